Source: an optimization exercise on an open RTL-to-GDS flow (aim: small area, a short achievable clock period and few clock cycles). Production flows keep margins and buffers that such runs may drop.
The RTL was checked by simulation tests, not by an equivalence proof against the original design.
The runs stand in the order in which they began. Some may have run side by side, so a run need not build on the results above it, and the first need not be the original design.
Some runs may be left out. An edit can pass the tests and still lose a function that they never use.
Power figures rest on the tool's default switching activity, not on a simulated workload.

==> design.v <==
package cdp_pkg;
	localparam int DATA_W = 8;
	localparam int REG_W = 16;
	localparam int RAM_ADDR_W = 8;  
	localparam int RAM_DEPTH = 256;
	localparam logic [3:0] RESET_P = 4'd0;
	localparam logic [3:0] RESET_X = 4'd0;
	typedef enum logic [3:0] {
		OP_IDL_LDN = 4'h0,
		OP_INC     = 4'h1,
		OP_DEC     = 4'h2,
		OP_BRANCH  = 4'h3,
		OP_LDA     = 4'h4,
		OP_STR     = 4'h5,
		OP_IO      = 4'h6,
		OP_MISC    = 4'h7,
		OP_GLO     = 4'h8,
		OP_GHI     = 4'h9,
		OP_PLO     = 4'ha,
		OP_PHI     = 4'hb,
		OP_LBR     = 4'hc,
		OP_SEP     = 4'hd,
		OP_SEX     = 4'he,
		OP_ALU     = 4'hf
	} major_op_e;
	typedef enum logic [2:0] {
		ALU_LOAD, ALU_OR, ALU_AND, ALU_XOR, ALU_ADD, ALU_SD, ALU_SHIFT, ALU_SM
	} alu_op_e;
	typedef enum logic [2:0] {
		ST_HALT, ST_FETCH, ST_FETCH_WAIT, ST_EXEC, ST_MEM_WAIT
	} core_state_e;
endpackage
`timescale 1ns/1ps
import cdp_pkg::*;
module cpu_alu (
	input  logic [2:0]        op,
	input  logic              shift_left,
	input  logic [DATA_W-1:0] d_in,
	input  logic              df_in,
	input  logic [DATA_W-1:0] operand,
	output logic [DATA_W-1:0] d_out,
	output logic              df_out
);
	logic [DATA_W:0] sum;
	logic [DATA_W:0] diff_sd;
	logic [DATA_W:0] diff_sm;
	assign sum = {1'b0, d_in} + {1'b0, operand};
	assign diff_sd = {1'b0, operand} - {1'b0, d_in};  
	assign diff_sm = {1'b0, d_in} - {1'b0, operand};  
	always_comb begin
		d_out = d_in;
		df_out = df_in;
		case (op)
			ALU_LOAD: d_out = operand;
			ALU_OR:   d_out = d_in | operand;
			ALU_AND:  d_out = d_in & operand;
			ALU_XOR:  d_out = d_in ^ operand;
			ALU_ADD: begin
				d_out = sum[DATA_W-1:0];
				df_out = sum[DATA_W];  
			end
			ALU_SD: begin
				d_out = diff_sd[DATA_W-1:0];
				df_out = ~diff_sd[DATA_W];  
			end
			ALU_SM: begin
				d_out = diff_sm[DATA_W-1:0];
				df_out = ~diff_sm[DATA_W];
			end
			ALU_SHIFT: begin
				if (shift_left) begin
					d_out = {d_in[DATA_W-2:0], 1'b0};
					df_out = d_in[DATA_W-1];
				end else begin
					d_out = {1'b0, d_in[DATA_W-1:1]};
					df_out = d_in[0];
				end
			end
		endcase
	end
endmodule
`timescale 1ns/1ps
import cdp_pkg::*;
module cpu_core (
	input  logic                  clk,
	input  logic                  rst_n,
	input  logic                  run,
	input  logic                  cpu_ack,
	input  logic [DATA_W-1:0]     cpu_rdata,
	output logic                  cpu_req,
	output logic                  cpu_we,
	output logic [RAM_ADDR_W-1:0] cpu_addr,
	output logic [DATA_W-1:0]     cpu_wdata,
	output logic                  q,
	output logic                  idle
);
	logic [REG_W-1:0] regs [16];
	logic [3:0] p;
	logic [3:0] x;
	logic [DATA_W-1:0] d;
	logic df;
	logic [DATA_W-1:0] ir;
	cdp_pkg::core_state_e state;
	logic [3:0] major;
	logic [2:0] alu_op;
	logic [3:0] n;
	logic branch_cond;
	logic take_branch;
	logic [DATA_W-1:0] alu_d;
	logic alu_df;
	logic mem_go;
	logic mem_we;
	logic [3:0] mem_ptr;
	logic ptr_inc;
	assign major = ir[7:4];
	assign n = ir[3:0];
	assign alu_op = (major == OP_ALU) ? ir[2:0] : ALU_LOAD;  
	always_comb begin
		case (ir[2:0])
			3'd0:    branch_cond = 1'b1;
			3'd1:    branch_cond = q;
			3'd2:    branch_cond = (d == '0);
			3'd3:    branch_cond = df;
			default: branch_cond = 1'b0;  
		endcase
	end
	assign take_branch = branch_cond ^ ir[3];
	always_comb begin
		mem_go = 1'b0;
		mem_we = 1'b0;
		mem_ptr = n;
		ptr_inc = 1'b0;
		case (major)
			OP_IDL_LDN: mem_go = (n != 4'd0);
			OP_BRANCH: begin
				mem_go = take_branch;  
				mem_ptr = p;
			end
			OP_LDA: begin
				mem_go = 1'b1;
				ptr_inc = 1'b1;
			end
			OP_STR: begin
				mem_go = 1'b1;
				mem_we = 1'b1;
			end
			OP_ALU: begin
				if (alu_op != ALU_SHIFT) begin
					mem_go = 1'b1;
					mem_ptr = ir[3] ? p : x;  
					ptr_inc = ir[3];
				end
			end
			default: ;
		endcase
	end
	cpu_alu i_cpu_alu (
		.op(alu_op),
		.shift_left(ir[3]),
		.d_in(d),
		.df_in(df),
		.operand(cpu_rdata),
		.d_out(alu_d),
		.df_out(alu_df)
	);
	always_ff @(posedge clk) begin
		if (!rst_n) begin
			state <= ST_HALT;
			p <= RESET_P;
			x <= RESET_X;
			regs[RESET_P] <= '0;
			d <= '0;
			df <= 1'b0;
			q <= 1'b0;
			idle <= 1'b0;
			cpu_req <= 1'b0;
			cpu_we <= 1'b0;
			cpu_addr <= '0;
			cpu_wdata <= '0;
		end else begin
			case (state)
				ST_HALT: if (run && !idle) state <= ST_FETCH;  
				ST_FETCH: begin
					if (!run) begin
						state <= ST_HALT;
					end else begin
						cpu_req <= 1'b1;
						cpu_we <= 1'b0;
						cpu_addr <= regs[p][RAM_ADDR_W-1:0];
						regs[p] <= regs[p] + 1'b1;
						state <= ST_FETCH_WAIT;
					end
				end
				ST_FETCH_WAIT: begin
					if (cpu_ack) begin
						cpu_req <= 1'b0;
						ir <= cpu_rdata;
						state <= ST_EXEC;
					end
				end
				ST_EXEC: begin
					if (mem_go) begin
						cpu_req <= 1'b1;
						cpu_we <= mem_we;
						cpu_addr <= regs[mem_ptr][RAM_ADDR_W-1:0];
						cpu_wdata <= d;
						state <= ST_MEM_WAIT;
					end else begin
						state <= ST_FETCH;
					end
					if (ptr_inc)
						regs[mem_ptr] <= regs[mem_ptr] + 1'b1;
					case (major)
						OP_IDL_LDN: begin
							if (n == 4'd0) begin
								idle <= 1'b1;
								state <= ST_HALT;
							end
						end
						OP_INC:    regs[n] <= regs[n] + 1'b1;
						OP_DEC:    regs[n] <= regs[n] - 1'b1;
						OP_BRANCH: if (!take_branch) regs[p] <= regs[p] + 1'b1;  
						OP_MISC: begin
							if (n == 4'ha)
								q <= 1'b0;  
							else if (n == 4'hb)
								q <= 1'b1;  
						end
						OP_GLO: d <= regs[n][DATA_W-1:0];
						OP_GHI: d <= regs[n][REG_W-1:DATA_W];
						OP_PLO: regs[n][DATA_W-1:0] <= d;
						OP_PHI: regs[n][REG_W-1:DATA_W] <= d;
						OP_SEP: p <= n;
						OP_SEX: x <= n;
						OP_ALU: begin
							if (alu_op == ALU_SHIFT) begin
								d <= alu_d;
								df <= alu_df;
							end
						end
						default: ;  
					endcase
				end
				ST_MEM_WAIT: begin
					if (cpu_ack) begin
						cpu_req <= 1'b0;
						state <= ST_FETCH;
						if (major == OP_BRANCH) begin
							regs[p][DATA_W-1:0] <= cpu_rdata;
						end else if (!cpu_we) begin
							d <= alu_d;
							df <= alu_df;
						end
					end
				end
				default: state <= ST_HALT;
			endcase
		end
	end
endmodule
`timescale 1ns/1ps
import cdp_pkg::*;
module mem_arbiter (
	input  logic                  clk,
	input  logic                  rst_n,
	input  logic                  host_req,
	input  logic                  host_we,
	input  logic [RAM_ADDR_W-1:0] host_addr,
	input  logic [DATA_W-1:0]     host_wdata,
	input  logic                  cpu_req,
	input  logic                  cpu_we,
	input  logic [RAM_ADDR_W-1:0] cpu_addr,
	input  logic [DATA_W-1:0]     cpu_wdata,
	input  logic [DATA_W-1:0]     ram_rdata,
	output logic                  host_ack,
	output logic [DATA_W-1:0]     host_rdata,
	output logic                  cpu_ack,
	output logic [DATA_W-1:0]     cpu_rdata,
	output logic                  ram_en,
	output logic                  ram_we,
	output logic [RAM_ADDR_W-1:0] ram_addr,
	output logic [DATA_W-1:0]     ram_wdata
);
	logic host_gnt;
	logic cpu_gnt;
	assign host_gnt = host_req && !host_ack;
	assign cpu_gnt = cpu_req && !cpu_ack && !host_gnt;  
	assign ram_en = host_gnt || cpu_gnt;
	assign ram_we = host_gnt ? host_we : (cpu_gnt && cpu_we);
	assign ram_addr = host_gnt ? host_addr : cpu_addr;
	assign ram_wdata = host_gnt ? host_wdata : cpu_wdata;
	always_ff @(posedge clk) begin
		if (!rst_n) begin
			host_ack <= 1'b0;
			cpu_ack <= 1'b0;
		end else begin
			host_ack <= host_gnt;
			cpu_ack <= cpu_gnt;
		end
	end
	assign host_rdata = host_ack ? ram_rdata : '0;
	assign cpu_rdata = cpu_ack ? ram_rdata : '0;
endmodule
`timescale 1ns/1ps
import cdp_pkg::*;
module scratch_ram (
	input  logic                  clk,
	input  logic                  en,
	input  logic                  we,
	input  logic [RAM_ADDR_W-1:0] addr,
	input  logic [DATA_W-1:0]     wdata,
	output logic [DATA_W-1:0]     rdata
);
	logic [DATA_W-1:0] mem [RAM_DEPTH];
	always_ff @(posedge clk) begin
		if (en) begin
			if (we)
				mem[addr] <= wdata;
			else
				rdata <= mem[addr];  
		end
	end
endmodule
`timescale 1ns/1ps
import cdp_pkg::*;
module cdp_top (
	input  logic                  clk,
	input  logic                  rst_n,
	input  logic                  run,
	input  logic                  host_req,
	input  logic                  host_we,
	input  logic [RAM_ADDR_W-1:0] host_addr,
	input  logic [DATA_W-1:0]     host_wdata,
	output logic                  host_ack,
	output logic [DATA_W-1:0]     host_rdata,
	output logic                  q,
	output logic                  idle
);
	logic cpu_req;
	logic cpu_we;
	logic [RAM_ADDR_W-1:0] cpu_addr;
	logic [DATA_W-1:0] cpu_wdata;
	logic cpu_ack;
	logic [DATA_W-1:0] cpu_rdata;
	logic ram_en;
	logic ram_we;
	logic [RAM_ADDR_W-1:0] ram_addr;
	logic [DATA_W-1:0] ram_wdata;
	logic [DATA_W-1:0] ram_rdata;
	cpu_core i_cpu_core (
		.clk(clk),
		.rst_n(rst_n),
		.run(run),
		.cpu_ack(cpu_ack),
		.cpu_rdata(cpu_rdata),
		.cpu_req(cpu_req),
		.cpu_we(cpu_we),
		.cpu_addr(cpu_addr),
		.cpu_wdata(cpu_wdata),
		.q(q),
		.idle(idle)
	);
	mem_arbiter i_mem_arbiter (
		.clk(clk),
		.rst_n(rst_n),
		.host_req(host_req),
		.host_we(host_we),
		.host_addr(host_addr),
		.host_wdata(host_wdata),
		.cpu_req(cpu_req),
		.cpu_we(cpu_we),
		.cpu_addr(cpu_addr),
		.cpu_wdata(cpu_wdata),
		.ram_rdata(ram_rdata),
		.host_ack(host_ack),
		.host_rdata(host_rdata),
		.cpu_ack(cpu_ack),
		.cpu_rdata(cpu_rdata),
		.ram_en(ram_en),
		.ram_we(ram_we),
		.ram_addr(ram_addr),
		.ram_wdata(ram_wdata)
	);
	scratch_ram i_scratch_ram (
		.clk(clk),
		.en(ram_en),
		.we(ram_we),
		.addr(ram_addr),
		.wdata(ram_wdata),
		.rdata(ram_rdata)
	);
endmodule
==> run.sh <==
#!/bin/bash
# synth_recipe.tcl (not shown) runs the flow's synth.tcl, then flattens the netlist and writes it again
# the make line also repeats each setting of config.mk as NAME=value (left out here)
make -C /OpenROAD-flow-scripts/flow DESIGN_CONFIG=/design/flow/config.mk WORK_HOME=/design/flow/orfs CLKGATE_MAP_FILE= SYNTH_SCRIPT=/design/flow/synth_recipe.tcl finish
==> config.mk <==
export PLATFORM = sky130hd
export DESIGN_NAME = cdp_top
export DESIGN_NICKNAME = cdp_top
export VERILOG_FILES = /design/flow/design.v
export SDC_FILE = /design/flow/constraint.sdc
export NUM_CORES = 4
export LEC_CHECK = 0
export CAP_MARGIN = 20
export CORE_MARGIN = 2
export CORE_UTILIZATION = 50
export SLEW_MARGIN = 20
==> constraint.sdc <==
create_clock -name core_clock -period 11.0 [get_ports {clk}]
set_input_delay 2.2000 -clock core_clock [delete_from_list [all_inputs] [get_ports {clk}]]
set_output_delay 2.2000 -clock core_clock [all_outputs]
set_load 0.01 [all_outputs]
==> run summary, run 1 <==
* CP startpoint kind: register
* Initial DRC count at 7429
* Share of total power in combinational logic at 6.2%
* Crit-path max FO at 50
* Xor and xnor area share after synthesis at 0.381%
* DRC errors left at 0
* Power per cell area at 177 nW/um^2
* Net Sw Power at approximately 4.3 mW
* Final min period at 6530 ps
* Clock power frac at 41.2%
* Clk latency of the worst-skew pair at roughly 880 ps
* Rel. slew slack at 14.1%
* Average cell area after synthesis at 15.9 um^2
* Detail Route Antenna Nets at 0
* Flop pwr share at 52.7%
* Root Driver: clkbuf_16
* Effective utilization at floorplan at 50.2%
* Worst Skew at 48.9 ps
* Netlist cell types at 84
* Max_cap viols at 0
* PostCTS Resize Cnt at 0
* Share of layout cells above drive strength 1 at 11.5%
* Setup violations, final at 0
* GRT busiest layer: met2
* Arr. time, crit path at between 6000 and 7000 ps
* Syn. warnings at 4
* Outcome: timing/DRC/antenna clean
* Cells after Synth at 6061
* Die Width at 443 um
* # fillers at 15000
* Largest family of logic cells by synthesized area: compound AO/OA/AOI/OAI gates
* Rows at 161
* Hold_buf cts at 0
* CTS tree: built
* PnR worst setup slack at 4470 ps
* Post-CTS Repair Setup Buffers at 0
* Post-route setup TNS at 0 ps
* Seq/Total Area, Yosys at 73.2%
* Place WS at roughly 3900 ps
* Synthesized-area fraction occupied by adder cells at less than 1%
* Clock sinks at 2370
* Slew @ Worst Pin at 1280 ps
* Post-synth EDFFs at 2320
* Mux cell area share after synthesis at under 10%
* Initial antenna violation count at 6
* Fmax at 0.153 GHz
* Dpl cells at 8280
* Unrepaired setup endpoints after global routing: no
* IO buf count at 31
* CP endpoint kind: register
* Post-DR vias/cell at 6.72
* Post-synthesis compound-gate area fraction at 14.5%
* Max-slew violations at 0
* TritonCTS Buffers at 231
* First-pass GRT wire length at 403 mm
* Vias in the first global route at 56600
* Most used flip-flop cell after synthesis: edfxtp_1
* Total Routing Usage GR at 28.0%
* Sw Ratio at around 23%
* Clock buffer depth at 3
* Layout Cells excl Fill at between 8000 and 9000
* Int Pwr at around 15 mW
* M2 GR Usage at between 40% and 50%
* # IOs at 32
* Total congestion overflow at 0
* Drt pass-1 iters at 6
* Worst Hold Class: reg -> reg
* Overall power at about 19 mW
* Flops & latches, synth at 2370
* Post-synthesis simple-gate area fraction at ~4.1%
* Worst vdd ir at 176 uV
* Post-Synthesis Cell Area at 96500 um^2
* Critical path class: reg -> reg
* Core area at 192000 um^2
* Final Hold Viols at 0
* Die area at 196000 um^2
* Reg clk slew, reported paths at 70 ps
* CTS H-tree depth at 4
* Async SR Flop Fraction at 0%
* Fin crit share at 59.4%
* Met3 Usage GRT at ~4.6%
* # nets final at 6063
* Die extent in y at 443 um
* DR WL/cell at 32.2 um
* Vias at 58500
* Post-synthesis net count at between 6000 and 7000
* Worst endpoint required time at 11390 ps
* Grt met1 use at between 30% and 40%
* Layout area overhead at 10.9%
* Routed wire length at 280 mm
* Dpl hpwl at 163 mm
* Gp weighted congestion at 0.924
* Largest net degree at the start of global routing at 185
* Leak at 33.3 nW
==> per-layer routing <==
layer	vias up	part of all wire [%]
met3	561	8.6
met2	3029	48
met1	30000	39
met4	6	4.6
li1	24900	-
met5	-	0.012
==> power by group through the flow <==
stage | Clock, mW | Combinational [mW] | Sequential, mW
after detailed placement | 0 | 1.16 | 10.2
after global placement | 0 | 1.15 | 10.2
final | 7.80 | 1.17 | 9.98
after CTS | 7.87 | 1.16 | 9.98
after global routing | 8.22 | 1.24 | 9.97
after floorplan | 0 | 0.665 | 10.2
==> cells by family (layout without fill, tap and decap cells) <==
family                     after synthesis  count (layout)
and+or+nand+nor                        878             878
buffers and inverters                  515             635
adders and majority gates               53              53
DFF                                   2370            2370
AOI/OAI and AO/OA                     1936            1936
muxes                                  267             267
other                                    0               7
xor gates and xnor gates                42              42
==> worst max-delay path, cell delays in order (launching register included) <==
cell      delay (ps)
edfxtp_1         720
nand2_1          260
nor3_4           540
o21a_4           710
buf_4            720
mux2i_1          160
a221oi_1         320
or4_1            380
nand4b_1         600
nor3_1           710
a311o_1          260
nand4b_1         560
==> area by class of cell <==
cell class                 count  area [um^2]  share of cell area [%]
clock inverter               134         1280                    1.20
clock buffer                 291         6100                    5.70
tap                         2526         3160                    2.95
inverter                      39          146                   0.137
sequential                  2370        70700                    66.0
antenna                        7         17.5                  0.0164
timing repair buffer         171         1570                    1.46
multi-input combinational   3176        24100                    22.5
==> final timing paths <==
path	start	to	slack (ps)	cells after the start
max reg2reg	i_cpu_core.ir[7]	i_cpu_core.regs[9][14]	4470	11
max	i_cpu_core.ir[7]	i_cpu_core.regs[9][14]	4470	11
min	i_cpu_core.cpu_addr[7]	i_cpu_core.cpu_addr[7]	490	2
min reg2reg	i_cpu_core.cpu_addr[7]	i_cpu_core.cpu_addr[7]	490	2
==> cells in the mapped netlist (16+ instances only) <==
master | count | area, um^2
nand4_1 | 25 | 156
o21ai_0 | 124 | 621
edfxtp_1 | 2320 | 69700
ha_1 | 49 | 613
nor2_1 | 392 | 1470
o211ai_1 | 22 | 165
a22o_1 | 283 | 2480
a22oi_1 | 483 | 3630
mux4_2 | 157 | 3540
nand3_1 | 37 | 185
mux2i_1 | 102 | 1020
a211oi_1 | 21 | 158
dfxtp_1 | 50 | 1000
nor4_1 | 71 | 444
xor2_1 | 17 | 149
nor3_1 | 24 | 120
inv_1 | 38 | 143
o21bai_1 | 16 | 120
nand2_1 | 223 | 837
a221oi_1 | 326 | 2860
and2_1 | 26 | 163
buf_1 | 73 | 274
xnor2_1 | 25 | 219
o22ai_1 | 179 | 1120
a21oi_1 | 360 | 1800
clkbuf_1 | 350 | 1310
buf_2 | 27 | 135
==> registers in the layout (all words and copies together), names as in the netlist, named ones only <==
signal and cells:
i_scratch_ram.mem 2048, i_cpu_core.regs 256, i_cpu_core.cpu_addr 8, i_cpu_core.cpu_wdata 8, i_cpu_core.d 8, i_cpu_core.ir 8, i_scratch_ram.rdata 8, i_cpu_core.p 4
i_cpu_core.x 4, i_cpu_core.state 3, i_cpu_core.cpu_req 1, i_cpu_core.cpu_we 1, i_cpu_core.df 1, i_cpu_core.idle 1, i_cpu_core.q 1, i_mem_arbiter.cpu_ack 1
i_mem_arbiter.host_ack 1
==> stage by stage <==
step | util (%) | instance area, um^2 | hold slack, ps
2_1_floorplan | - | 96500 | 431
3_3_place_gp | 51.8 | 99500 | 453
3_5_place_dp | 51.8 | 99500 | 475
4_1_cts | 55.6 | 107000 | 484
5_1_grt | 55.7 | 107000 | 512
6_report | 55.7 | 107000 | 485
==> cell usage in the layout, fill, tap and decap left out, drive strengths merged, types with 25 or more instances in the layout <==
master         count
nand2            224
o22ai            179
clkinv           104
mux2i            102
clkbuf           292
a21oi            360
a22oi            483
ha                49
dfxtp             50
nor2             392
nor4              74
edfxtp          2320
o21ai            130
inv               45
a221oi           327
nand4             26
xnor2             25
nand3             37
clkdlybuf4s50     31
a22o             283
nor3              25
buf              139
mux4             157
and2              27
Testbench counts, summed over its fixed seeds: cycles 297,252.
==> inputs of run 2 (changes only) <==
==> design.v (replaced) <==
package cdp_pkg;
	localparam int DATA_W = 8;
	localparam int REG_W = 16;
	localparam int RAM_ADDR_W = 8;  
	localparam int RAM_DEPTH = 256;
	localparam logic [3:0] RESET_P = 4'd0;
	localparam logic [3:0] RESET_X = 4'd0;
	typedef enum logic [3:0] {
		OP_IDL_LDN = 4'h0,
		OP_INC     = 4'h1,
		OP_DEC     = 4'h2,
		OP_BRANCH  = 4'h3,
		OP_LDA     = 4'h4,
		OP_STR     = 4'h5,
		OP_IO      = 4'h6,
		OP_MISC    = 4'h7,
		OP_GLO     = 4'h8,
		OP_GHI     = 4'h9,
		OP_PLO     = 4'ha,
		OP_PHI     = 4'hb,
		OP_LBR     = 4'hc,
		OP_SEP     = 4'hd,
		OP_SEX     = 4'he,
		OP_ALU     = 4'hf
	} major_op_e;
	typedef enum logic [2:0] {
		ALU_LOAD, ALU_OR, ALU_AND, ALU_XOR, ALU_ADD, ALU_SD, ALU_SHIFT, ALU_SM
	} alu_op_e;
	typedef enum logic [2:0] {
		ST_HALT, ST_FETCH, ST_FETCH_WAIT, ST_EXEC, ST_MEM_WAIT
	} core_state_e;
endpackage
`timescale 1ns/1ps
import cdp_pkg::*;
module cpu_alu (
	input  logic [2:0]        op,
	input  logic              shift_left,
	input  logic [DATA_W-1:0] d_in,
	input  logic              df_in,
	input  logic [DATA_W-1:0] operand,
	output logic [DATA_W-1:0] d_out,
	output logic              df_out
);
	logic sub_d;
	logic sub_m;
	logic [DATA_W:0] sum;
	assign sub_d = (op == ALU_SD);
	assign sub_m = (op == ALU_SM);
	assign sum = {1'b0, d_in ^ {DATA_W{sub_d}}} + {1'b0, operand ^ {DATA_W{sub_m}}}
		+ {{DATA_W{1'b0}}, sub_d | sub_m};
	always_comb begin
		d_out = d_in;
		df_out = df_in;
		case (op)
			ALU_LOAD: d_out = operand;
			ALU_OR:   d_out = d_in | operand;
			ALU_AND:  d_out = d_in & operand;
			ALU_XOR:  d_out = d_in ^ operand;
			ALU_ADD, ALU_SD, ALU_SM: begin
				d_out = sum[DATA_W-1:0];
				df_out = sum[DATA_W];  
			end
			ALU_SHIFT: begin
				if (shift_left) begin
					d_out = {d_in[DATA_W-2:0], 1'b0};
					df_out = d_in[DATA_W-1];
				end else begin
					d_out = {1'b0, d_in[DATA_W-1:1]};
					df_out = d_in[0];
				end
			end
		endcase
	end
endmodule
`timescale 1ns/1ps
import cdp_pkg::*;
module cpu_core (
	input  logic                  clk,
	input  logic                  rst_n,
	input  logic                  run,
	input  logic                  hold,
	input  logic [4*DATA_W-1:0]   bank_rdata,
	input  logic [RAM_ADDR_W-1:0] wa,
	input  logic [4*(RAM_ADDR_W-2)-1:0] frow,
	output logic [4*(RAM_ADDR_W-2)-1:0] row,
	output logic [DATA_W-1:0]     rdata_wa,
	output logic [RAM_ADDR_W-1:0] wa_next,
	output logic                  st_we,
	output logic [RAM_ADDR_W-1:0] st_addr,
	output logic [DATA_W-1:0]     st_data,
	input  logic                  snoop_we,
	input  logic [RAM_ADDR_W-1:0] snoop_addr,
	input  logic [DATA_W-1:0]     snoop_data,
	output logic                  q,
	output logic                  idle
);
	logic [REG_W-1:0] regs [16];  
	logic [REG_W-1:0] pc;
	logic [3:0] p;
	logic [3:0] x;
	logic [DATA_W-1:0] d;
	logic df;
	logic [DATA_W-1:0] ir;
	logic iv;
	logic go;
	logic ex;
	logic [3:0] major;
	logic [3:0] n;
	logic is_alu;
	logic is_imm;
	logic is_alux;
	logic is_ldn;
	logic is_lda;
	logic n_is_p;
	logic memtype;
	logic two_byte;
	logic bubble;
	logic [REG_W-1:0] bubble_pc;
	logic [3:0] rsel;
	logic [REG_W-1:0] rv;
	logic branch_cond;
	logic take_branch;
	logic [2:0] alu_op;
	logic [DATA_W-1:0] operand;
	logic [DATA_W-1:0] alu_d;
	logic alu_df;
	logic [REG_W-1:0] pc_n;
	logic [DATA_W-1:0] ir_n;
	logic iv_n;
	logic snoop_hit;
	logic [RAM_ADDR_W-1:0] ir_addr;
	logic [DATA_W-1:0] bank [4];
	logic [1:0] wa_b1;
	logic [DATA_W-1:0] rdata_wa1;
	logic [DATA_W-1:0] rdata_op;
	logic conflict;
	assign go = run && !idle && !hold;
	assign ex = go && iv;
	assign major = ir[7:4];
	assign n = ir[3:0];
	assign is_alu = (major == OP_ALU);
	assign is_imm = is_alu && ir[3] && (ir[2:0] != ALU_SHIFT);
	assign is_alux = is_alu && !ir[3] && (ir[2:0] != ALU_SHIFT);
	assign is_ldn = (major == OP_IDL_LDN) && (n != 4'd0);
	assign is_lda = (major == OP_LDA);
	assign n_is_p = (n == p);
	assign memtype = is_ldn || (is_lda && !n_is_p) || is_alux;
	assign rsel = is_alu ? x : n;
	assign rv = (rsel == p) ? pc : regs[rsel];
	always_comb begin
		case (ir[2:0])
			3'd0:    branch_cond = 1'b1;
			3'd1:    branch_cond = q;
			3'd2:    branch_cond = (d == '0);
			3'd3:    branch_cond = df;
			default: branch_cond = 1'b0;  
		endcase
	end
	assign take_branch = branch_cond ^ ir[3];
	always_comb begin
		for (int k = 0; k < 4; k++) begin
			bank[k] = bank_rdata[k*DATA_W +: DATA_W];
			if (memtype && iv && !hold && (rv[1:0] == k))
				row[k*(RAM_ADDR_W-2) +: RAM_ADDR_W-2] = rv[RAM_ADDR_W-1:2];
			else
				row[k*(RAM_ADDR_W-2) +: RAM_ADDR_W-2] = frow[k*(RAM_ADDR_W-2) +: RAM_ADDR_W-2];
		end
	end
	assign wa_b1 = wa[1:0] + 1'b1;
	assign rdata_wa = bank[wa[1:0]];
	assign rdata_wa1 = bank[wa_b1];
	assign rdata_op = bank[rv[1:0]];
	assign conflict = memtype && (rv[1:0] == wa[1:0]);
	assign operand = memtype ? rdata_op : rdata_wa;
	assign alu_op = is_alu ? ir[2:0] : ALU_LOAD;  
	cpu_alu i_cpu_alu (
		.op(alu_op),
		.shift_left(ir[3]),
		.d_in(d),
		.df_in(df),
		.operand(operand),
		.d_out(alu_d),
		.df_out(alu_df)
	);
	always_comb begin
		two_byte = 1'b0;
		case (major)
			OP_INC:    two_byte = n_is_p;
			OP_BRANCH: two_byte = !take_branch;
			OP_LDA:    two_byte = n_is_p;
			OP_ALU:    two_byte = is_imm;
			default: ;
		endcase
	end
	always_comb begin
		bubble = 1'b0;
		bubble_pc = pc;
		case (major)
			OP_DEC: begin
				bubble = n_is_p;
				bubble_pc = pc - 1'b1;
			end
			OP_BRANCH: begin
				bubble = take_branch;
				bubble_pc = {pc[REG_W-1:DATA_W], rdata_wa};
			end
			OP_STR: bubble = (rv[RAM_ADDR_W-1:0] == pc[RAM_ADDR_W-1:0]);  
			OP_PLO: begin
				bubble = n_is_p;
				bubble_pc = {pc[REG_W-1:DATA_W], d};
			end
			OP_PHI: begin
				bubble = n_is_p;
				bubble_pc = {d, pc[DATA_W-1:0]};
			end
			OP_SEP: begin
				bubble = 1'b1;
				bubble_pc = rv;
			end
			default: bubble = conflict;
		endcase
	end
	assign ir_addr = pc[RAM_ADDR_W-1:0] - 1'b1;
	assign snoop_hit = snoop_we && iv && (snoop_addr == ir_addr);
	always_comb begin
		pc_n = pc;
		ir_n = ir;
		iv_n = iv;
		if (go) begin
			if (!iv) begin
				ir_n = rdata_wa;
				pc_n = pc + 1'b1;
				iv_n = 1'b1;
			end else if (bubble) begin
				pc_n = bubble_pc;
				iv_n = 1'b0;
			end else if (two_byte) begin
				ir_n = rdata_wa1;
				pc_n = pc + 2'd2;
			end else begin
				ir_n = rdata_wa;
				pc_n = pc + 1'b1;
			end
		end else if (snoop_hit) begin
			ir_n = snoop_data;
		end
	end
	assign wa_next = pc_n[RAM_ADDR_W-1:0];
	assign st_we = ex && (major == OP_STR);
	assign st_addr = rv[RAM_ADDR_W-1:0];
	assign st_data = d;
	always_ff @(posedge clk) begin
		ir <= ir_n;
		if (!rst_n) begin
			pc <= '0;
			iv <= 1'b0;
			p <= RESET_P;
			x <= RESET_X;
			d <= '0;
			df <= 1'b0;
			q <= 1'b0;
			idle <= 1'b0;
		end else begin
			pc <= pc_n;
			iv <= iv_n;
			if (ex) begin
				case (major)
					OP_IDL_LDN: begin
						if (n == 4'd0)
							idle <= 1'b1;
						else
							d <= alu_d;
					end
					OP_LDA: d <= alu_d;
					OP_MISC: begin
						if (n == 4'ha)
							q <= 1'b0;  
						else if (n == 4'hb)
							q <= 1'b1;  
					end
					OP_GLO: d <= rv[DATA_W-1:0];
					OP_GHI: d <= rv[REG_W-1:DATA_W];
					OP_SEP: p <= n;
					OP_SEX: x <= n;
					OP_ALU: begin
						d <= alu_d;
						df <= alu_df;
					end
					default: ;
				endcase
			end
		end
	end
	always_ff @(posedge clk) begin
		if (ex) begin
			case (major)
				OP_INC: if (!n_is_p) regs[n] <= rv + 1'b1;
				OP_DEC: if (!n_is_p) regs[n] <= rv - 1'b1;
				OP_LDA: if (!n_is_p) regs[n] <= rv + 1'b1;
				OP_PLO: if (!n_is_p) regs[n][DATA_W-1:0] <= d;
				OP_PHI: if (!n_is_p) regs[n][REG_W-1:DATA_W] <= d;
				OP_SEP: regs[p] <= pc;
				default: ;
			endcase
		end
	end
endmodule
`timescale 1ns/1ps
import cdp_pkg::*;
module mem_arbiter (
	input  logic                  clk,
	input  logic                  rst_n,
	input  logic                  host_req,
	input  logic                  host_we,
	input  logic [RAM_ADDR_W-1:0] host_addr,
	input  logic [DATA_W-1:0]     host_wdata,
	input  logic [RAM_ADDR_W-1:0] core_wa_next,
	input  logic                  core_we,
	input  logic [RAM_ADDR_W-1:0] core_waddr,
	input  logic [DATA_W-1:0]     core_wdata,
	input  logic [DATA_W-1:0]     rdata_wa,
	output logic                  host_ack,
	output logic [DATA_W-1:0]     host_rdata,
	output logic [RAM_ADDR_W-1:0] wa,
	output logic [4*(RAM_ADDR_W-2)-1:0] frow,
	output logic                  ram_we,
	output logic [RAM_ADDR_W-1:0] ram_waddr,
	output logic [DATA_W-1:0]     ram_wdata,
	output logic                  snoop_we
);
	logic host_we_q;
	logic [DATA_W-1:0] host_wdata_q;
	logic [RAM_ADDR_W-1:0] wa_n;
	logic [RAM_ADDR_W-3:0] row_n;
	logic [RAM_ADDR_W-3:0] row_n1;
	assign wa_n = host_req ? host_addr : core_wa_next;
	assign row_n = wa_n[RAM_ADDR_W-1:2];
	assign row_n1 = row_n + 1'b1;
	always_ff @(posedge clk) begin
		if (!rst_n) begin
			host_ack <= 1'b0;
			wa <= '0;
			frow <= '0;
		end else begin
			host_ack <= host_req;
			wa <= wa_n;
			for (int k = 0; k < 4; k++)
				frow[k*(RAM_ADDR_W-2) +: RAM_ADDR_W-2] <= (k < wa_n[1:0]) ? row_n1 : row_n;
		end
		host_we_q <= host_we;
		host_wdata_q <= host_wdata;
	end
	assign host_rdata = rdata_wa;
	assign snoop_we = host_ack && host_we_q;
	assign ram_we = snoop_we || core_we;
	assign ram_waddr = host_ack ? wa : core_waddr;
	assign ram_wdata = host_ack ? host_wdata_q : core_wdata;
endmodule
`timescale 1ns/1ps
import cdp_pkg::*;
module scratch_ram (
	input  logic                  clk,
	input  logic                  we,
	input  logic [RAM_ADDR_W-1:0] waddr,
	input  logic [DATA_W-1:0]     wdata,
	input  logic [4*(RAM_ADDR_W-2)-1:0] row,
	output logic [4*DATA_W-1:0]   rdata
);
	for (genvar k = 0; k < 4; k++) begin : g_bank
		logic [DATA_W-1:0] mem [RAM_DEPTH/4];
		always_ff @(posedge clk) begin
			if (we && (waddr[1:0] == k))
				mem[waddr[RAM_ADDR_W-1:2]] <= wdata;
		end
		assign rdata[k*DATA_W +: DATA_W] = mem[row[k*(RAM_ADDR_W-2) +: RAM_ADDR_W-2]];
	end
endmodule
`timescale 1ns/1ps
import cdp_pkg::*;
module cdp_top (
	input  logic                  clk,
	input  logic                  rst_n,
	input  logic                  run,
	input  logic                  host_req,
	input  logic                  host_we,
	input  logic [RAM_ADDR_W-1:0] host_addr,
	input  logic [DATA_W-1:0]     host_wdata,
	output logic                  host_ack,
	output logic [DATA_W-1:0]     host_rdata,
	output logic                  q,
	output logic                  idle
);
	logic [4*(RAM_ADDR_W-2)-1:0] ram_row;
	logic [4*DATA_W-1:0] ram_rdata;
	logic [RAM_ADDR_W-1:0] wa;
	logic [4*(RAM_ADDR_W-2)-1:0] frow;
	logic [DATA_W-1:0] rdata_wa;
	logic ram_we;
	logic [RAM_ADDR_W-1:0] ram_waddr;
	logic [DATA_W-1:0] ram_wdata;
	logic [RAM_ADDR_W-1:0] core_wa_next;
	logic core_we;
	logic [RAM_ADDR_W-1:0] core_waddr;
	logic [DATA_W-1:0] core_wdata;
	logic snoop_we;
	cpu_core i_cpu_core (
		.clk(clk),
		.rst_n(rst_n),
		.run(run),
		.hold(host_ack),
		.bank_rdata(ram_rdata),
		.wa(wa),
		.frow(frow),
		.row(ram_row),
		.rdata_wa(rdata_wa),
		.wa_next(core_wa_next),
		.st_we(core_we),
		.st_addr(core_waddr),
		.st_data(core_wdata),
		.snoop_we(snoop_we),
		.snoop_addr(wa),
		.snoop_data(ram_wdata),
		.q(q),
		.idle(idle)
	);
	mem_arbiter i_mem_arbiter (
		.clk(clk),
		.rst_n(rst_n),
		.host_req(host_req),
		.host_we(host_we),
		.host_addr(host_addr),
		.host_wdata(host_wdata),
		.core_wa_next(core_wa_next),
		.core_we(core_we),
		.core_waddr(core_waddr),
		.core_wdata(core_wdata),
		.rdata_wa(rdata_wa),
		.host_ack(host_ack),
		.host_rdata(host_rdata),
		.wa(wa),
		.frow(frow),
		.ram_we(ram_we),
		.ram_waddr(ram_waddr),
		.ram_wdata(ram_wdata),
		.snoop_we(snoop_we)
	);
	scratch_ram i_scratch_ram (
		.clk(clk),
		.we(ram_we),
		.waddr(ram_waddr),
		.wdata(ram_wdata),
		.row(ram_row),
		.rdata(ram_rdata)
	);
endmodule
==> run summary, run 2 <==
* Synth area leader: edfxtp_1
* Layout area overhead at 12.1%
* Largest register FFs at 2048
* Commonest non-fill, non-tap cell in the layout: edfxtp_1
* Crit path launch: i_cpu_core.ir[4]
* Fmax at 0.0924 GHz
* DR WL/cell at 32.7 um
* Most numerous cell in the Yosys netlist: edfxtp_1
* Initial antenna violation count at 14
* Gp weighted congestion at 1.00
* Rel. slew slack at 18.6%
* Final Hold Slack at 530 ps
* Core area at between 200000 and 250000 um^2
* Arr. time, crit path at 8630 ps
* Worst endpoint required time at 8800 ps
* Clock buffer depth at 3
* Most frequent cells in the layout: edfxtp_1, nand2_1, nor2_1
* Worst Hold Class: reg -> reg
* Syn. warnings at 5
* Die Width at 464 um
* TritonCTS Buffers at around 240
* Max-slew violations at 0
* CP endpoint kind: output pin
* Flop pwr share at 45.4%
* Post-Synthesis Cell Area at 106000 um^2
* Rows at 168
* Post-synth EDFFs at 2312
* Die area at 215000 um^2
* # IOs at 32
* Vias in the first global route at 70800
* Slew @ Worst Pin at 1220 ps
* IO buf count at 31
* Effective utilization at floorplan at 50.4%
* DRC errors left at 0
* Initial DRC count at 10900
* Root Driver: clkbuf_16
* Most used flip-flop cell after synthesis: edfxtp_1
* Total Routing Usage GR at 33.5%
* Fin crit share at just under 100%
* CTS tree: built
* Sw Ratio at ~29%
* Average cell area after synthesis at 12.9 um^2
* Synth top area share at 65.6%
* Flops & latches, synth at between 2000 and 2500
* CP startpoint kind: register
* Int Pwr at around 16 mW
* Max_cap viols at 0
* Async SR Flop Fraction at 0%
* Netlist cell types at 127
* Clock sinks at 2384
* Final min period at 10830 ps
* CTS H-tree depth at 4
* Crit-path max FO at 38
* Leak at 39.2 nW
* Vias at 75100
* Power per cell area at 188 nW/um^2
* # nets final at 8325
* Worst vdd ir at 176 uV
* Worst Skew at 53.6 ps
* Setup violations, final at 0
* Clk latency of the worst-skew pair at 900 ps
* First-pass GRT wire length at 525 mm
* Share of layout cells above drive strength 1 at 12.4%
* Synth area leaders: edfxtp_1, nand2_1, mux2i_1
* Net Sw Power at 6.47 mW
* Seq/Total Area, Yosys at 67.0%
* Post-synthesis net count at between 8000 and 9000
* Clock power frac at around 37%
* Dpl hpwl at 236 mm
* Final Hold Viols at 0
* Hold Path Origin: i_cpu_core.df
* Finished Cell Area at 119000 um^2
* Worst flop-to-flop path startpoint: i_cpu_core.ir[5]
* Critical path class: reg -> out
* Post-DP Area at 110000 um^2
* Outcome: timing/DRC/antenna clean
* Reg clk slew, reported paths at around 70 ps
* Post-DR vias/cell at 6.66
* Die extent in y at ~460 um
* List of most frequent post-synthesis cells: edfxtp_1, nand2_1, nor2_1
* Routed wire length at around 370 mm
* Cells after Synth at 8201
* Total congestion overflow at 0
* Drt pass-1 iters at 7
* Largest net degree at the start of global routing at between 150 and 200
* Detail Route Antenna Nets at 0
* Share of total power in combinational logic at 17.6%
[run 2: changes by cell type in the layout (fill, tap and decap cells not counted), sizes merged, moves of 258 or more]
cell	delta
nand2	+947
a22oi	-423
a211oi	+350
nand3	+343
a221oi	-277
mux2i	+271
and3	+258
[run 2: area by class of cell]
class / instances / area (um^2)
Antenna cell: 7 / 17.5
Sequential cell: 2384 / 70900
Multi-Input combinational cell: 5141 / 32400
Timing Repair Buffer: 419 / 3590
Tap cell: 2805 / 3510
Inverter: 83 / 312
Clock buffer: 308 / 6360
Fill cell: 17000 / 91400
Clock inverter: 139 / 1550
[run 2: worst max-delay path, stage by stage (launching register included)]
cell and delay [ps]:
edfxtp_1 450, and4_2 360, buf_4 490, o211ai_2 230, a22oi_4 250, buf_4 360, nand2_1 150, o31ai_4 180
inv_1 260, ha_1 320, nand2_1 190, nor2_1 100, buf_4 220, mux2i_2 870, nand2_1 510, a211oi_1 860
o41a_1 350, a211oi_2 120, a211oi_1 560, a21o_1 180, inv_1 160, clkdlybuf4s50_1 530
[run 2: layer usage]
metal  GRT usage (%)  vias up  wire length [um]
met1            48.2    37800            148000
met3            6.46      795             40100
met2            50.1     4688            165000
met5               0        -                18
li1                -    31800                 -
met4            14.0        2             17200
[run 2: per-stage QoR]
| stage | power, mW | cells | setup TNS, ps | util [%] | setup slack [ps] |
|---|---|---|---|---|---|
| final | 22.3 | 11300 | 0 | 56.5 | 173 |
| after global routing | 22.9 | 11300 | -0.647 | 56.5 | -0.647 |
| after CTS | 22.2 | 11200 | 0 | 56.2 | 8.35 |
| after detailed placement | 14.1 | 10800 | 0 | 52.4 | 80.0 |
| after global placement | 14.0 | 10800 | 0 | 52.3 | 147 |
| after floorplan | 12.5 | 8201 | -4907740 | - | -2470 |
[run 2: final timing paths]
kind                      to  slack (ps)  cells past startpoint
max            host_rdata[1]         170                     21
min            i_cpu_core.df         530                      2
max reg2reg  i_cpu_core.d[6]         320                     34
min reg2reg    i_cpu_core.df         530                      2
[run 2: logic make-up after synthesis]
kind of cell | count (synthesis) | synth area share, %
flops | 2384 | 67.0
mux | 436 | 4.45
buf+inv | 682 | 3.13
xor+xnor | 92 | 0.762
compound gates | 1790 | 12.2
simple gates | 2781 | 12.0
fa+ha+maj | 36 | 0.440
[run 2: repair_timing]
action,in CTS,in global routing
cloned,3,3
setup endpoints to repair,8,10
pin swaps,5,10
gates resized for setup,19,22
hold buffers,0,0
setup buffers,7,33
[run 2: power by group through the flow]
stage,registers [mW],clock network (mW),logic (mW)
after floorplan,10.4,0,2.13
after global placement,10.3,0,3.70
after detailed placement,10.3,0,3.73
after CTS,10.1,8.32,3.76
after global routing,10.1,8.68,4.07
final,10.1,8.27,3.93
Testbench counts for the RTL of run 2, summed over its fixed seeds: cycles 68,515.
==> inputs of run 3 (changes only) <==
--- a/config.mk
+++ b/config.mk
@@ -8,4 +8,5 @@
 export CAP_MARGIN = 20
 export CORE_MARGIN = 2
 export CORE_UTILIZATION = 50
+export SETUP_SLACK_MARGIN = 5
 export SLEW_MARGIN = 20
==> run summary, run 3 <==
* Synth area leaders: edfxtp_1, nand2_1, mux2i_1
* Netlist cell types at 127
* Post-synth EDFFs at 2312
* Largest family of logic cells by synthesized area: compound AO/OA/AOI/OAI gates
* Post-layout util at 61.6%
* Worst flop-to-flop path startpoint: i_cpu_core.ir[7]
* Largest register FFs at 2048
* Die area at 215000 um^2
* Register area at 70900 um^2
* Syn. warnings at 5
* CTS tree: built
* Power per cell area at 181 nW/um^2
* Multi-input logic area at 36800 um^2
* R2R Path End: i_cpu_core.d[6]
* PnR worst setup slack at approximately 2100 ps
* Post-route setup TNS at 0 ps
* DRC errors left at 0
* Async SR Flop Fraction at 0%
* Overall power at 23.4 mW
* Final min period at 8930 ps
* Clk latency of the worst-skew pair at between 900 and 1000 ps
* IO buf count at 31
* Post-Synthesis Cell Area at 106000 um^2
* Synthesized-area fraction occupied by adder cells at 0.440%
* CTS H-tree depth at 4
* Total Routing Usage GR at 35.1%
* Outcome: timing/DRC/antenna clean
* Hold worst-path end: i_cpu_core.df
* Vias at 79100
* Worst Reg-to-Reg Cells at between 40 and 50
* Die Width at 464 um
* CP endpoint kind: output pin
* Synth area leader: edfxtp_1
* Worst Skew at 67.7 ps
* Total congestion overflow at 0
* Drt pass-1 iters at 9
* Max_cap viols at 0
* R2R Setup Slk at 2450 ps
* Critical path class: reg -> out
* Post-synthesis compound-gate area fraction at 12.2%
* Initial DRC count at approximately 12000
* Clock sinks at 2384
* DR WL/cell at 33.3 um
* First-pass GRT wire length at 548 mm
* Worst Hold Depth at 2
* Flops & latches, synth at roughly 2400
* CP startpoint kind: register
* Fmax at 0.112 GHz
* Gp weighted congestion at around 1
* Setup violations, final at 0
* Layout area overhead at 22.3%
* Share of layout cells above drive strength 1 at between 20% and 30%
* Routed wire length at 393 mm
* Xor and xnor area share after synthesis at 0.762%
* Post-synthesis net count at a little over 8000
* Arr. time, crit path at 6730 ps
* Worst endpoint required time at 8800 ps
* Mux cell area share after synthesis at 4.45%
* # IOs at 32
* # fillers at 15900
* Post-synthesis simple-gate area fraction at 12.0%
* Commonest non-fill, non-tap cell in the layout: edfxtp_1
* Final Hold Viols at 0
* Max-slew violations at 0
* Seq/Total Area, Yosys at 67.0%
* Largest net degree at the start of global routing at 184
* TritonCTS Buffers at 240
* Crit-path max FO at 25
* Hold Path Origin: i_cpu_core.df
* Place WS at 334 ps
* Root Driver: clkbuf_16
* Reg clk slew, reported paths at roughly 60 ps
* # nets final at slightly below 9000
* Post-DR vias/cell at 6.69
* Synth top area share at 65.6%
* Rows at 168
* Vias in the first global route at between 70000 and 80000
* Core area at 210000 um^2
* List of most frequent post-synthesis cells: edfxtp_1, nand2_1, nor2_1
* Final Hold Slack at 548 ps
* Clock buffer depth at 3
* Slew @ Worst Pin at 1390 ps
* Average cell area after synthesis at 12.9 um^2
* Detail Route Antenna Nets at 0
* Fin crit share at 81.2%
* Die extent in y at around 460 um
* Hold_buf cts at 0
* Leak at 43.3 nW
* Unrepaired setup endpoints after global routing: yes
* Most frequent cells in the layout: edfxtp_1, nand2_1, buf_4
* Initial antenna violation count at 14
* Crit path launch: i_cpu_core.ir[2]
* Rel. slew slack at 7.38%
* Effective utilization at floorplan at 50.4%
* Most numerous cell in the Yosys netlist: edfxtp_1
* Worst vdd ir at about 190 uV
* Most used flip-flop cell after synthesis: edfxtp_1
* Worst Hold Class: reg -> reg
* Dpl hpwl at between 200 and 250 mm
* Cells after Synth at 8201
## run 3: where the power goes
| group | switching, mW | total [mW] | leakage [nW] | internal (mW) |
|---|---|---|---|---|
| clock network | 3.62 | 8.05 | 3.69 | 4.43 |
| logic | 3.35 | 5.17 | 18.0 | 1.82 |
| registers | 0.0380 | 10.1 | 21.6 | 10.1 |
| total | 7.01 | 23.4 | 43.3 | 16.4 |
## run 3: timing repair
action | in CTS | in global routing
setup endpoints to repair | 2013 | 1511
resized for setup | 721 | 576
setup buffers | 277 | 205
cloned | 38 | 18
pin swaps | 169 | 136
## run 3: how the worst max path moves through the flow
stage / endpoint / slack [ps] / cells past startpoint
floorplan: i_scratch_ram.g_bank[0].mem[0][7] / 1910 / 6
global placement: host_rdata[2] / 310 / 21
detailed placement: host_rdata[2] / 330 / 21
CTS: host_rdata[3] / 2170 / 30
global route: host_rdata[3] / 1970 / 28
finish: host_rdata[7] / 2070 / 20
## run 3: layer usage
metal | GRT usage, % | part of all wire (%)
met1 | 49.3 | 39
met2 | 51.9 | 44
met5 | 0 | 0.0020
met3 | 8.02 | 12
met4 | 16.1 | 5.2
## run 3: cell type report
class	count	share of cell area [%]
diodes	4	0.00774
clock inverters	153	1.11
multi-input cells	5153	28.4
inverters	83	0.263
flip-flops and latches	2384	54.8
well taps	2805	2.71
repair buffers	949	7.87
clock buffers	294	4.81
## run 3: worst max-delay path, cell delays in order, from the launching register on
cell and delay (ps):
edfxtp_1 580, buf_4 400, nand2_1 380, mux2i_1 310
o21ai_0 200, and4_2 390, buf_4 250, o31ai_4 590
nand2_4 240, buf_4 290, nor2_4 240, buf_4 190
a31oi_1 80, nand3_1 130, o21ai_1 80, or3_4 400
o31ai_2 80, buf_4 220, mux4_2 300, clkinvlp_4 240
buf_12 210
## run 3: kinds of logic after synthesis
kind of cell / after synthesis
AO/OA/AOI/OAI: 1790
AND/OR/NAND/NOR: 2781
buffers and inverters: 682
adder cells (fa/ha/maj): 36
multiplexers: 436
flip-flops: 2384
XOR/XNOR: 92
## run 3: stage by stage
step | std cells | area (um^2)
5_1_grt | 11800 | 129000
3_3_place_gp | 10800 | 110000
2_1_floorplan | 8201 | 106000
6_report | 11800 | 129000
3_5_place_dp | 10800 | 110000
4_1_cts | 11600 | 125000
==> inputs of run 4 (changes only) <==
--- a/design.v
+++ b/design.v
@@ -79,12 +79,15 @@
 	input  logic                  rst_n,
 	input  logic                  run,
 	input  logic                  hold,
+	output logic                  replan,
 	input  logic [4*DATA_W-1:0]   bank_rdata,
 	input  logic [RAM_ADDR_W-1:0] wa,
-	input  logic [4*(RAM_ADDR_W-2)-1:0] frow,
-	output logic [4*(RAM_ADDR_W-2)-1:0] row,
-	output logic [DATA_W-1:0]     rdata_wa,
 	output logic [RAM_ADDR_W-1:0] wa_next,
+	output logic                  plan_mem,
+	output logic [RAM_ADDR_W-1:0] plan_mem_addr,
+	output logic                  plan_jmp,
+	output logic [RAM_ADDR_W-1:0] plan_jmp_addr,
+	output logic [DATA_W-1:0]     rdata_wa,
 	output logic                  st_we,
 	output logic [RAM_ADDR_W-1:0] st_addr,
 	output logic [DATA_W-1:0]     st_data,
@@ -102,16 +105,20 @@
 	logic df;
 	logic [DATA_W-1:0] ir;
 	logic iv;
-	logic go;
+	logic [DATA_W-1:0] nxt;  
+	logic nv;
+	logic pend;  
+	logic [2:0] pend_op;
+	logic [RAM_ADDR_W-1:0] opa;  
+	logic act;
+	logic ex_a;
 	logic ex;
+	logic ex_pend;
 	logic [3:0] major;
 	logic [3:0] n;
+	logic n_is_p;
 	logic is_alu;
 	logic is_imm;
-	logic is_alux;
-	logic is_ldn;
-	logic is_lda;
-	logic n_is_p;
 	logic memtype;
 	logic two_byte;
 	logic bubble;
@@ -120,31 +127,39 @@
 	logic [REG_W-1:0] rv;
 	logic branch_cond;
 	logic take_branch;
+	logic jump;
+	logic [2:0] ir_op;
 	logic [2:0] alu_op;
+	logic [1:0] osel;
 	logic [DATA_W-1:0] operand;
 	logic [DATA_W-1:0] alu_d;
 	logic alu_df;
-	logic [REG_W-1:0] pc_n;
-	logic [DATA_W-1:0] ir_n;
-	logic iv_n;
-	logic snoop_hit;
-	logic [RAM_ADDR_W-1:0] ir_addr;
 	logic [DATA_W-1:0] bank [4];
 	logic [1:0] wa_b1;
 	logic [DATA_W-1:0] rdata_wa1;
-	logic [DATA_W-1:0] rdata_op;
-	logic conflict;
-	assign go = run && !idle && !hold;
-	assign ex = go && iv;
+	logic snoop_hit;
+	logic [RAM_ADDR_W-1:0] ir_addr;
+	logic [REG_W-1:0] pc_n;
+	logic [DATA_W-1:0] ir_n;
+	logic iv_n;
+	logic nv_n;
+	logic [DATA_W-1:0] nxt_n;
+	logic [3:0] x_n;
+	logic pend_n;
+	logic [RAM_ADDR_W-1:0] opa_n;
+	assign act = !idle && !hold;
+	assign ex_a = act && iv && !pend;
+	assign ex = run && ex_a;
+	assign ex_pend = run && act && pend;
+	assign replan = run || hold;
 	assign major = ir[7:4];
 	assign n = ir[3:0];
+	assign n_is_p = (n == p);
 	assign is_alu = (major == OP_ALU);
 	assign is_imm = is_alu && ir[3] && (ir[2:0] != ALU_SHIFT);
-	assign is_alux = is_alu && !ir[3] && (ir[2:0] != ALU_SHIFT);
-	assign is_ldn = (major == OP_IDL_LDN) && (n != 4'd0);
-	assign is_lda = (major == OP_LDA);
-	assign n_is_p = (n == p);
-	assign memtype = is_ldn || (is_lda && !n_is_p) || is_alux;
+	assign memtype = ((major == OP_IDL_LDN) && (n != 4'd0))
+		|| ((major == OP_LDA) && !n_is_p)
+		|| (is_alu && !ir[3] && (ir[2:0] != ALU_SHIFT));
 	assign rsel = is_alu ? x : n;
 	assign rv = (rsel == p) ? pc : regs[rsel];
 	always_comb begin
@@ -157,22 +172,18 @@
 		endcase
 	end
 	assign take_branch = branch_cond ^ ir[3];
+	assign jump = (major == OP_BRANCH) && take_branch && nv;
 	always_comb begin
-		for (int k = 0; k < 4; k++) begin
+		for (int k = 0; k < 4; k++)
 			bank[k] = bank_rdata[k*DATA_W +: DATA_W];
-			if (memtype && iv && !hold && (rv[1:0] == k))
-				row[k*(RAM_ADDR_W-2) +: RAM_ADDR_W-2] = rv[RAM_ADDR_W-1:2];
-			else
-				row[k*(RAM_ADDR_W-2) +: RAM_ADDR_W-2] = frow[k*(RAM_ADDR_W-2) +: RAM_ADDR_W-2];
-		end
 	end
 	assign wa_b1 = wa[1:0] + 1'b1;
 	assign rdata_wa = bank[wa[1:0]];
 	assign rdata_wa1 = bank[wa_b1];
-	assign rdata_op = bank[rv[1:0]];
-	assign conflict = memtype && (rv[1:0] == wa[1:0]);
-	assign operand = memtype ? rdata_op : rdata_wa;
-	assign alu_op = is_alu ? ir[2:0] : ALU_LOAD;  
+	assign osel = pend ? opa[1:0] : wa[1:0];
+	assign operand = bank[osel];
+	assign ir_op = is_alu ? ir[2:0] : ALU_LOAD;  
+	assign alu_op = pend ? pend_op : ir_op;
 	cpu_alu i_cpu_alu (
 		.op(alu_op),
 		.shift_left(ir[3]),
@@ -201,8 +212,13 @@
 				bubble_pc = pc - 1'b1;
 			end
 			OP_BRANCH: begin
-				bubble = take_branch;
-				bubble_pc = {pc[REG_W-1:DATA_W], rdata_wa};
+				if (take_branch) begin
+					bubble = !nv;
+					bubble_pc = {pc[REG_W-1:DATA_W], rdata_wa};
+				end else begin
+					bubble = nv && (nxt[1:0] == wa_b1);
+					bubble_pc = pc + 1'b1;
+				end
 			end
 			OP_STR: bubble = (rv[RAM_ADDR_W-1:0] == pc[RAM_ADDR_W-1:0]);  
 			OP_PLO: begin
@@ -217,7 +233,7 @@
 				bubble = 1'b1;
 				bubble_pc = rv;
 			end
-			default: bubble = conflict;
+			default: ;
 		endcase
 	end
 	assign ir_addr = pc[RAM_ADDR_W-1:0] - 1'b1;
@@ -226,34 +242,62 @@
 		pc_n = pc;
 		ir_n = ir;
 		iv_n = iv;
-		if (go) begin
+		nv_n = nv && !snoop_we;
+		nxt_n = nxt;
+		pend_n = pend;
+		opa_n = opa;
+		if (act && pend) begin
+			pend_n = 1'b0;
+		end else if (act) begin
+			nv_n = 1'b0;
+			nxt_n = rdata_wa1;
 			if (!iv) begin
 				ir_n = rdata_wa;
 				pc_n = pc + 1'b1;
 				iv_n = 1'b1;
+				nv_n = 1'b1;
 			end else if (bubble) begin
 				pc_n = bubble_pc;
 				iv_n = 1'b0;
+			end else if (jump) begin
+				ir_n = bank[nxt[1:0]];
+				pc_n = {pc[REG_W-1:DATA_W], nxt} + 1'b1;
 			end else if (two_byte) begin
 				ir_n = rdata_wa1;
 				pc_n = pc + 2'd2;
 			end else begin
 				ir_n = rdata_wa;
 				pc_n = pc + 1'b1;
+				nv_n = (major != OP_STR);
+				pend_n = memtype;
+				opa_n = rv[RAM_ADDR_W-1:0];
 			end
 		end else if (snoop_hit) begin
 			ir_n = snoop_data;
 		end
 	end
+	assign x_n = (ex_a && (major == OP_SEX)) ? n : x;
+	assign plan_mem = pend_n;
+	assign plan_mem_addr = opa_n;
+	assign plan_jmp = !pend_n && iv_n && (ir_n[7:4] == OP_BRANCH) && nv_n;
+	assign plan_jmp_addr = nxt_n;
 	assign wa_next = pc_n[RAM_ADDR_W-1:0];
 	assign st_we = ex && (major == OP_STR);
 	assign st_addr = rv[RAM_ADDR_W-1:0];
 	assign st_data = d;
 	always_ff @(posedge clk) begin
-		ir <= ir_n;
+		if (replan) begin
+			ir <= ir_n;
+			nxt <= nxt_n;
+			opa <= opa_n;
+		end
+		if (ex && memtype)
+			pend_op <= ir_op;
 		if (!rst_n) begin
 			pc <= '0;
 			iv <= 1'b0;
+			nv <= 1'b0;
+			pend <= 1'b0;
 			p <= RESET_P;
 			x <= RESET_X;
 			d <= '0;
@@ -261,17 +305,19 @@
 			q <= 1'b0;
 			idle <= 1'b0;
 		end else begin
-			pc <= pc_n;
-			iv <= iv_n;
-			if (ex) begin
+			if (replan) begin
+				pc <= pc_n;
+				iv <= iv_n;
+				nv <= nv_n;
+				x <= x_n;
+				pend <= pend_n;
+			end
+			if (ex_pend) begin
+				d <= alu_d;
+				df <= alu_df;
+			end else if (ex) begin
 				case (major)
-					OP_IDL_LDN: begin
-						if (n == 4'd0)
-							idle <= 1'b1;
-						else
-							d <= alu_d;
-					end
-					OP_LDA: d <= alu_d;
+					OP_IDL_LDN: if (n == 4'd0) idle <= 1'b1;
 					OP_MISC: begin
 						if (n == 4'ha)
 							q <= 1'b0;  
@@ -281,10 +327,12 @@
 					OP_GLO: d <= rv[DATA_W-1:0];
 					OP_GHI: d <= rv[REG_W-1:DATA_W];
 					OP_SEP: p <= n;
-					OP_SEX: x <= n;
+					OP_LDA: if (!memtype) d <= alu_d;  
 					OP_ALU: begin
-						d <= alu_d;
-						df <= alu_df;
+						if (!memtype) begin
+							d <= alu_d;
+							df <= alu_df;
+						end
 					end
 					default: ;
 				endcase
@@ -314,7 +362,12 @@
 	input  logic                  host_we,
 	input  logic [RAM_ADDR_W-1:0] host_addr,
 	input  logic [DATA_W-1:0]     host_wdata,
+	input  logic                  replan,
 	input  logic [RAM_ADDR_W-1:0] core_wa_next,
+	input  logic                  plan_mem,
+	input  logic [RAM_ADDR_W-1:0] plan_mem_addr,
+	input  logic                  plan_jmp,
+	input  logic [RAM_ADDR_W-1:0] plan_jmp_addr,
 	input  logic                  core_we,
 	input  logic [RAM_ADDR_W-1:0] core_waddr,
 	input  logic [DATA_W-1:0]     core_wdata,
@@ -322,7 +375,7 @@
 	output logic                  host_ack,
 	output logic [DATA_W-1:0]     host_rdata,
 	output logic [RAM_ADDR_W-1:0] wa,
-	output logic [4*(RAM_ADDR_W-2)-1:0] frow,
+	output logic [4*(RAM_ADDR_W-2)-1:0] row,
 	output logic                  ram_we,
 	output logic [RAM_ADDR_W-1:0] ram_waddr,
 	output logic [DATA_W-1:0]     ram_wdata,
@@ -333,19 +386,34 @@
 	logic [RAM_ADDR_W-1:0] wa_n;
 	logic [RAM_ADDR_W-3:0] row_n;
 	logic [RAM_ADDR_W-3:0] row_n1;
+	logic [RAM_ADDR_W-3:0] bank_row_n [4];
 	assign wa_n = host_req ? host_addr : core_wa_next;
 	assign row_n = wa_n[RAM_ADDR_W-1:2];
 	assign row_n1 = row_n + 1'b1;
+	always_comb begin
+		for (int k = 0; k < 4; k++) begin
+			if (!host_req && plan_mem && (plan_mem_addr[1:0] == k))
+				bank_row_n[k] = plan_mem_addr[RAM_ADDR_W-1:2];
+			else if (!host_req && plan_jmp && (plan_jmp_addr[1:0] == k))
+				bank_row_n[k] = plan_jmp_addr[RAM_ADDR_W-1:2];
+			else if (k < wa_n[1:0])
+				bank_row_n[k] = row_n1;
+			else
+				bank_row_n[k] = row_n;
+		end
+	end
 	always_ff @(posedge clk) begin
 		if (!rst_n) begin
 			host_ack <= 1'b0;
 			wa <= '0;
-			frow <= '0;
+			row <= '0;
 		end else begin
 			host_ack <= host_req;
-			wa <= wa_n;
-			for (int k = 0; k < 4; k++)
-				frow[k*(RAM_ADDR_W-2) +: RAM_ADDR_W-2] <= (k < wa_n[1:0]) ? row_n1 : row_n;
+			if (host_req || replan) begin
+				wa <= wa_n;
+				for (int k = 0; k < 4; k++)
+					row[k*(RAM_ADDR_W-2) +: RAM_ADDR_W-2] <= bank_row_n[k];
+			end
 		end
 		host_we_q <= host_we;
 		host_wdata_q <= host_wdata;
@@ -393,7 +461,11 @@
 	logic [4*(RAM_ADDR_W-2)-1:0] ram_row;
 	logic [4*DATA_W-1:0] ram_rdata;
 	logic [RAM_ADDR_W-1:0] wa;
-	logic [4*(RAM_ADDR_W-2)-1:0] frow;
+	logic replan;
+	logic plan_mem;
+	logic [RAM_ADDR_W-1:0] plan_mem_addr;
+	logic plan_jmp;
+	logic [RAM_ADDR_W-1:0] plan_jmp_addr;
 	logic [DATA_W-1:0] rdata_wa;
 	logic ram_we;
 	logic [RAM_ADDR_W-1:0] ram_waddr;
@@ -408,12 +480,15 @@
 		.rst_n(rst_n),
 		.run(run),
 		.hold(host_ack),
+		.replan(replan),
 		.bank_rdata(ram_rdata),
 		.wa(wa),
-		.frow(frow),
-		.row(ram_row),
-		.rdata_wa(rdata_wa),
 		.wa_next(core_wa_next),
+		.plan_mem(plan_mem),
+		.plan_mem_addr(plan_mem_addr),
+		.plan_jmp(plan_jmp),
+		.plan_jmp_addr(plan_jmp_addr),
+		.rdata_wa(rdata_wa),
 		.st_we(core_we),
 		.st_addr(core_waddr),
 		.st_data(core_wdata),
@@ -430,7 +505,12 @@
 		.host_we(host_we),
 		.host_addr(host_addr),
 		.host_wdata(host_wdata),
+		.replan(replan),
 		.core_wa_next(core_wa_next),
+		.plan_mem(plan_mem),
+		.plan_mem_addr(plan_mem_addr),
+		.plan_jmp(plan_jmp),
+		.plan_jmp_addr(plan_jmp_addr),
 		.core_we(core_we),
 		.core_waddr(core_waddr),
 		.core_wdata(core_wdata),
@@ -438,7 +518,7 @@
 		.host_ack(host_ack),
 		.host_rdata(host_rdata),
 		.wa(wa),
-		.frow(frow),
+		.row(ram_row),
 		.ram_we(ram_we),
 		.ram_waddr(ram_waddr),
 		.ram_wdata(ram_wdata),
--- a/config.mk
+++ b/config.mk
@@ -10,3 +10,4 @@
 export CORE_UTILIZATION = 50
 export SETUP_SLACK_MARGIN = 5
 export SLEW_MARGIN = 20
+export SYNTH_HIERARCHICAL = 1
==> run summary, run 4 <==
* Outcome: timing/DRC/antenna clean
* Post-DR vias/cell at 6.52
* Overall power at 24.3 mW
* Clk latency of the worst-skew pair at 880 ps
* Max_cap viols at 0
* CTS H-tree depth at 4
* Synth top area share at about two thirds
* Most used flip-flop cell after synthesis: edfxtp_1
* # IOs at 32
* Commonest non-fill, non-tap cell in the layout: edfxtp_1
* Worst-path cell chain: buf_12, buf_16, mux4_2, mux4_2, nor2_4, a221oi_2, a32o_2, a222oi_1, mux2i_2, buf_2
* List of most frequent post-synthesis cells: edfxtp_1, mux4_2, nor2_1
* Most numerous cell in the Yosys netlist: edfxtp_1
* Drt pass-1 iters at 10
* Hold Path Origin: i_mem_arbiter.wa[2]
* Sw Ratio at 29.4%
* Die Width at around 460 um
* Total congestion overflow at 0
* Synth area leaders: edfxtp_1, mux4_2, mux2i_1
* Share of layout cells above drive strength 1 at 26.2%
* Clock sinks at 2411
* TritonCTS Buffers at around 240
* Seq/Total Area, Yosys at a little over two thirds
* Flop pwr share at 44.0%
* Crit path max-delay family: multiplexers
* Die extent in y at 457 um
* # nets final at 6164
* Share of total power in combinational logic at between 20% and 30%
* CP most frequent cell: mux4_2
* Place WS at 3400 ps
* Post-synthesis net count at between 5000 and 6000
* Hold_buf cts at 0
* Rows at around 170
* Clock buffer depth at 3
* Dpl cells at 8392
* Final Hold Viols at 0
* Async SR Flop Fraction at 0%
* Fin crit share at 57.9%
* Largest net degree at the start of global routing at 116
* Rel. slew slack at 19.2%
* Slew @ Worst Pin at 1210 ps
* Detail Route Antenna Nets at 0
* Initial antenna violation count at 11
* Critical path class: reg -> out
* Layout area overhead at 14.1%
* DR WL/cell at 33.4 um
* Vias at just under 60000
* Setup violations, final at 0
* Flops & latches, synth at 2411
* Unrepaired setup endpoints after global routing: yes
* PnR worst setup slack at 4630 ps
* Post-route setup TNS at 0 ps
* Core area at approximately 200000 um^2
* Max-slew violations at 0
* DRC errors left at 0
* CTS tree: built
* Largest register FFs at 2048
* IO buf count at 31
* Layout Cells excl Fill at 8996
* CP endpoint kind: output pin
* Clock power frac at 33.4%
* Reg clk slew, reported paths at around 70 ps
* Root Driver: clkbuf_16
* Average cell area after synthesis at 17.3 um^2
* Post-DP Area at 106000 um^2
* Crit-path slowest cell: mux4_2
* Worst Hold Class: reg -> reg
* CP startpoint kind: register
* Worst endpoint required time at between 8000 and 9000 ps
* Dpl hpwl at 184 mm
* Syn. warnings at 12
* Leak at 36.7 nW
* Synth area leader: edfxtp_1
* Die area at 209000 um^2
* Post-layout util at 57.3%
* First-pass GRT wire length at about 430 mm
* Finished Cell Area at roughly 120000 um^2
* Slowest cell delay on critical path at between 500 and 600 ps
* Net Sw Power at slightly above 7 mW
* Effective utilization at floorplan at 50.2%
* Cells after Synth at 5928
* Fmax at 0.157 GHz
* Routed wire length at 301 mm
* Gp weighted congestion at 0.956
* Crit path launch: i_mem_arbiter.row[18]
* Worst flop-to-flop path startpoint: i_cpu_core.ir[5]
* CP bufs+invs at 3
* Int Pwr at 17.2 mW
* Final Hold Slack at roughly 560 ps
* Total Routing Usage GR at 28.6%
* Vias in the first global route at about 57000
* Arr. time, crit path at 4170 ps
* Worst Skew at about 50 ps
* Initial DRC count at approximately 8000
* Worst vdd ir at 192 uV
* Power per cell area at 207 nW/um^2
* Post-synth EDFFs at roughly 2300
* Post-Synthesis Cell Area at a little over 100000 um^2
* Netlist cell types at between 100 and 150
* Final min period at 6370 ps
* Most frequent cells in the layout: edfxtp_1, mux4_2, nand2_1
* # fillers at 15500
* Crit-path max FO at 7
[run 4: cell types whose count changed in the layout (fill, tap and decap cells not counted), moves of 71 or more]
cell      before  now
nand2_1     1115  345
mux4_2        18  561
nor3_1       136   49
nand3_1      357   70
buf_6        128   17
a21oi_1      308  145
and3_1       257   22
a211oi_1     279   47
mux2i_1      331  200
a31oi_1       92   21
buf_4        622  209
[run 4: cell type report]
class                      count  area (um^2)  area share [%]
multi-input combinational   3061        30500            26.0
inverter                      62          233           0.199
clock inverter               150         1500            1.28
antenna                       11         27.5          0.0235
sequential                  2411        71600            61.2
clock buffer                 288         6250            5.33
tap                         2688         3360            2.87
timing repair buffer         325         3670            3.13
[run 4: metal layers]
metal	part of all wire, %	up-vias	GRT usage [%]	wire length [um]
met2	47	2948	44.4	141000
met4	3.6	8	9.77	10900
met3	8.8	575	5.43	26300
met5	0.075	-	0	226
met1	41	30800	41.0	122000
li1	-	24300	-	-
[run 4: path summary, 6_finish.rpt]
check / end / slack (ps) / depth (start not counted)
min reg2reg: i_mem_arbiter.wa[2] / 560 / 1
min: i_mem_arbiter.wa[2] / 560 / 1
max reg2reg: i_scratch_ram.g_bank[0].mem[2][0] / 4990 / 14
max: host_rdata[4] / 4630 / 10
[run 4: power groups by stage]
stage / clock [mW] / combinational [mW] / sequential (mW)
after floorplan: 0 / 3.09 / 10.8
after global placement: 0 / 4.70 / 11.0
after detailed placement: 0 / 4.75 / 11.0
after CTS: 8.22 / 5.36 / 10.7
after global routing: 8.54 / 5.76 / 10.7
final: 8.11 / 5.50 / 10.7
[run 4: cells by family (layout without fill, tap and decap cells)]
family          count (synthesis)  after routing  share of synthesized area, %
flops                        2411           2411                          69.7
simple gates                 1263           1264                          5.71
mux                           851            851                          15.4
compound gates                796            796                          5.47
buf+inv                       457            825                          2.17
xor+xnor                      107            107                         0.928
fa+ha+maj                      43             43                         0.539
other cells                     0             11                             0
[run 4: what timing repair did]
action,4_1_cts,5_1_grt
endpoints found under the setup margin,2199,1430
cloned,19,1
resized for setup,451,44
setup buffers,121,13
pin swaps,29,8
[run 4: per-module statistics from Yosys, one instance, submodules excluded, a selection]
| module | flip-flops and latches | cells | times used |
|---|---|---|---|
| scratch_ram | 2048 | 3615 | 1 |
| cpu_core | 321 | 1814 | 1 |
| mem_arbiter | 42 | 322 | 1 |
| cpu_alu | 0 | 177 | 1 |
Testbench counts for the RTL of run 4, summed over its fixed seeds: cycles 68,137.
==> inputs of run 5 (changes only) <==
--- a/design.v
+++ b/design.v
@@ -107,19 +107,20 @@
 	logic iv;
 	logic [DATA_W-1:0] nxt;  
 	logic nv;
-	logic pend;  
-	logic [2:0] pend_op;
-	logic [RAM_ADDR_W-1:0] opa;  
+	logic [1:0] opb;  
 	logic act;
 	logic ex_a;
 	logic ex;
-	logic ex_pend;
 	logic [3:0] major;
 	logic [3:0] n;
 	logic n_is_p;
 	logic is_alu;
 	logic is_imm;
-	logic memtype;
+	logic is_alux;
+	logic alux_m;  
+	logic ldx_m;  
+	logic mem_m;  
+	logic conflict;
 	logic two_byte;
 	logic bubble;
 	logic [REG_W-1:0] bubble_pc;
@@ -137,6 +138,7 @@
 	logic [DATA_W-1:0] bank [4];
 	logic [1:0] wa_b1;
 	logic [DATA_W-1:0] rdata_wa1;
+	logic [1:0] wa_b2;
 	logic snoop_hit;
 	logic [RAM_ADDR_W-1:0] ir_addr;
 	logic [REG_W-1:0] pc_n;
@@ -145,21 +147,26 @@
 	logic nv_n;
 	logic [DATA_W-1:0] nxt_n;
 	logic [3:0] x_n;
-	logic pend_n;
-	logic [RAM_ADDR_W-1:0] opa_n;
+	logic n_alux;
+	logic n_ldx;
+	logic [DATA_W-1:0] rn_n;
+	logic wr_lo;
+	logic [DATA_W-1:0] wr_lo_val;
+	logic [DATA_W-1:0] rx_n;
 	assign act = !idle && !hold;
-	assign ex_a = act && iv && !pend;
+	assign ex_a = act && iv;
 	assign ex = run && ex_a;
-	assign ex_pend = run && act && pend;
-	assign replan = run || hold;
+	assign replan = run || hold || !iv;
 	assign major = ir[7:4];
 	assign n = ir[3:0];
 	assign n_is_p = (n == p);
 	assign is_alu = (major == OP_ALU);
 	assign is_imm = is_alu && ir[3] && (ir[2:0] != ALU_SHIFT);
-	assign memtype = ((major == OP_IDL_LDN) && (n != 4'd0))
-		|| ((major == OP_LDA) && !n_is_p)
-		|| (is_alu && !ir[3] && (ir[2:0] != ALU_SHIFT));
+	assign is_alux = is_alu && !ir[3] && (ir[2:0] != ALU_SHIFT);
+	assign alux_m = is_alux && (x != p);
+	assign ldx_m = (((major == OP_IDL_LDN) && (n != 4'd0)) || (major == OP_LDA)) && !n_is_p;
+	assign mem_m = alux_m || ldx_m;
+	assign conflict = mem_m && (opb == wa[1:0]);
 	assign rsel = is_alu ? x : n;
 	assign rv = (rsel == p) ? pc : regs[rsel];
 	always_comb begin
@@ -180,10 +187,10 @@
 	assign wa_b1 = wa[1:0] + 1'b1;
 	assign rdata_wa = bank[wa[1:0]];
 	assign rdata_wa1 = bank[wa_b1];
-	assign osel = pend ? opa[1:0] : wa[1:0];
+	assign wa_b2 = wa[1:0] + 2'd2;
+	assign osel = mem_m ? opb : wa[1:0];
 	assign operand = bank[osel];
-	assign ir_op = is_alu ? ir[2:0] : ALU_LOAD;  
-	assign alu_op = pend ? pend_op : ir_op;
+	assign alu_op = is_alu ? ir[2:0] : ALU_LOAD;  
 	cpu_alu i_cpu_alu (
 		.op(alu_op),
 		.shift_left(ir[3]),
@@ -233,7 +240,7 @@
 				bubble = 1'b1;
 				bubble_pc = rv;
 			end
-			default: ;
+			default: bubble = conflict && !nv;  
 		endcase
 	end
 	assign ir_addr = pc[RAM_ADDR_W-1:0] - 1'b1;
@@ -244,11 +251,7 @@
 		iv_n = iv;
 		nv_n = nv && !snoop_we;
 		nxt_n = nxt;
-		pend_n = pend;
-		opa_n = opa;
-		if (act && pend) begin
-			pend_n = 1'b0;
-		end else if (act) begin
+		if (act) begin
 			nv_n = 1'b0;
 			nxt_n = rdata_wa1;
 			if (!iv) begin
@@ -259,27 +262,67 @@
 			end else if (bubble) begin
 				pc_n = bubble_pc;
 				iv_n = 1'b0;
+			end else if (conflict) begin
+				ir_n = nxt;
+				pc_n = pc + 1'b1;
+				nv_n = 1'b1;
 			end else if (jump) begin
 				ir_n = bank[nxt[1:0]];
 				pc_n = {pc[REG_W-1:DATA_W], nxt} + 1'b1;
 			end else if (two_byte) begin
 				ir_n = rdata_wa1;
 				pc_n = pc + 2'd2;
+				nxt_n = bank[wa_b2];
+				nv_n = !((major == OP_BRANCH) && nv && (nxt[1:0] == wa_b2));
 			end else begin
 				ir_n = rdata_wa;
 				pc_n = pc + 1'b1;
-				nv_n = (major != OP_STR);
-				pend_n = memtype;
-				opa_n = rv[RAM_ADDR_W-1:0];
+				nv_n = !((major == OP_STR) && (rv[RAM_ADDR_W-1:0] == ir_addr + 2'd2))
+					&& !(mem_m && (opb == wa_b1));
 			end
 		end else if (snoop_hit) begin
 			ir_n = snoop_data;
 		end
 	end
 	assign x_n = (ex_a && (major == OP_SEX)) ? n : x;
-	assign plan_mem = pend_n;
-	assign plan_mem_addr = opa_n;
-	assign plan_jmp = !pend_n && iv_n && (ir_n[7:4] == OP_BRANCH) && nv_n;
+	always_comb begin
+		wr_lo = 1'b0;
+		wr_lo_val = rv[DATA_W-1:0];
+		if (ex_a && !n_is_p) begin
+			case (major)
+				OP_INC, OP_LDA: begin
+					wr_lo = 1'b1;
+					wr_lo_val = rv[DATA_W-1:0] + 1'b1;
+				end
+				OP_DEC: begin
+					wr_lo = 1'b1;
+					wr_lo_val = rv[DATA_W-1:0] - 1'b1;
+				end
+				OP_PLO: begin
+					wr_lo = 1'b1;
+					wr_lo_val = d;
+				end
+				default: ;
+			endcase
+		end
+	end
+	always_comb begin
+		if (wr_lo && (x_n == n))
+			rx_n = wr_lo_val;
+		else
+			rx_n = regs[x_n][DATA_W-1:0];
+		if (wr_lo && (ir_n[3:0] == n))
+			rn_n = wr_lo_val;
+		else
+			rn_n = regs[ir_n[3:0]][DATA_W-1:0];
+	end
+	assign n_alux = iv_n && (ir_n[7:4] == OP_ALU) && !ir_n[3] && (ir_n[2:0] != ALU_SHIFT)
+		&& (x_n != p);
+	assign n_ldx = iv_n && (((ir_n[7:4] == OP_IDL_LDN) && (ir_n[3:0] != 4'd0)) || (ir_n[7:4] == OP_LDA))
+		&& (ir_n[3:0] != p);
+	assign plan_mem = n_alux || n_ldx;
+	assign plan_mem_addr = n_alux ? rx_n : rn_n;
+	assign plan_jmp = iv_n && (ir_n[7:4] == OP_BRANCH) && nv_n;
 	assign plan_jmp_addr = nxt_n;
 	assign wa_next = pc_n[RAM_ADDR_W-1:0];
 	assign st_we = ex && (major == OP_STR);
@@ -289,15 +332,12 @@
 		if (replan) begin
 			ir <= ir_n;
 			nxt <= nxt_n;
-			opa <= opa_n;
+			opb <= plan_mem_addr[1:0];
 		end
-		if (ex && memtype)
-			pend_op <= ir_op;
 		if (!rst_n) begin
 			pc <= '0;
 			iv <= 1'b0;
 			nv <= 1'b0;
-			pend <= 1'b0;
 			p <= RESET_P;
 			x <= RESET_X;
 			d <= '0;
@@ -310,14 +350,15 @@
 				iv <= iv_n;
 				nv <= nv_n;
 				x <= x_n;
-				pend <= pend_n;
 			end
-			if (ex_pend) begin
-				d <= alu_d;
-				df <= alu_df;
-			end else if (ex) begin
+			if (ex) begin
 				case (major)
-					OP_IDL_LDN: if (n == 4'd0) idle <= 1'b1;
+					OP_IDL_LDN: begin
+						if (n == 4'd0)
+							idle <= 1'b1;
+						else
+							d <= alu_d;
+					end
 					OP_MISC: begin
 						if (n == 4'ha)
 							q <= 1'b0;  
@@ -327,12 +368,10 @@
 					OP_GLO: d <= rv[DATA_W-1:0];
 					OP_GHI: d <= rv[REG_W-1:DATA_W];
 					OP_SEP: p <= n;
-					OP_LDA: if (!memtype) d <= alu_d;  
+					OP_LDA: d <= alu_d;
 					OP_ALU: begin
-						if (!memtype) begin
-							d <= alu_d;
-							df <= alu_df;
-						end
+						d <= alu_d;
+						df <= alu_df;
 					end
 					default: ;
 				endcase
==> run summary, run 5 <==
* Outcome: timing/DRC/antenna clean
* First-pass GRT wire length at 465 mm
* Overall power at approximately 33 mW
* Post-synthesis net count at roughly 6500
* Crit-path slowest cell: dfxtp_4
* Synth area leader: edfxtp_1
* Clock sinks at 2401
* DR WL/cell at 33.7 um
* Vias at 64200
* Root Driver: clkbuf_16
* Syn. warnings at 12
* IO buf count at 31
* Setup violations, final at 0
* Detail Route Antenna Nets at 0
* Worst-path cell chain: buf_8, buf_6, mux4_2, mux2i_1, a22oi_1, nand2_1, nand2_4, a222oi_1, mux2_4, clkinvlp_4, buf_6
* Fmax at 0.160 GHz
* CP startpoint kind: register
* Average cell area after synthesis at 16.3 um^2
* Most used flip-flop cell after synthesis: edfxtp_1
* Slew @ Worst Pin at 1180 ps
* Crit path max-delay family: multiplexers
* Share of layout cells above drive strength 1 at 29.3%
* Netlist cell types at 119
* Most numerous cell in the Yosys netlist: edfxtp_1
* Routed wire length at 330 mm
* Commonest non-fill, non-tap cell in the layout: edfxtp_1
* Rel. slew slack at 21.1%
* Slowest cell delay on critical path at 490 ps
* Most frequent cells in the layout: edfxtp_1, mux4_2, nand2_1
* Unrepaired setup endpoints after global routing: yes
* Post-DR vias/cell at 6.57
* DR top layer: met5
* Total congestion overflow at 0
* Max-slew violations at 0
* # IOs at 32
* PnR worst setup slack at 4750 ps
* Total Routing Usage GR at 30.2%
* CP endpoint kind: output pin
* Post-synth EDFFs at 2322
* Clock buffer depth at 3
* Met3 WL at approximately 33 mm
* Crit-path max FO at 22
* TritonCTS Buffers at approximately 240
* Critical path class: reg -> out
* Vias in the first global route at around 60000
* Power per cell area at 270 nW/um^2
* Drt pass-1 iters at 10
* Worst Hold Class: reg -> reg
* Final Hold Viols at 0
* Layout area overhead at 16.4%
* List of most frequent post-synthesis cells: edfxtp_1, mux4_2, nand2_1
* Worst vdd ir at between 300 and 400 uV
* CP bufs+invs at 4
* Flops & latches, synth at 2401
* Dpl hpwl at 203 mm
* Core area at 210000 um^2
* CTS H-tree depth at 4
* Synth area leaders: edfxtp_1, mux4_2, mux2i_1
* Async SR Flop Fraction at 0%
* Worst Skew at 53.3 ps
* Effective utilization at floorplan at between 50% and 60%
* Synth top area share at 66.2%
* M1 WL at 134 mm
* Arr. time, crit path at 4050 ps
* DRC errors left at 0
* Seq/Total Area, Yosys at 67.7%
* Max_cap viols at 0
* Die Width at around 460 um
* Largest register FFs at around 2000
* Routed wl met2 at ~150 mm
* Reg clk slew, reported paths at 60 ps
* Clk latency of the worst-skew pair at 900 ps
* Die extent in y at 463 um
* Initial antenna violation count at 12
* CP most frequent cell: buf_6
* Post-route setup TNS at 0 ps
* Final min period at about 6300 ps
* # nets final at 6829
* Cells after Synth at 6445
* Rows at 168
* Fin crit share at about 57%
* Worst endpoint required time at 8800 ps
* Place WS at 2420 ps
* Initial DRC count at 9092
* Die area at 214000 um^2
* Gp weighted congestion at roughly 0.97
* Post-Synthesis Cell Area at 105000 um^2
* Largest net degree at the start of global routing at 126
* Leak at 39.1 nW
* CTS tree: built
## run 5: changes by cell type in the layout (fill, tap and decap cells not counted), moves of 20 or more
| cell | delta |
|---|---|
| buf_4 | +131 |
| nand2_1 | +125 |
| nand3_1 | +53 |
| nor2_1 | -46 |
| nor2_2 | +36 |
| xnor2_1 | +35 |
| nand2_2 | +29 |
| o22ai_1 | +26 |
| o221ai_1 | +25 |
| buf_6 | +20 |
| o21ai_1 | +20 |
## run 5: per-stage QoR
stage / cells / hold WS (ps) / cell area [um^2] / utilization, %
2_1_floorplan: 6445 / 438 / 105000 / -
3_3_place_gp: 9010 / 528 / 109000 / 51.8
3_5_place_dp: 9010 / 531 / 109000 / 51.8
4_1_cts: 9680 / 539 / 121000 / 57.8
5_1_grt: 9770 / 576 / 123000 / 58.5
6_report: 9774 / 545 / 123000 / 58.5
## run 5: per-module statistics from Yosys (local to each module, per instance), excerpt
module,flops+latches,cells inside,times used,area [um^2]
scratch_ram,2048,3663,1,79400
cpu_core,311,2283,1,22000
cpu_alu,0,177,1,1290
mem_arbiter,42,322,1,2740
## run 5: path summary, 6_finish.rpt
path | slack [ps] | endpoint | cells past startpoint | start
worst max-delay path | 4750 | host_rdata[7] | 11 | i_mem_arbiter.row[8]
worst min-delay path | 550 | i_mem_arbiter.wa[3] | 2 | i_mem_arbiter.wa[3]
worst max register to register | 4760 | i_mem_arbiter.row[4] | 24 | i_mem_arbiter.row[6]
worst min register to register | 550 | i_mem_arbiter.wa[3] | 2 | i_mem_arbiter.wa[3]
## run 5: final cells by class
cell class	count	area, um^2
Antenna cell	6	15.0
Timing Repair Buffer	497	5350
Clock buffer	284	6180
Multi-Input combinational cell	3539	34100
Tap cell	2805	3510
Clock inverter	162	1750
Timing Repair inverter	3	43.8
Inverter	77	345
Fill cell	15800	86900
Sequential cell	2401	71400
## run 5: worst reg2reg max path: cells and delay by family, from the launching register on
family | cells | cell delay (ps)
AOI/OAI and AO/OA | 11 | 2590
buffers and inverters | 5 | 860
DFF | 1 | 380
muxes | 3 | 1270
and+or+nand+nor | 5 | 1030
## run 5: logic make-up after synthesis
logic type	Yosys count	share of synthesized area, %
AOI/OAI and AO/OA	976	6.56
DFF	2401	67.7
adders and majority gates	51	0.627
muxes	864	15.0
buffers and inverters	508	2.35
and+or+nand+nor	1506	6.61
xor gates and xnor gates	139	1.18
## run 5: what timing repair did
| item | 4_1_cts | 5_1_grt |
|---|---|---|
| setup buffers | 196 | 84 |
| endpoints found under the setup margin | 2259 | 1352 |
| hold endpoints to repair | 0 | 0 |
| gates cloned | 28 | 4 |
| resized for setup | 601 | 181 |
| hold buffers | 0 | 0 |
| pin swaps | 56 | 80 |
## run 5: power by group
group	switching, mW	internal (mW)	leakage (nW)
Combinational	8.61	4.99	13.5
Sequential	0.206	11.0	21.8
Clock	3.58	4.74	3.83
Total	12.4	20.7	39.1
## run 5: layer usage
metal  GRT usage (%)  vias up
li1                -    26500
met1            43.6    33500
met2            45.6     3451
met3            6.71      646
met4            10.4       17
met5           0.713        -
Testbench counts for the RTL of run 5, summed over its fixed seeds: cycles 61,738.
==> inputs of run 6 (changes only) <==
--- a/config.mk
+++ b/config.mk
@@ -8,6 +8,8 @@
 export CAP_MARGIN = 20
 export CORE_MARGIN = 2
 export CORE_UTILIZATION = 50
+export CTS_CLUSTER_DIAMETER = 80
+export CTS_CLUSTER_SIZE = 20
 export SETUP_SLACK_MARGIN = 5
 export SLEW_MARGIN = 20
 export SYNTH_HIERARCHICAL = 1
==> run summary, run 6 <==
* Outcome: timing/DRC/antenna clean
* Post-layout util at 56.8%
* Slowest cell delay on critical path at approximately 550 ps
* Fin crit share at 56.2%
* Post-route setup TNS at 0 ps
* Post-synthesis compound-gate area fraction at roughly 6.6%
* Final Hold Slack at 539 ps
* Most used flip-flop cell after synthesis: edfxtp_1
* Arr. time, crit path at slightly below 7000 ps
* Synth area leaders: edfxtp_1, mux4_2, mux2i_1
* # IOs at 32
* Xor and xnor area share after synthesis at 1.18%
* Final Hold Viols at 0
* CP most frequent cell: buf_4
* CP endpoint kind: register
* Die Width at 463 um
* Routed wl met2 at 148 mm
* M1 WL at 133 mm
* Root Driver: clkbuf_16
* Reg clk slew, reported paths at 80 ps
* Initial antenna violation count at 8
* Post-DR vias/cell at 6.66
* Worst Hold Class: reg -> reg
* CTS H-tree depth at 4
* Layout area overhead at 12.9%
* Worst Skew at 72.3 ps
* Gp weighted congestion at between 0.9 and 1
* Detail Route Antenna Nets at 0
* Unrepaired setup endpoints after global routing: yes
* Core area at roughly 210000 um^2
* DR top layer: met5
* Synth top area share at around 66%
* Fmax at ~0.16 GHz
* CP bufs+invs at 7
* Cells after Synth at 6445
* Final min period at about 6200 ps
* Routed wire length at 326 mm
* Synth area leader: edfxtp_1
* Post-synth EDFFs at 2322
* Max_cap viols at 0
* Largest net degree at the start of global routing at 126
* Setup violations, final at 0
* Clock buffer depth at 3
* Largest register FFs at 2048
* Post-synthesis net count at 6517
* Crit path max-delay family: compound AO/OA/AOI/OAI gates
* Hold_buf cts at 0
* Worst vdd ir at 320 uV
* List of most frequent post-synthesis cells: edfxtp_1, mux4_2, nand2_1
* # nets final at a little under 7000
* Clock sinks at approximately 2400
* Worst endpoint required time at 11750 ps
* CTS tree: built
* Die area at 214000 um^2
* Mux cell area share after synthesis at 15.0%
* Critical path class: reg -> reg
* Slew @ Worst Pin at 1190 ps
* Die extent in y at ~460 um
* Crit-path slowest cell: a222oi_1
* CP startpoint kind: register
* Clk latency of the worst-skew pair at ~850 ps
* Flops & latches, synth at about 2400
* Drt pass-1 iters at 9
* Power per cell area at 255 nW/um^2
* Effective utilization at floorplan at between 50 and 60%
* Netlist cell types at around 120
* Post-Synthesis Cell Area at 105000 um^2
* Total Routing Usage GR at 29.8%
* Synthesized-area fraction occupied by adder cells at 0.627%
* Most numerous cell in the Yosys netlist: edfxtp_1
* Rel. slew slack at 20.4%
* Initial DRC count at roughly 9500
* Share of layout cells above drive strength 1 at 27.9%
* Vias in the first global route at between 60000 and 70000
* Max-slew violations at 0
* Post-synthesis simple-gate area fraction at under 10%
* DR WL/cell at 34.3 um
* Rows at 168
* First-pass GRT wire length at 459 mm
* Most frequent cells in the layout: edfxtp_1, mux4_2, nand2_1
* Crit-path max FO at 15
* Vias at 63400
* IO buf count at 31
* Average cell area after synthesis at 16.3 um^2
* Leak at 37.3 nW
* Largest family of logic cells by synthesized area: multiplexers
* TritonCTS Buffers at 149
* Async SR Flop Fraction at 0%
* Commonest non-fill, non-tap cell in the layout: edfxtp_1
* Seq/Total Area, Yosys at 67.7%
* DRC errors left at 0
* Total congestion overflow at 0
* Syn. warnings at 12
* Dpl hpwl at 203 mm
* R2R Setup Slk at between 4000 and 5000 ps
* Met3 WL at around 32 mm
## run 6: layout make-up
| class | count | area, um^2 |
|---|---|---|
| Antenna cell | 6 | 15.0 |
| Inverter | 77 | 349 |
| Multi-Input combinational cell | 3540 | 34200 |
| Clock inverter | 31 | 407 |
| Tap cell | 2805 | 3510 |
| Timing Repair Buffer | 484 | 5170 |
| Timing Repair inverter | 4 | 38.8 |
| Fill cell | 16200 | 90600 |
| Sequential cell | 2401 | 71400 |
| Clock buffer | 173 | 3900 |
## run 6: Yosys stat by module, one instance, submodules excluded, excerpt
module	area, um^2	flops+latches	cells inside	copies in the design
scratch_ram	79400	2048	3663	1
mem_arbiter	2740	42	322	1
cpu_core	22000	311	2283	1
cpu_alu	1290	0	177	1
## run 6: report_power, final
part / internal, mW / switching, mW / leakage (nW) / total (mW)
sequential: 11.0 / 0.197 / 21.8 / 11.2
combinational: 4.90 / 8.59 / 13.4 / 13.5
clock: 2.60 / 3.08 / 2.09 / 5.68
## run 6: worst register-to-register path, cell delays in order (launching register included)
cell	delay, ps
edfxtp_1	460
and4_4	270
buf_12	140
buf_4	130
mux2_4	400
nor2_1	140
a222oi_1	550
o2bb2ai_2	220
xnor2_1	170
o2111ai_2	200
nor4_4	460
buf_4	190
buf_4	100
or3_4	110
a31o_4	300
buf_8	190
mux2i_2	240
o22ai_2	130
nor4_4	340
a211oi_2	120
buf_6	150
or3b_4	390
a21oi_4	210
buf_4	160
a21oi_1	30
o21ai_1	130
and3_1	180
## run 6: per-stage QoR
| step | total power [mW] | instances | cell area [um^2] | setup WS, ps |
|---|---|---|---|---|
| 6_report | 30.4 | 9521 | 119000 | 4810 |
| 5_1_grt | 31.2 | 9518 | 119000 | 4730 |
| 4_1_cts | 29.3 | 9406 | 117000 | 4720 |
| 3_5_place_dp | 22.4 | 9010 | 109000 | 2420 |
| 3_3_place_gp | 22.2 | 9010 | 109000 | 2620 |
| 2_1_floorplan | 18.1 | 6445 | 105000 | 5040 |
## run 6: kinds of logic (layout without fill, tap and decap cells)
family,after synthesis,in the layout
XOR/XNOR,139,139
adder cells (fa/ha/maj),51,51
buffers and inverters,508,769
AO/OA/AOI/OAI,976,977
other,0,6
AND/OR/NAND/NOR,1506,1507
flip-flops,2401,2401
multiplexers,864,866
## run 6: per-layer routing
metal,vias to the layer above,track usage (%)
met2,3372,45.2
met1,33300,43.4
li1,26200,-
met5,-,0
met3,579,6.16
met4,4,9.85
## run 6: what timing repair did
| action | CTS | global route |
|---|---|---|
| cloned | 20 | 10 |
| setup buffers | 172 | 98 |
| pin swaps | 45 | 73 |
| gates resized for setup | 537 | 238 |
| endpoints found under the setup margin | 2259 | 1544 |
## run 6: final timing paths
path | cells after the start | start | to
min | 2 | i_mem_arbiter.wa[3] | i_mem_arbiter.wa[3]
max | 26 | i_cpu_core.ir[4] | i_mem_arbiter.row[1]
max reg2reg | 26 | i_cpu_core.ir[4] | i_mem_arbiter.row[1]
min reg2reg | 2 | i_mem_arbiter.wa[3] | i_mem_arbiter.wa[3]

==> separate check: timing with driven ports <==
Ports are ideal in the flow. The routed layouts listed here were re-timed in OpenROAD. Step 1 (the two cells are an assumption about what drives the block):
set clk [get_ports {clk}]
set_driving_cell -lib_cell sky130_fd_sc_hd__clkbuf_16 $clk
set_driving_cell -lib_cell sky130_fd_sc_hd__buf_2 [delete_from_list [all_inputs] $clk]
Step 2, shift: input delay + t, output delay - t, t = (earliest + latest rising clock arrival at the registers) / 2. This alone moves slack from input paths to output paths. Three values: no drivers, after step 1, after step 2; two values: the first two.
| run | t (ns) | setup WS [ns] | worst setup path after step 2 | worst register clock-pin slew, ns | cell pins on the clock port's net |
|---|---|---|---|---|---|
| run 1 | 0.944 | 4.467 / 4.467 / 3.752 | input to register | 0.07 / 0.07 | 1 |
| run 2 | 0.975 | 0.173 / 0.074 / 0.317 | register to register | 0.07 / 0.07 | 1 |
| run 3 | 0.986 | 2.069 / 1.972 / 2.455 | register to register | 0.08 / 0.08 | 1 |
| run 4 | 0.954 | 4.626 / 4.528 / 4.235 | input to register | 0.07 / 0.07 | 1 |
| run 5 | 0.961 | 4.749 / 4.660 / 4.601 | input to register | 0.07 / 0.07 | 1 |
| run 6 | 0.901 | 4.814 / 4.748 / 4.572 | input to register | 0.09 / 0.09 | 1 |
After both steps every run listed still meets setup and hold. For run 1, which loses most, drivers alone change the setup slack by 0.000 ns; drivers and shift together by -0.715 ns.
